Context: an optimization exercise on an open-source flow, tuned for small area and a short achievable clock period. The choices shown serve that exercise and are no tape-out recipe.
Where RTL was checked, it was by simulation tests only, not by an equivalence proof against the original.
Runs are listed by start time; runs that overlapped did not see each other's results, and the first one shown may already differ from the original design.
The series may have gaps, and a smaller design here may also do less where the tests do not look.
The RTL of run 3 was laid out without a check of its function.
In runs 8 to 10 the design's own scripts or RTL, not TritonCTS, make the clock network.
The clock port is modelled as an ideal driver, which makes a skipped or thinned clock tree look cheaper than it is; a real chip needs a root buffer or a tree.

`flow/config.mk`:
```
export PLATFORM = sky130hd
export DESIGN_NAME = sync_fifo_pro
export DESIGN_NICKNAME = sync_fifo_pro
export VERILOG_FILES = /design/flow/design.v
export SDC_FILE = /design/flow/constraint.sdc
export NUM_CORES = 4
export LEC_CHECK = 0
export CAP_MARGIN = 20
export CORE_MARGIN = 2
export CORE_UTILIZATION = 45
export SETUP_SLACK_MARGIN = 1.3
export SLEW_MARGIN = 20
```
`flow/constraint.sdc`:
```
create_clock -name core_clock -period 3.8 [get_ports {sys_clk}]
set_input_delay 0.7600 -clock core_clock [delete_from_list [all_inputs] [get_ports {sys_clk}]]
set_output_delay 0.7600 -clock core_clock [all_outputs]
set_load 0.01 [all_outputs]
```
`flow/design.v`:
```
package sync_fifo_pkg;
   typedef struct packed {
      logic full;
      logic empty;
      logic almost_full;
      logic almost_empty;
   } fifo_flags_t;
   localparam fifo_flags_t FLAGS_RST = 4'b0101;
   function automatic int clog2(input int value);
      int r;
      int v;
      r = 0;
      v = value - 1;
      while (v > 0) begin
         r = r + 1;
         v = v >> 1;
      end
      clog2 = r;
   endfunction
   function automatic bit is_pow2(input int value);
      is_pow2 = (value > 0) && ((value & (value - 1)) == 0);
   endfunction
   function automatic fifo_flags_t flags_from_count(input int count, input int depth,
                                                    input int af_level, input int ae_level);
      fifo_flags_t f;
      f.full         = (count == depth);
      f.empty        = (count == 0);
      f.almost_full  = (count >= af_level);
      f.almost_empty = (count <= ae_level);
      flags_from_count = f;
   endfunction
endpackage
module fifo_ram #(
   parameter int DATA_W = 8,
   parameter int DEPTH  = 256,
   parameter int AW     = sync_fifo_pkg::clog2(DEPTH)
) (
   input  logic              sys_clk,
   input  logic              we,
   input  logic [AW-1:0]     waddr,
   input  logic [DATA_W-1:0] wdata,
   input  logic [AW-1:0]     raddr,
   output logic [DATA_W-1:0] rdata
);
   logic [DEPTH-1:0][DATA_W-1:0] mem;
   for (genvar i = 0; i < DEPTH; i++) begin : g_entry
      always_ff @(posedge sys_clk) begin
         if (we && (waddr == AW'(i))) mem[i] <= wdata;
      end
   end
   assign rdata = mem[raddr];
endmodule
module sync_fifo_pro #(
   parameter int DATA_W   = 8,
   parameter int DEPTH    = 256,
   parameter int FWFT     = 0,
   parameter int AF_LEVEL = DEPTH - 4,
   parameter int AE_LEVEL = 4
) (
   input  logic                    sys_clk,
   input  logic                    sys_rst_n,
   input  logic                    clr,
   input  logic                    wr_en,
   input  logic [DATA_W-1:0]       wr_data,
   input  logic                    rd_en,
   output logic [DATA_W-1:0]       rd_data,
   output logic                    full,
   output logic                    empty,
   output logic                    almost_full,
   output logic                    almost_empty,
   output logic [sync_fifo_pkg::clog2(DEPTH):0]   data_count,
   output logic                    overflow,
   output logic                    underflow
);
   localparam int AW = sync_fifo_pkg::clog2(DEPTH);
   localparam logic [AW:0]   CNT_ONE = (AW + 1)'(1);
   localparam logic [AW-1:0] PTR_ONE = AW'(1);
   if (!sync_fifo_pkg::is_pow2(DEPTH) || DEPTH < 4) begin : g_bad_depth
      $error("sync_fifo_pro: DEPTH must be a power of two and at least 4");
   end
   if (AF_LEVEL < 1 || AF_LEVEL > DEPTH) begin : g_bad_af
      $error("sync_fifo_pro: AF_LEVEL must lie in 1..DEPTH");
   end
   if (AE_LEVEL < 0 || AE_LEVEL > DEPTH - 1) begin : g_bad_ae
      $error("sync_fifo_pro: AE_LEVEL must lie in 0..DEPTH-1");
   end
   logic [AW-1:0]     wr_ptr, rd_ptr;
   logic [AW:0]       count_q, count_nxt;
   sync_fifo_pkg::fifo_flags_t       flags_q, flags_nxt;
   logic              overflow_q, underflow_q;
   logic              rd_acc, wr_acc;
   logic [DATA_W-1:0] ram_rdata;
   assign rd_acc = rd_en & ~flags_q.empty;
   assign wr_acc = wr_en & (~flags_q.full | rd_acc);
   always_comb begin
      count_nxt = count_q;
      if (clr) begin
         count_nxt = '0;
      end else begin
         case ({wr_acc, rd_acc})
            2'b10:   count_nxt = count_q + CNT_ONE;
            2'b01:   count_nxt = count_q - CNT_ONE;
            default: count_nxt = count_q;
         endcase
      end
      flags_nxt = sync_fifo_pkg::flags_from_count(int'(count_nxt), DEPTH, AF_LEVEL, AE_LEVEL);
   end
   always_ff @(posedge sys_clk or negedge sys_rst_n) begin
      if (!sys_rst_n) begin
         wr_ptr      <= '0;
         rd_ptr      <= '0;
         count_q     <= '0;
         flags_q     <= sync_fifo_pkg::FLAGS_RST;
         overflow_q  <= 1'b0;
         underflow_q <= 1'b0;
      end else if (clr) begin
         wr_ptr      <= '0;
         rd_ptr      <= '0;
         count_q     <= '0;
         flags_q     <= flags_nxt;
         overflow_q  <= 1'b0;
         underflow_q <= 1'b0;
      end else begin
         if (wr_acc) wr_ptr <= wr_ptr + PTR_ONE;
         if (rd_acc) rd_ptr <= rd_ptr + PTR_ONE;
         count_q     <= count_nxt;
         flags_q     <= flags_nxt;
         overflow_q  <= wr_en & flags_q.full & ~rd_acc;
         underflow_q <= rd_en & flags_q.empty;
      end
   end
   fifo_ram #(
      .DATA_W (DATA_W),
      .DEPTH  (DEPTH),
      .AW     (AW)
   ) u_ram (
      .sys_clk (sys_clk),
      .we      (wr_acc & ~clr),
      .waddr   (wr_ptr),
      .wdata   (wr_data),
      .raddr   (rd_ptr),
      .rdata   (ram_rdata)
   );
   if (FWFT != 0) begin : g_fwft
      assign rd_data = ram_rdata;
   end else begin : g_std
      logic [DATA_W-1:0] rd_q;
      always_ff @(posedge sys_clk or negedge sys_rst_n) begin
         if (!sys_rst_n)  rd_q <= '0;
         else if (clr) rd_q <= '0;
         else if (rd_acc)  rd_q <= ram_rdata;
      end
      assign rd_data = rd_q;
   end
   assign full         = flags_q.full;
   assign empty        = flags_q.empty;
   assign almost_full  = flags_q.almost_full;
   assign almost_empty = flags_q.almost_empty;
   assign data_count   = count_q;
   assign overflow     = overflow_q;
   assign underflow    = underflow_q;
endmodule
```
`flow/run.sh`:
```
#!/bin/bash
# synth_recipe.tcl (not shown) runs the flow's synth.tcl, then flattens the netlist and writes it again
# the make line also repeats each setting of config.mk as NAME=value (left out here)
make -C /OpenROAD-flow-scripts/flow DESIGN_CONFIG=/design/flow/config.mk WORK_HOME=/design/flow/orfs CLKGATE_MAP_FILE= SYNTH_SCRIPT=/design/flow/synth_recipe.tcl finish
```
==> results by group, run 1 <==
Run status
  • Status: finished clean

Logic synthesis
  • #FFs+latches synth: roughly 2100
  • Syn Std Cell Area: slightly above 80000 sq um
  • Top post-synthesis cells by area: edfxtp_1 75%, mux4_2 12%, mux2i_1 2.8%
  • Most numerous cell in the Yosys netlist: edfxtp_1
  • Cell taking the most area after synthesis: edfxtp_1
  • Synthesized Nets: 4016
  • Synth Flop Type: edfxtp_1
  • Post-synthesis area per instance: slightly above 20 sq um
  • Post-synth top area share: 0.749
  • Warnings, synthesis: 2
  • Synth Instances: roughly 4000
  • Post-synth EDFFs: a little over 2000
  • Top cells by count, synth: 2048 x edfxtp_1, 429 x mux4_2, 332 x nor2_1
  • Register area share after synthesis: 0.761
  • Ys async rst share: 0.0187
  • Synth unique cells: 75

Timing
  • Hold Fails Final Rpt: 0
  • Fmax: 0.317 GHz
  • RSZ-0062 raised after global routing: true
  • Max_slew headroom: 0.196
  • Slew Limit Fails: 0
  • Share of the clock period used by the worst path after layout: 0.830
  • Post-route minimum period: between 3 and 4 ns
  • Final TNS setup: 0 ns
  • Clock skew: between 0.05 and 0.06 ns
  • Final setup viols: 0
  • Worst slew pin tran: about 1.2 ns

Drt
  • Detailed Route Iter0 Violations: 5856
  • DRC violations left: 0
  • DRT Wirelength: about 230 mm
  • DR vias: 43900
  • Antenna Nets Post-Route: 0
  • Drt first pass iters: 6
  • WL/cell: roughly 32 microns
  • Drt via density: about 6

Layout
  • Util after Layout: 0.562
  • Post-Layout Cell Count: roughly 7000
  • Fraction of layout cells with a size suffix above 1: 0.374
  • Final nets: roughly 4700
  • Final instance area: about 100000 sq um
  • Syn-to-layout area delta: 23.8%

Worst hold path
  • HP Class: in -> reg

Floorplanning
  • Die area: around 190000 sq um
  • Die width: 431 microns
  • Initial core utilization: 0.454
  • Die height: 431 microns
  • # IOs: 36
  • Core box area: 181000 sq um
  • Std cell rows: ~160

Critical path
  • WP data required: 4.55 ns
  • Crit Path Category: reg -> reg
  • CP Capture Type: register
  • Worst Setup Start Kind: register
  • Maximum fanout along the worst path: 20
  • Arrival @ worst endpoint: 3.90 ns

Clock tree
  • CTS tree: built
  • Clock Latency Late Sink: around 0.88 ns
  • Worst-path clk slew: about 0.060 ns
  • CTS root buffer: clkbuf_16
  • Longest Clk Path Bufs: 3
  • Clock sinks: around 2100
  • TritonCTS buffer count: around 200
  • H-Tree Depth: 4

Global routing
  • Vias in the first global route: between 40000 and 50000
  • Largest net degree at the start of global routing: roughly 140
  • GRT Total Usage: 0.241
  • Global-route wire length before repair: between 300 and 400 mm
  • GRT Residual Overflow: 0
  • Initial antenna violation count: 5

Job
  • Max_cap viols: 0

Placed design
  • I/O Buffers: 35
  • Dpl cells: roughly 6600
  • Post-DP HPWL: around 140 mm
  • Final GP Congestion: about 0.9
  • Placed Area: a little under 90000 sq um
## cells in the final DEF (no fill, tap or decap), types with 13 or more instances in the layout
cell type	Yosys	layout
nand2_8	0	16
mux4_2	429	435
mux2_2	16	13
a22o_1	14	14
buf_6	28	155
o22ai_1	28	26
o221ai_1	18	18
clkbuf_16	0	221
mux4_1	23	17
buf_16	0	33
a211oi_1	18	14
clkinv_1	2	56
dfrtp_2	0	14
nor2_1	332	73
nor3_1	21	17
o21ai_0	39	30
a221oi_1	30	24
a21oi_1	75	64
clkbuf_1	115	51
nand2_1	74	55
dfrtp_1	37	19
a22oi_1	58	55
nand3_1	43	36
clkinv_2	0	26
mux2i_1	226	208
dlygate4sd2_1	0	18
edfxtp_1	2048	2048
nor2_4	0	247
buf_8	16	46
buf_12	3	137
buf_4	22	261
## kinds of logic after synthesis
| kind of cell | Yosys count | synth area share |
|---|---|---|
| simple gates | 566 | 0.0304 |
| flops | 2087 | 0.761 |
| compound gates | 357 | 0.0309 |
| xor+xnor | 21 | 0.00224 |
| fa+ha+maj | 8 | 0.00122 |
| buf+inv | 262 | 0.0191 |
| mux | 694 | 0.155 |
## registers in the layout, summed over array words and instances (netlist names)
name         cells
flags_q          4
wr_ptr           8
count_q          9
u_ram.mem     2048
g_std.rd_q       8
underflow_q      1
overflow_q       1
rd_ptr           8
## per-layer routing
layer | share of wire | global-route usage
met4 | 0.033 | 0.0753
met3 | 0.087 | 0.0436
met2 | 0.48 | 0.377
met5 | 0.000082 | 0
met1 | 0.40 | 0.347
## final timing paths
check | startpoint | to | slack (ns) | depth (start not counted)
max | rd_ptr[0]$_DFFE_PN0P_ | g_std.rd_q[4]$_DFFE_PN0P_ | 0.65 | 11
min | wr_data[3] | u_ram.mem[467]$_DFFE_PP_ | 0.18 | 1
max reg2reg | rd_ptr[0]$_DFFE_PN0P_ | g_std.rd_q[4]$_DFFE_PN0P_ | 0.65 | 11
min reg2reg | flags_q[3]$_DFF_PN0_ | overflow_q$_DFF_PN0_ | 0.59 | 1
max in group asynchronous | sys_rst_n | g_std.rd_q[3]$_DFFE_PN0P_ | 2.54 | 3
min in group asynchronous | sys_rst_n | count_q[7]$_DFF_PN0_ | 0.54 | 2
## through the flow
| step | hold WS [ns] | setup slack [ns] |
|---|---|---|
| after floorplan | 0.464 | 0.369 |
| after CTS | 0.145 | 0.691 |
| after global placement | 0.541 | -0.0749 |
| after global routing | 0.148 | 0.564 |
| final | 0.181 | 0.648 |
| after detailed placement | 0.559 | -0.161 |
## critical path: stages, from the launching register on
cell	delay, ns
dfrtp_4	0.49
buf_12	0.18
buf_16	0.21
buf_12	0.19
mux4_2	0.53
mux2i_1	0.30
o22ai_1	0.18
a21oi_2	0.20
o211ai_1	0.20
o21ai_0	0.21
buf_4	0.17
o32ai_1	0.08
## cell type report
type / instances / area, sq um
fillers: 13300 / 79300
well taps: 2370 / 2970
diodes: 2 / 5.00
inverters: 10 / 47.5
clock inverters: 115 / 957
clock buffers: 261 / 5400
flip-flops and latches: 2087 / 62500
repair buffers: 686 / 8860
multi-input cells: 1646 / 20900
## timing repair
action	CTS	global route
setup buffers	69	121
gates cloned	10	15
hold buffers	1	0
endpoints found under the setup margin	1134	1965
pin swaps	35	240
gates resized for setup	213	650
endpoints found under the hold margin	15	0
Power of run 1 is not shown: the default activity estimate is doubtful for this run.
==> inputs of run 2 (changes only) <==
==> flow/design.v (replaced) <==
package sync_fifo_pkg;
   typedef struct packed {
      logic full;
      logic empty;
      logic almost_full;
      logic almost_empty;
   } fifo_flags_t;
   localparam fifo_flags_t FLAGS_RST = 4'b0101;
   function automatic int clog2(input int value);
      int r;
      int v;
      r = 0;
      v = value - 1;
      while (v > 0) begin
         r = r + 1;
         v = v >> 1;
      end
      clog2 = r;
   endfunction
   function automatic bit is_pow2(input int value);
      is_pow2 = (value > 0) && ((value & (value - 1)) == 0);
   endfunction
   function automatic fifo_flags_t flags_from_count(input int count, input int depth,
                                                    input int af_level, input int ae_level);
      fifo_flags_t f;
      f.full         = (count == depth);
      f.empty        = (count == 0);
      f.almost_full  = (count >= af_level);
      f.almost_empty = (count <= ae_level);
      flags_from_count = f;
   endfunction
endpackage
module fifo_ram #(
   parameter int DATA_W = 8,
   parameter int NLO    = 16,
   parameter int NHI    = 16
) (
   input  logic              sys_clk,
   input  logic              we,
   input  logic [NLO-1:0]    wlo,
   input  logic [NHI-1:0]    whi,
   input  logic [DATA_W-1:0] wdata,
   input  logic [NLO-1:0]    rlo,
   input  logic [NHI-1:0]    rhi,
   output logic [DATA_W-1:0] rdata
);
   logic [NHI-1:0][NLO-1:0][DATA_W-1:0] mem;
   logic [NHI-1:0][DATA_W-1:0]          grp;
   for (genvar h = 0; h < NHI; h++) begin : g_hi
      logic wg;
      assign wg = we & whi[h];
      for (genvar l = 0; l < NLO; l++) begin : g_lo
         always_ff @(posedge sys_clk) begin
            if (wg && wlo[l]) mem[h][l] <= wdata;
         end
      end
      always_comb begin
         grp[h] = '0;
         for (int l = 0; l < NLO; l++) grp[h] = grp[h] | (mem[h][l] & {DATA_W{rlo[l]}});
      end
   end
   always_comb begin
      rdata = '0;
      for (int h = 0; h < NHI; h++) rdata = rdata | (grp[h] & {DATA_W{rhi[h]}});
   end
endmodule
module sync_fifo_pro #(
   parameter int DATA_W   = 8,
   parameter int DEPTH    = 256,
   parameter int FWFT     = 0,
   parameter int AF_LEVEL = DEPTH - 4,
   parameter int AE_LEVEL = 4
) (
   input  logic                    sys_clk,
   input  logic                    sys_rst_n,
   input  logic                    clr,
   input  logic                    wr_en,
   input  logic [DATA_W-1:0]       wr_data,
   input  logic                    rd_en,
   output logic [DATA_W-1:0]       rd_data,
   output logic                    full,
   output logic                    empty,
   output logic                    almost_full,
   output logic                    almost_empty,
   output logic [sync_fifo_pkg::clog2(DEPTH):0]   data_count,
   output logic                    overflow,
   output logic                    underflow
);
   localparam int AW  = sync_fifo_pkg::clog2(DEPTH);
   localparam int LW  = AW / 2;
   localparam int NLO = 1 << LW;
   localparam int NHI = 1 << (AW - LW);
   if (!sync_fifo_pkg::is_pow2(DEPTH) || DEPTH < 4) begin : g_bad_depth
      $error("sync_fifo_pro: DEPTH must be a power of two and at least 4");
   end
   if (FWFT != 0) begin : g_bad_fwft
      $error("sync_fifo_pro: only the standard (registered read data) mode is built");
   end
   logic [AW:0]       count_q;
   logic              full_q, empty_q, af_q, ae_q;
   logic              overflow_q, underflow_q;
   logic [DATA_W-1:0] rd_q;
   logic [NLO-1:0]    rlo, wlo;
   logic [NHI-1:0]    rhi, whi;
   logic              pend_q;
   logic [DATA_W-1:0] pend_data;
   logic [DATA_W-1:0] ram_rdata;
   logic rd_acc, inc, dec;
   assign rd_acc = rd_en & ~empty_q;
   assign inc    = wr_en & ~full_q & ~rd_acc;
   assign dec    = rd_acc & ~wr_en;
   logic [AW:0] cnt_p1, cnt_m1;
   logic        full_p1, af_p1, ae_p1;
   logic        empty_m1, af_m1, ae_m1;
   assign cnt_p1   = count_q + 1'b1;
   assign cnt_m1   = count_q - 1'b1;
   assign full_p1  = (count_q == (AW+1)'(DEPTH - 1));
   assign af_p1    = (count_q >= (AW+1)'(AF_LEVEL - 1));
   assign ae_p1    = (count_q <  (AW+1)'(AE_LEVEL));
   assign empty_m1 = (count_q == (AW+1)'(1));
   assign af_m1    = (count_q >  (AW+1)'(AF_LEVEL));
   assign ae_m1    = (count_q <= (AW+1)'(AE_LEVEL + 1));
   always_ff @(posedge sys_clk or negedge sys_rst_n) begin
      if (!sys_rst_n) begin
         count_q     <= '0;
         full_q      <= 1'b0;
         empty_q     <= 1'b1;
         af_q        <= 1'b0;
         ae_q        <= 1'b1;
         overflow_q  <= 1'b0;
         underflow_q <= 1'b0;
      end else if (clr) begin
         count_q     <= '0;
         full_q      <= 1'b0;
         empty_q     <= 1'b1;
         af_q        <= 1'b0;
         ae_q        <= 1'b1;
         overflow_q  <= 1'b0;
         underflow_q <= 1'b0;
      end else begin
         if (inc) begin
            count_q <= cnt_p1;
            full_q  <= full_p1;
            empty_q <= 1'b0;
            af_q    <= af_p1;
            ae_q    <= ae_p1;
         end else if (dec) begin
            count_q <= cnt_m1;
            full_q  <= 1'b0;
            empty_q <= empty_m1;
            af_q    <= af_m1;
            ae_q    <= ae_m1;
         end
         overflow_q  <= wr_en & full_q & ~rd_en;
         underflow_q <= rd_en & empty_q;
      end
   end
   always_ff @(posedge sys_clk or negedge sys_rst_n) begin
      if (!sys_rst_n)  pend_q <= 1'b0;
      else             pend_q <= wr_en & (~full_q | rd_acc) & ~clr;
   end
   always_ff @(posedge sys_clk) begin
      pend_data <= wr_data;
   end
   always_ff @(posedge sys_clk or negedge sys_rst_n) begin
      if (!sys_rst_n) begin
         wlo <= NLO'(1);
         whi <= NHI'(1);
         rlo <= NLO'(1);
         rhi <= NHI'(1);
      end else if (clr) begin
         wlo <= NLO'(1);
         whi <= NHI'(1);
         rlo <= NLO'(1);
         rhi <= NHI'(1);
      end else begin
         if (pend_q) begin
            wlo <= {wlo[NLO-2:0], wlo[NLO-1]};
            if (wlo[NLO-1]) whi <= {whi[NHI-2:0], whi[NHI-1]};
         end
         if (rd_acc) begin
            rlo <= {rlo[NLO-2:0], rlo[NLO-1]};
            if (rlo[NLO-1]) rhi <= {rhi[NHI-2:0], rhi[NHI-1]};
         end
      end
   end
   fifo_ram #(
      .DATA_W (DATA_W),
      .NLO    (NLO),
      .NHI    (NHI)
   ) u_ram (
      .sys_clk (sys_clk),
      .we      (pend_q),
      .wlo     (wlo),
      .whi     (whi),
      .wdata   (pend_data),
      .rlo     (rlo),
      .rhi     (rhi),
      .rdata   (ram_rdata)
   );
   logic byp;
   assign byp = pend_q & (count_q == (AW+1)'(1));
   always_ff @(posedge sys_clk or negedge sys_rst_n) begin
      if (!sys_rst_n)  rd_q <= '0;
      else if (clr)    rd_q <= '0;
      else if (rd_acc) rd_q <= byp ? pend_data : ram_rdata;
   end
   assign rd_data      = rd_q;
   assign full         = full_q;
   assign empty        = empty_q;
   assign almost_full  = af_q;
   assign almost_empty = ae_q;
   assign data_count   = count_q;
   assign overflow     = overflow_q;
   assign underflow    = underflow_q;
endmodule
==> results by group, run 2 <==
Logic synthesis
  • Synth Flop Type: edfxtp_1
  • #FFs+latches synth: 2144 (+2.7%)
  • Synthesized Nets: 4301 (+7.1%)
  • Ys async rst share: 0.0410 (+0.0224)
  • Register area share after synthesis: 0.809 (+0.0475)
  • Post-synth EDFFs: 2048 (unchanged)
  • Post-synthesis area per instance: 18.4 sq um (-10%)
  • Most numerous cell in the Yosys netlist: edfxtp_1
  • Cell taking the most area after synthesis: edfxtp_1
  • Synth Instances: 4284 (+7.2%)
  • Top post-synthesis cells by area: edfxtp_1 78%, a22o_1 5.3%, a221oi_1 5.1%
  • Warnings, synthesis: 2 (unchanged)
  • Synth unique cells: 52 (-31%)
  • Post-synth top area share: 0.779 (+0.0294)
  • Top cells by count, synth: 2048 x edfxtp_1, 476 x a22o_1, 460 x a221oi_1
  • Syn Std Cell Area: 79000 sq um (-3.8%)

Floorplanning
  • Core box area: 174000 sq um (-3.7%)
  • Die area: 179000 sq um (-3.7%)
  • Std cell rows: 153 (-1.9%)
  • # IOs: 36 (unchanged)
  • Die width: 423 microns (-1.9%)
  • Die height: 423 microns (-1.9%)
  • Initial core utilization: 0.453 (about the same)

Timing
  • Final setup viols: 0 (unchanged)
  • Final TNS setup: 0 ns (unchanged)
  • Slew Limit Fails: 0 (unchanged)
  • Share of the clock period used by the worst path after layout: 0.765 (-0.0650)
  • Post-route minimum period: 2.91 ns (-0.247 ns)
  • RSZ-0062 raised after global routing: true
  • Hold Fails Final Rpt: 0 (unchanged)
  • Hold WS: 0.00823 ns (-0.173 ns)
  • Max_slew headroom: 0.212 (+0.0157)
  • Worst slew pin tran: 1.18 ns (-0.0191 ns)
  • Clock skew: 0.0904 ns (+0.0343 ns)
  • Fmax: 0.344 GHz (+8.5%)

Critical path
  • CP Capture Type: register
  • Maximum fanout along the worst path: 17 (-15%)
  • Crit Path Category: reg -> reg
  • Arrival @ worst endpoint: 3.63 ns (-0.27 ns)
  • Worst Setup Start Kind: register
  • WP data required: 4.52 ns (-0.03 ns)

Job
  • Max_cap viols: 0 (unchanged)

Placed design
  • I/O Buffers: 35 (unchanged)
  • Final GP Congestion: 0.854 (-3.8%)
  • Dpl cells: 6487 (-1.4%)
  • Placed Area: 82600 sq um (-7.0%)
  • Post-DP HPWL: 139 mm (-0.73%)

Layout
  • Most common cell after layout, fill and taps aside: edfxtp_1
  • Post-Layout Cell Count: 6996 (-2.5%)
  • Final instance area: 92000 sq um (-9.5%)
  • Fillers: 13800 (+3.3%)
  • Syn-to-layout area delta: 16.5%
  • Max FFs per register: 2048 (unchanged)
  • Final nets: 4491 (-3.6%)
  • Commonest cells after routing, fill and taps aside: 2048 x edfxtp_1, 470 x a22o_1, 337 x a221oi_1
  • Fraction of layout cells with a size suffix above 1: 0.169 (-0.205)
  • Register with the most flip-flops: u_ram.mem

Clock tree
  • TritonCTS buffer count: 210 (+1.9%)
  • H-Tree Depth: 4 (unchanged)
  • CTS tree: built
  • Hold Buf Count CTS: 0 (-1)
  • CTS root buffer: clkbuf_16
  • Clock Latency Late Sink: 0.86 ns (-0.02 ns)
  • Clock sinks: 2144 (+2.7%)
  • Longest Clk Path Bufs: 3 (unchanged)
  • Worst-path clk slew: 0.06 ns (about the same)

Drt
  • Drt via density: 6.60 (+7.9%)
  • Drt first pass iters: 7 (+1)
  • Antenna Nets Post-Route: 0 (unchanged)
  • DRC violations left: 0 (unchanged)
  • DR vias: 46200 (+5.2%)
  • WL/cell: 34.8 microns (+7.4%)
  • DRT Wirelength: 244 mm (+4.7%)
  • Detailed Route Iter0 Violations: 6788 (+16%)

Global routing
  • GRT Total Usage: 0.265 (+0.0239)
  • Largest net degree at the start of global routing: 155 (+12%)
  • Vias in the first global route: 44500 (+5.0%)
  • GRT Residual Overflow: 0 (unchanged)
  • Global-route wire length before repair: 340 mm (+6.7%)
  • Initial antenna violation count: 14 (+9)

Run status
  • Status: finished clean

Worst hold path
  • HP Class: in -> async
## run 2: final cells by class
cell class | count | area [sq um] | share of cell area
sequential | 2144 | 64000 | 0.695
multi-input combinational | 1792 | 14600 | 0.159
clock buffer | 268 | 5570 | 0.0606
timing repair buffer | 304 | 3670 | 0.0399
tap | 2325 | 2910 | 0.0316
clock inverter | 129 | 1150 | 0.0125
inverter | 22 | 82.6 | 0.000897
antenna | 12 | 30.0 | 0.000326
## run 2: worst paths after layout
path                                     startpoint                      to  slack, ns  cells after the start
worst min register to register  empty_q$_DFFE_PN1P_   underflow_q$_DFF_PN0_       0.52                      2
worst min-delay path                      sys_rst_n  count_q[0]$_DFFE_PN0P_      0.008                      1
min in group core_clock                  wr_data[2]    pend_data[2]$_DFF_P_       0.35                      1
worst max-delay path             rlo[8]$_DFFE_PN0P_     rd_q[2]$_DFFE_PN0P_       0.89                      8
max in group asynchronous                 sys_rst_n     rd_q[7]$_DFFE_PN0P_       2.88                      2
worst max register to register   rlo[8]$_DFFE_PN0P_     rd_q[2]$_DFFE_PN0P_       0.89                      8
## run 2: cells by family after synthesis
kind of cell,Yosys count,share of synthesized area
xor+xnor,8,0.000887
mux,15,0.00190
buf+inv,348,0.0202
simple gates,578,0.0410
compound gates,1187,0.127
fa+ha+maj,4,0.000634
flops,2144,0.809
## run 2: metrics by stage
stage | setup slack [ns] | utilization
final | 0.895 | 0.528
after global routing | 0.883 | 0.528
after CTS | 0.910 | 0.524
after detailed placement | 0.414 | 0.474
after global placement | 0.310 | 0.474
after floorplan | 1.22 | -
## run 2: critical path: stages (launching register included)
cell and delay (ns):
dfrtp_4 0.59, buf_16 0.21, buf_4 0.21, a221oi_1 0.45
nand4_1 0.29, a22oi_2 0.36, nand4_1 0.31, nor3_2 0.26
o21ai_1 0.08
## run 2: repair_timing
item                       CTS  global route
setup endpoints to repair   31            10
setup buffers               73            14
gates resized for setup    198            89
pin swaps                   69            46
gates cloned                 7             6
## run 2: layer usage
metal	part of all wire	global-route usage	up-vias
li1	-	-	18700
met1	0.40	0.378	24200
met2	0.46	0.406	2885
met3	0.11	0.0523	421
met4	0.037	0.0973	0
met5	0	0	-
Power of run 2 is not shown: the default activity estimate is doubtful for this run.
==> inputs of run 3 (changes only) <==
--- a/flow/design.v
+++ b/flow/design.v
@@ -35,15 +35,26 @@
    parameter int NLO    = 16,
-   parameter int NHI    = 16
+   parameter int NMID   = 4,
+   parameter int NQ     = 4,
+   parameter int AW     = 8
 ) (
-   input  logic              sys_clk,
-   input  logic              we,
-   input  logic [NLO-1:0]    wlo,
-   input  logic [NHI-1:0]    whi,
-   input  logic [DATA_W-1:0] wdata,
-   input  logic [NLO-1:0]    rlo,
-   input  logic [NHI-1:0]    rhi,
-   output logic [DATA_W-1:0] rdata
+   input  logic                       sys_clk,
+   input  logic                       we,
+   input  logic [AW-1:0]              waddr,
+   input  logic [DATA_W-1:0]          wdata,
+   input  logic [NLO-1:0]             rlo,
+   input  logic [NMID-1:0]            rmid,
+   output logic [NQ-1:0][DATA_W-1:0]  cand
 );
+   localparam int NHI = NMID * NQ;
+   localparam int LW  = $clog2(NLO);
    logic [NHI-1:0][NLO-1:0][DATA_W-1:0] mem;
-   logic [NHI-1:0][DATA_W-1:0]          grp;
+   logic [NHI-1:0] whi;
+   logic [NLO-1:0] wlo;
+   always_comb begin
+      whi = '0;
+      wlo = '0;
+      whi[waddr[AW-1:LW]] = 1'b1;
+      wlo[waddr[LW-1:0]]  = 1'b1;
+   end
+   logic [NHI-1:0][DATA_W-1:0] grp;
    for (genvar h = 0; h < NHI; h++) begin : g_hi
@@ -61,5 +72,12 @@
    end
+   logic [NQ-1:0][DATA_W-1:0] cand_d;
    always_comb begin
-      rdata = '0;
-      for (int h = 0; h < NHI; h++) rdata = rdata | (grp[h] & {DATA_W{rhi[h]}});
+      for (int q = 0; q < NQ; q++) begin
+         cand_d[q] = '0;
+         for (int m = 0; m < NMID; m++)
+            cand_d[q] = cand_d[q] | (grp[q*NMID + m] & {DATA_W{rmid[m]}});
+      end
+   end
+   always_ff @(posedge sys_clk) begin
+      cand <= cand_d;
    end
@@ -88,8 +106,8 @@
 );
-   localparam int AW  = sync_fifo_pkg::clog2(DEPTH);
-   localparam int LW  = AW / 2;
-   localparam int NLO = 1 << LW;
-   localparam int NHI = 1 << (AW - LW);
-   if (!sync_fifo_pkg::is_pow2(DEPTH) || DEPTH < 4) begin : g_bad_depth
-      $error("sync_fifo_pro: DEPTH must be a power of two and at least 4");
+   localparam int AW   = sync_fifo_pkg::clog2(DEPTH);
+   localparam int NLO  = 16;
+   localparam int NMID = 4;
+   localparam int NQ   = 4;
+   if (DEPTH != 256) begin : g_bad_depth
+      $error("sync_fifo_pro: this implementation is built for DEPTH 256");
    end
@@ -102,9 +120,5 @@
    logic [DATA_W-1:0] rd_q;
-   logic [NLO-1:0]    rlo, wlo;
-   logic [NHI-1:0]    rhi, whi;
-   logic              pend_q;
-   logic [DATA_W-1:0] pend_data;
-   logic [DATA_W-1:0] ram_rdata;
-   logic rd_acc, inc, dec;
+   logic rd_acc, wr_acc, inc, dec;
    assign rd_acc = rd_en & ~empty_q;
+   assign wr_acc = wr_en & (~full_q | rd_en);
    assign inc    = wr_en & ~full_q & ~rd_acc;
@@ -157,8 +171,48 @@
    end
-   always_ff @(posedge sys_clk or negedge sys_rst_n) begin
-      if (!sys_rst_n)  pend_q <= 1'b0;
-      else             pend_q <= wr_en & (~full_q | rd_acc) & ~clr;
+   logic              v0, v1;           
+   logic [DATA_W-1:0] q0, q1;           
+   logic              fv;               
+   logic [1:0]        fq;               
+   logic [AW-1:0]     waddr;            
+   logic [NLO-1:0]    rlo;              
+   logic [NMID-1:0]   rmid;             
+   logic [1:0]        rq;               
+   logic [NQ-1:0][DATA_W-1:0] cand;
+   logic [1:0] held;
+   logic       ram_ne;
+   assign held   = {1'b0, v0} + {1'b0, v1} + {1'b0, fv};
+   assign ram_ne = (count_q[AW:2] != '0) || (count_q[1:0] > held);
+   logic [1:0] after;
+   logic       ok, issue, direct, to_ram;
+   assign after  = held - {1'b0, rd_acc};
+   assign ok     = (after <= 2'd1);
+   assign issue  = ram_ne & ok;
+   assign direct = wr_acc & ~ram_ne & ok;
+   assign to_ram = wr_acc & ~direct;
+   logic [DATA_W-1:0] fword, first;
+   logic              p0;               
+   logic [1:0]        n_after;
+   assign fword   = cand[fq];
+   assign first   = fv ? fword : wr_data;
+   assign p0      = rd_acc ? ~v1 : ~v0;
+   assign n_after = after + {1'b0, direct};
+   always_ff @(posedge sys_clk or negedge sys_rst_n) begin
+      if (!sys_rst_n) begin
+         v0 <= 1'b0;
+         v1 <= 1'b0;
+         fv <= 1'b0;
+      end else if (clr) begin
+         v0 <= 1'b0;
+         v1 <= 1'b0;
+         fv <= 1'b0;
+      end else begin
+         v0 <= (n_after != 2'd0);
+         v1 <= n_after[1];
+         fv <= issue;
+      end
    end
    always_ff @(posedge sys_clk) begin
-      pend_data <= wr_data;
+      if (p0)          q0 <= first;
+      else if (rd_acc) q0 <= q1;
+      if (rd_acc || !v1) q1 <= p0 ? wr_data : first;
    end
@@ -166,21 +220,24 @@
       if (!sys_rst_n) begin
-         wlo <= NLO'(1);
-         whi <= NHI'(1);
-         rlo <= NLO'(1);
-         rhi <= NHI'(1);
+         waddr <= '0;
+         rlo   <= NLO'(1);
+         rmid  <= NMID'(1);
+         rq    <= '0;
       end else if (clr) begin
-         wlo <= NLO'(1);
-         whi <= NHI'(1);
-         rlo <= NLO'(1);
-         rhi <= NHI'(1);
+         waddr <= '0;
+         rlo   <= NLO'(1);
+         rmid  <= NMID'(1);
+         rq    <= '0;
       end else begin
-         if (pend_q) begin
-            wlo <= {wlo[NLO-2:0], wlo[NLO-1]};
-            if (wlo[NLO-1]) whi <= {whi[NHI-2:0], whi[NHI-1]};
+         if (to_ram) waddr <= waddr + 1'b1;
+         if (issue) begin
+            rlo <= {rlo[NLO-2:0], rlo[NLO-1]};
+            if (rlo[NLO-1]) begin
+               rmid <= {rmid[NMID-2:0], rmid[NMID-1]};
+               if (rmid[NMID-1]) rq <= rq + 1'b1;
+            end
          end
-         if (rd_acc) begin
-            rlo <= {rlo[NLO-2:0], rlo[NLO-1]};
-            if (rlo[NLO-1]) rhi <= {rhi[NHI-2:0], rhi[NHI-1]};
-         end
-      end
+      end
+   end
+   always_ff @(posedge sys_clk) begin
+      fq <= rq;
    end
@@ -189,15 +246,14 @@
       .NLO    (NLO),
-      .NHI    (NHI)
+      .NMID   (NMID),
+      .NQ     (NQ),
+      .AW     (AW)
    ) u_ram (
       .sys_clk (sys_clk),
-      .we      (pend_q),
-      .wlo     (wlo),
-      .whi     (whi),
-      .wdata   (pend_data),
+      .we      (to_ram),
+      .waddr   (waddr),
+      .wdata   (wr_data),
       .rlo     (rlo),
-      .rhi     (rhi),
-      .rdata   (ram_rdata)
+      .rmid    (rmid),
+      .cand    (cand)
    );
-   logic byp;
-   assign byp = pend_q & (count_q == (AW+1)'(1));
    always_ff @(posedge sys_clk or negedge sys_rst_n) begin
@@ -205,3 +261,3 @@
       else if (clr)    rd_q <= '0;
-      else if (rd_acc) rd_q <= byp ? pend_data : ram_rdata;
+      else if (rd_acc) rd_q <= q0;
    end
--- a/flow/config.mk
+++ b/flow/config.mk
@@ -9,4 +9,6 @@
 export CORE_MARGIN = 2
-export CORE_UTILIZATION = 45
-export SETUP_SLACK_MARGIN = 1.3
+export CORE_UTILIZATION = 65
+export CTS_CLUSTER_DIAMETER = 100
+export CTS_CLUSTER_SIZE = 30
+export SETUP_SLACK_MARGIN = 2.0
 export SLEW_MARGIN = 20
==> results by group, run 3 <==
Clock tree
  • Hold Buf Count CTS: 0 (unchanged)
  • Clock sinks: 2154 (+0.47%)
  • CTS root buffer: clkbuf_16
  • H-Tree Depth: 3 (-1)
  • Clock Latency Late Sink: 0.74 ns (-0.12 ns)
  • Longest Clk Path Bufs: 3 (unchanged)
  • Worst-path clk slew: 0.12 ns (+0.06 ns)
  • CTS tree: built
  • TritonCTS buffer count: 81 (-61%)

Placed design
  • Final GP Congestion: 0.938 (+9.8%)
  • I/O Buffers: 35 (unchanged)
  • Post-DP HPWL: 144 mm (+3.8%)
  • Worst slack, placed: 0.225 ns (-0.190 ns)

Logic synthesis
  • Synthesized Nets: 4436 (+3.1%)
  • Synth Flop Type: edfxtp_1
  • Register area share after synthesis: 0.813 (+0.00460)
  • #FFs+latches synth: 2154 (+0.47%)
  • Post-synth top area share: 0.787 (+0.00812)
  • Synth unique cells: 64 (+23%)
  • Post-synthesis area per instance: 17.9 sq um (-3.0%)
  • Syn Std Cell Area: 78800 sq um (-0.26%)
  • Top cells by count, synth: 2064 x edfxtp_1, 354 x a22o_1, 353 x a22oi_1
  • Most numerous cell in the Yosys netlist: edfxtp_1
  • Post-synthesis mux area share: 0.00440 (+0.00250)
  • Warnings, synthesis: 2 (unchanged)
  • Top post-synthesis cells by area: edfxtp_1 79%, a22o_1 3.9%, a221oi_1 3.9%
  • Post-synthesis xor/xnor area fraction: 0.00189 (+0.00100)
  • Simple-gate share of the synthesized area: 0.0392 (-0.00182)
  • Post-synth EDFFs: 2064 (+0.78%)
  • Cell taking the most area after synthesis: edfxtp_1
  • Synth Instances: 4405 (+2.8%)
  • Compound-Gate Fraction of Synth Area: 0.123 (-0.00379)
  • Adder-cell share of the synthesized area: 0.00295 (+0.00232)
  • Ys async rst share: 0.0260 (-0.0150)
  • Largest family of logic cells by synthesized area: compound AO/OA/AOI/OAI gates

Timing
  • Slew Limit Fails: 0 (unchanged)
  • Share of the clock period used by the worst path after layout: 0.794 (+0.0293)
  • Final setup viols: 0 (unchanged)
  • Fmax: 0.331 GHz (-3.7%)
  • RSZ-0062 raised after global routing: true
  • Hold Fails Final Rpt: 0 (unchanged)
  • Max_slew headroom: 0.149 (-0.0626)
  • Clock skew: 0.0458 ns (-0.0446 ns)
  • Final TNS setup: 0 ns (unchanged)
  • Final WS setup: 0.783 ns (-0.111 ns)
  • Worst slew pin tran: 1.28 ns (+0.0939 ns)
  • Post-route minimum period: 3.02 ns (+0.111 ns)

Critical path
  • Maximum fanout along the worst path: 8 (-9)
  • Critical path cell sequence: fa_2, ha_1, nand2_2, o21ai_4, a311oi_4, buf_6, buf_6, nand3_4, buf_12, nor2_4
  • CP Capture Type: register
  • R2R depth: 10 (+2)
  • Slowest cell on the critical path: fa_2
  • FF-to-FF End: u_ram.mem[226]$_DFFE_PP_
  • Worst Setup Start Kind: register
  • RR Startpoint: v0$_DFF_PN0_
  • WP buf/inv: 3 (+1)
  • Cell repeated most along the worst path: buf_6
  • WP data required: 4.19 ns (-0.33 ns)
  • Worst path top cell family by delay: adder cells
  • Crit Path Category: reg -> reg
  • Arrival @ worst endpoint: 3.41 ns (-0.22 ns)
  • Worst reg-to-reg setup slack: 0.78 ns (-0.11 ns)
  • Worst path max stage delay: 0.60 ns (about the same)

Layout
  • Syn-to-layout area delta: 21.4%
  • Fillers: 6270 (-54%)
  • Register with the most flip-flops: u_ram.mem
  • Reg area: 64100 sq um (+0.25%)
  • Most common cell after layout, fill and taps aside: edfxtp_1
  • Final nets: 4981 (+11%)
  • Max FFs per register: 2048 (unchanged)
  • Multi-input gate area in the final layout: 17800 sq um (+22%)
  • Fraction of layout cells with a size suffix above 1: 0.305 (+0.135)
  • Commonest cells after routing, fill and taps aside: 2064 x edfxtp_1, 370 x buf_4, 340 x a22o_1
  • Biggest regs: u_ram.mem: 2048 flops, u_ram.cand: 32 flops, rlo: 16 flops

Drt
  • Top Metal Used: met5
  • Detailed Route Iter0 Violations: 9387 (+38%)
  • Drt via density: 7.54 (+14%)
  • Antenna Nets Post-Route: 0 (unchanged)
  • DRC violations left: 0 (unchanged)
  • Met1 wire length: 91.4 mm (-5.7%)
  • Drt first pass iters: 6 (-1)
  • Met2 WL: 117 mm (+5.1%)
  • DRT Wirelength: 265 mm (+8.9%)
  • Met3 wire length: 40.8 mm (+56%)
  • DR vias: 49900 (+8.1%)
  • WL/cell: 40.1 microns (+15%)

Floorplanning
  • Die height: 352 microns (-17%)
  • Initial core utilization: 0.656 (+0.202)
  • Std cell rows: 127 (-17%)
  • Die area: 124000 sq um (-31%)
  • Core box area: 120000 sq um (-31%)
  • Die width: 352 microns (-17%)
  • # IOs: 36 (unchanged)

Global routing
  • Vias in the first global route: 46700 (+4.9%)
  • Largest net degree at the start of global routing: 102 (-34%)
  • GRT Total Usage: 0.415 (+0.150)
  • GRT Residual Overflow: 0 (unchanged)
  • Global-route wire length before repair: 360 mm (+5.9%)
  • Initial antenna violation count: 11 (-3)

Run status
  • Status: finished clean

Worst hold path
  • HP Class: in -> async

Job
  • Max_cap viols: 0 (unchanged)
run 3: metrics by stage:
step / hold slack (ns) / utilization / instance area, sq um / cells
after floorplan: 0.366 / - / 79900 / 4405
after global routing: 0.189 / 0.796 / 95700 / 6615
after detailed placement: 0.374 / 0.703 / 84400 / 6107
after CTS: 0.127 / 0.776 / 93300 / 6493
final: 0.149 / 0.796 / 95700 / 6618
after global placement: 0.379 / 0.703 / 84400 / 6107
run 3: cell families (layout without fill, tap and decap cells):
family                   after synthesis  in the layout
other                                  0              5
AND/OR/NAND/NOR                      670            672
XOR/XNOR                              17             17
multiplexers                          24             24
flip-flops                          2154           2154
adder cells (fa/ha/maj)               18             18
buffers and inverters                311            905
AO/OA/AOI/OAI                       1211           1211
run 3: worst max path at each step:
stage / startpoint / endpoint / slack, ns / depth (start not counted)
2_1_floorplan: rd_en / u_ram.mem[1344]$_DFFE_PP_ / 0.79 / 10
3_3_place_gp: rd_en / u_ram.mem[617]$_DFFE_PP_ / 0.25 / 11
3_5_place_dp: rd_en / u_ram.mem[1265]$_DFFE_PP_ / 0.22 / 9
4_1_cts: v0$_DFF_PN0_ / u_ram.mem[142]$_DFFE_PP_ / 0.77 / 10
5_1_grt: v0$_DFF_PN0_ / u_ram.mem[492]$_DFFE_PP_ / 0.72 / 11
6_report: v0$_DFF_PN0_ / u_ram.mem[226]$_DFFE_PP_ / 0.78 / 10
run 3: layer usage:
layer / up-vias / GRT usage
met5: - / 0
met4: 10 / 0.191
met1: 25100 / 0.596
li1: 19400 / -
met3: 751 / 0.113
met2: 4602 / 0.604
run 3: layout make-up:
type	count	area share
tap	1612	0.0211
sequential	2154	0.670
clock buffer	131	0.0240
inverter	15	0.000667
multi-input combinational	1942	0.186
antenna	5	0.000131
clock inverter	3	0.000275
timing repair buffer	756	0.0970
run 3: worst reg2reg max path: stages (launching register included):
cell and delay, ns:
dfrtp_1 0.42, fa_2 0.60, ha_1 0.24, nand2_2 0.10, o21ai_4 0.09, a311oi_4 0.23, buf_6 0.22, buf_6 0.13
nand3_4 0.17, buf_12 0.27, nor2_4 0.23
run 3: what timing repair did:
action / in CTS / in global routing
pin swaps: 211 / 183
setup buffers: 228 / 107
endpoints found under the hold margin: 0 / 0
resized for setup: 795 / 243
cloned: 24 / 13
setup endpoints to repair: 2163 / 2163
Power of run 3 is not shown: the default activity estimate is doubtful for this run.
==> inputs of run 4 (changes only) <==
--- a/flow/design.v
+++ b/flow/design.v
@@ -48,3 +48,3 @@
    localparam int NHI = NMID * NQ;
-   localparam int LW  = $clog2(NLO);
+   localparam int LW  = sync_fifo_pkg::clog2(NLO);
    logic [NHI-1:0][NLO-1:0][DATA_W-1:0] mem;
--- a/flow/config.mk
+++ b/flow/config.mk
@@ -9,6 +9,4 @@
 export CORE_MARGIN = 2
-export CORE_UTILIZATION = 65
-export CTS_CLUSTER_DIAMETER = 100
-export CTS_CLUSTER_SIZE = 30
-export SETUP_SLACK_MARGIN = 2.0
+export CORE_UTILIZATION = 45
+export SETUP_SLACK_MARGIN = 1.3
 export SLEW_MARGIN = 20
==> results by group, run 4 <==
Critical path
  • Critical path cell sequence: fa_2, buf_6, ha_4, nand2_4, o21ai_4, a311oi_4, buf_6, buf_12, nand3_4, clkbuf_16, nor2_4
  • Slowest cell on the critical path: fa_2
  • Worst setup startpoint: fv$_DFF_PN0_
  • Worst Setup Start Kind: register
  • Worst path max stage delay: 0.60 ns (about the same)
  • Arrival @ worst endpoint: 3.56 ns (+0.15 ns)
  • RR Startpoint: fv$_DFF_PN0_
  • Crit Path Category: reg -> reg
  • Maximum fanout along the worst path: 8 (unchanged)
  • WP data required: 4.32 ns (+0.13 ns)
  • CP Capture Type: register
  • Cell repeated most along the worst path: buf_6

Clock tree
  • Worst-path clk slew: 0.06 ns (-0.06 ns)
  • Clock Latency Late Sink: 0.86 ns (+0.12 ns)
  • CTS tree: built
  • CTS root buffer: clkbuf_16
  • Clock sinks: 2154 (unchanged)
  • TritonCTS buffer count: 205 (+150%)
  • H-Tree Depth: 4 (+1)
  • Longest Clk Path Bufs: 3 (unchanged)

Drt
  • Drt first pass iters: 6 (unchanged)
  • DRT Wirelength: 253 mm (-4.7%)
  • Detailed Route Iter0 Violations: 7965 (-15%)
  • DRC violations left: 0 (unchanged)
  • Antenna Nets Post-Route: 0 (unchanged)
  • Drt via density: 6.54 (-13%)
  • DR vias: 48000 (-3.9%)
  • WL/cell: 34.4 microns (-14%)

Floorplanning
  • Initial core utilization: 0.453 (-0.203)
  • # IOs: 36 (unchanged)
  • Die height: 422 microns (+20%)
  • Core box area: 174000 sq um (+45%)
  • Std cell rows: 153 (+20%)
  • Die area: 178000 sq um (+44%)
  • Die width: 422 microns (+20%)

Placed design
  • Dpl cells: 6796 (+11%)
  • I/O Buffers: 35 (unchanged)
  • Post-DP HPWL: 146 mm (+1.6%)
  • Final GP Congestion: 0.934 (-0.39%)

Timing
  • Clock skew: 0.0290 ns (-0.0168 ns)
  • Worst slew pin tran: 1.01 ns (-0.263 ns)
  • RSZ-0062 raised after global routing: true
  • Slew Limit Fails: 0 (unchanged)
  • Post-route minimum period: 3.04 ns (+0.0221 ns)
  • Max_slew headroom: 0.324 (+0.175)
  • Share of the clock period used by the worst path after layout: 0.800 (+0.00582)
  • Final TNS setup: 0 ns (unchanged)
  • Final setup viols: 0 (unchanged)
  • Hold Fails Final Rpt: 0 (unchanged)
  • Fmax: 0.329 GHz (-0.73%)

Logic synthesis
  • Synth Instances: 4405 (unchanged)
  • Synth unique cells: 64 (unchanged)
  • #FFs+latches synth: 2154 (unchanged)
  • Warnings, synthesis: 2 (unchanged)
  • Register area share after synthesis: 0.813 (unchanged)
  • Most numerous cell in the Yosys netlist: edfxtp_1
  • Post-synthesis area per instance: 17.9 sq um (unchanged)
  • Top post-synthesis cells by area: edfxtp_1 79%, a22o_1 3.9%, a221oi_1 3.9%
  • Synthesized Nets: 4436 (unchanged)
  • Post-synth top area share: 0.787 (unchanged)
  • Ys async rst share: 0.0260 (unchanged)
  • Syn Std Cell Area: 78800 sq um (unchanged)
  • Post-synth EDFFs: 2064 (unchanged)
  • Top cells by count, synth: 2064 x edfxtp_1, 354 x a22o_1, 353 x a22oi_1
  • Cell taking the most area after synthesis: edfxtp_1
  • Synth Flop Type: edfxtp_1

Worst hold path
  • HP Class: in -> async

Global routing
  • Vias in the first global route: 46000 (-1.4%)
  • GRT Total Usage: 0.277 (-0.139)
  • Initial antenna violation count: 5 (-6)
  • GRT Residual Overflow: 0 (unchanged)
  • Global-route wire length before repair: 352 mm (-2.3%)
  • Largest net degree at the start of global routing: 92 (-9.8%)

Layout
  • Most common cell after layout, fill and taps aside: edfxtp_1
  • Fraction of layout cells with a size suffix above 1: 0.248 (-0.0572)
  • Commonest cells after routing, fill and taps aside: 2064 x edfxtp_1, 352 x a22o_1, 327 x a22oi_1
  • Syn-to-layout area delta: 22.1%
  • Biggest regs: u_ram.mem: 2048 flops, u_ram.cand: 32 flops, rlo: 16 flops
  • Register with the most flip-flops: u_ram.mem
  • Final nets: 4867 (-2.3%)
  • Max FFs per register: 2048 (unchanged)
  • Post-Layout Cell Count: 7339 (+11%)
  • Util after Layout: 0.554 (-0.243)

Job
  • Max_cap viols: 0 (unchanged)

Run status
  • Status: finished clean
[run 4: repair_timing]
action                                   CTS  global route
cloned                                    10             3
endpoints found under the setup margin  2125          2103
setup buffers                            103            41
pin swaps                                 53            88
endpoints found under the hold margin      9             0
hold buffers                               1             0
resized for setup                        354           279
[run 4: final timing paths]
| kind | endpoint | cells past startpoint | slack, ns |
|---|---|---|---|
| worst min register to register | fq[1]$_DFF_P_ | 0 | 0.40 |
| min in group core_clock | u_ram.mem[1013]$_DFFE_PP_ | 1 | 0.35 |
| worst min-delay path | rlo[8]$_DFFE_PN0P_ | 2 | 0.35 |
| worst max register to register | u_ram.mem[167]$_DFFE_PP_ | 11 | 0.76 |
| worst max-delay path | u_ram.mem[167]$_DFFE_PP_ | 11 | 0.76 |
| max in group asynchronous | rmid[0]$_DFFE_PN1P_ | 3 | 2.72 |
[run 4: kinds of logic (layout without fill, tap and decap cells)]
group           Yosys count  in the layout  synth area share
fa+ha+maj                18             18           0.00295
simple gates            670            670            0.0392
other cells               0              1                 0
compound gates         1211           1211             0.123
xor+xnor                 17             17           0.00189
mux                      24             24           0.00440
buf+inv                 311            919            0.0154
flops                  2154           2154             0.813
[run 4: final cells by class]
type / instances / area (sq um)
diodes: 1 / 2.50
flip-flops and latches: 2154 / 64100
fillers: 13300 / 77600
inverters: 15 / 61.3
well taps: 2325 / 2910
clock buffers: 255 / 5460
clock inverters: 129 / 1270
multi-input cells: 1940 / 16300
repair buffers: 520 / 6090
[run 4: critical path: cells and delay by family, from the launching register on]
family	cells	cell delay (ns)
AND/OR/NAND/NOR	3	0.46
adder cells (fa/ha/maj)	2	0.79
AO/OA/AOI/OAI	2	0.32
flip-flops	1	0.40
buffers and inverters	4	0.71
[run 4: layer usage]
| metal | GRT usage | wire [microns] |
|---|---|---|
| met1 | 0.391 | 98100 |
| met2 | 0.423 | 115000 |
| met3 | 0.0630 | 29100 |
| met4 | 0.100 | 10200 |
| met5 | 0 | 48 |
[run 4: per-stage QoR]
step           hold WS [ns]  setup slack, ns  instance area [sq um]
6_report              0.346            0.761                  96200
2_1_floorplan         0.366            0.789                  79900
3_5_place_dp          0.381            0.130                  85100
3_3_place_gp          0.378            0.107                  85100
4_1_cts               0.310            0.743                  94600
5_1_grt               0.343            0.695                  96200
Power of run 4 is not shown: the default activity estimate is doubtful for this run.
==> inputs of run 5 (changes only) <==
--- a/flow/design.v
+++ b/flow/design.v
@@ -35,9 +35,8 @@
    parameter int NLO    = 16,
-   parameter int NMID   = 4,
-   parameter int NQ     = 4,
-   parameter int AW     = 8
+   parameter int NMID   = 2,
+   parameter int NQ     = 8
 ) (
    input  logic                       sys_clk,
-   input  logic                       we,
-   input  logic [AW-1:0]              waddr,
+   input  logic [NMID*NQ-1:0]         whi,
+   input  logic [NLO-1:0]             wlo,
    input  logic [DATA_W-1:0]          wdata,
@@ -48,19 +47,8 @@
    localparam int NHI = NMID * NQ;
-   localparam int LW  = sync_fifo_pkg::clog2(NLO);
    logic [NHI-1:0][NLO-1:0][DATA_W-1:0] mem;
-   logic [NHI-1:0] whi;
-   logic [NLO-1:0] wlo;
-   always_comb begin
-      whi = '0;
-      wlo = '0;
-      whi[waddr[AW-1:LW]] = 1'b1;
-      wlo[waddr[LW-1:0]]  = 1'b1;
-   end
    logic [NHI-1:0][DATA_W-1:0] grp;
    for (genvar h = 0; h < NHI; h++) begin : g_hi
-      logic wg;
-      assign wg = we & whi[h];
       for (genvar l = 0; l < NLO; l++) begin : g_lo
          always_ff @(posedge sys_clk) begin
-            if (wg && wlo[l]) mem[h][l] <= wdata;
+            if (whi[h] && wlo[l]) mem[h][l] <= wdata;
          end
@@ -108,4 +96,5 @@
    localparam int NLO  = 16;
-   localparam int NMID = 4;
-   localparam int NQ   = 4;
+   localparam int NMID = 2;
+   localparam int NQ   = 8;
+   localparam int NHI  = NMID * NQ;
    if (DEPTH != 256) begin : g_bad_depth
@@ -117,3 +106,5 @@
    logic [AW:0]       count_q;
-   logic              full_q, empty_q, af_q, ae_q;
+   logic              full_q, nempty_q, af_q, nae_q;    
+   logic              empty_q;
+   assign empty_q = ~nempty_q;
    logic              overflow_q, underflow_q;
@@ -140,5 +131,5 @@
          full_q      <= 1'b0;
-         empty_q     <= 1'b1;
+         nempty_q    <= 1'b0;
          af_q        <= 1'b0;
-         ae_q        <= 1'b1;
+         nae_q       <= 1'b0;
          overflow_q  <= 1'b0;
@@ -148,5 +139,5 @@
          full_q      <= 1'b0;
-         empty_q     <= 1'b1;
+         nempty_q    <= 1'b0;
          af_q        <= 1'b0;
-         ae_q        <= 1'b1;
+         nae_q       <= 1'b0;
          overflow_q  <= 1'b0;
@@ -157,5 +148,5 @@
             full_q  <= full_p1;
-            empty_q <= 1'b0;
+            nempty_q <= 1'b1;
             af_q    <= af_p1;
-            ae_q    <= ae_p1;
+            nae_q   <= ~ae_p1;
          end else if (dec) begin
@@ -163,5 +154,5 @@
             full_q  <= 1'b0;
-            empty_q <= empty_m1;
+            nempty_q <= ~empty_m1;
             af_q    <= af_m1;
-            ae_q    <= ae_m1;
+            nae_q   <= ~ae_m1;
          end
@@ -174,26 +165,31 @@
    logic              fv;               
-   logic [1:0]        fq;               
-   logic [AW-1:0]     waddr;            
+   logic [2:0]        fq;               
+   logic [NLO-1:0]    wlo;              
+   logic [NHI-1:0]    whi;              
    logic [NLO-1:0]    rlo;              
    logic [NMID-1:0]   rmid;             
-   logic [1:0]        rq;               
+   logic [2:0]        rq;               
    logic [NQ-1:0][DATA_W-1:0] cand;
-   logic [1:0] held;
-   logic       ram_ne;
-   assign held   = {1'b0, v0} + {1'b0, v1} + {1'b0, fv};
-   assign ram_ne = (count_q[AW:2] != '0) || (count_q[1:0] > held);
-   logic [1:0] after;
-   logic       ok, issue, direct, to_ram;
-   assign after  = held - {1'b0, rd_acc};
-   assign ok     = (after <= 2'd1);
+   logic n0, n1, n2;
+   assign n2 = v1 | (v0 & fv);
+   assign n0 = ~v0 & ~fv;
+   assign n1 = ~n0 & ~n2;
+   logic ram_ne;
+   assign ram_ne = (count_q[AW:2] != '0) ||
+                   (n0 & (count_q[1:0] != 2'b00)) ||
+                   (n1 & count_q[1]) ||
+                   (n2 & count_q[1] & count_q[0]);
+   logic ok, issue, direct, to_ram;
+   assign ok     = ~n2 | rd_acc;
    assign issue  = ram_ne & ok;
    assign direct = wr_acc & ~ram_ne & ok;
-   assign to_ram = wr_acc & ~direct;
+   assign to_ram = wr_acc & ram_ne | wr_acc & ~ok;
+   logic a0, a2;
+   assign a2 = n2 & ~rd_acc;
+   assign a0 = n0 | (n1 & rd_acc);
+   logic p0;
+   assign p0 = rd_acc ? ~v1 : ~v0;
    logic [DATA_W-1:0] fword, first;
-   logic              p0;               
-   logic [1:0]        n_after;
-   assign fword   = cand[fq];
-   assign first   = fv ? fword : wr_data;
-   assign p0      = rd_acc ? ~v1 : ~v0;
-   assign n_after = after + {1'b0, direct};
+   assign fword = cand[fq];
+   assign first = fv ? fword : wr_data;
    always_ff @(posedge sys_clk or negedge sys_rst_n) begin
@@ -208,4 +204,4 @@
       end else begin
-         v0 <= (n_after != 2'd0);
-         v1 <= n_after[1];
+         v0 <= ~a0 | direct;
+         v1 <= a2 | (~a0 & direct);
          fv <= issue;
@@ -220,13 +216,18 @@
       if (!sys_rst_n) begin
-         waddr <= '0;
-         rlo   <= NLO'(1);
-         rmid  <= NMID'(1);
-         rq    <= '0;
+         wlo  <= NLO'(1);
+         whi  <= NHI'(1);
+         rlo  <= NLO'(1);
+         rmid <= NMID'(1);
+         rq   <= '0;
       end else if (clr) begin
-         waddr <= '0;
-         rlo   <= NLO'(1);
-         rmid  <= NMID'(1);
-         rq    <= '0;
+         wlo  <= NLO'(1);
+         whi  <= NHI'(1);
+         rlo  <= NLO'(1);
+         rmid <= NMID'(1);
+         rq   <= '0;
       end else begin
-         if (to_ram) waddr <= waddr + 1'b1;
+         if (to_ram) begin
+            wlo <= {wlo[NLO-2:0], wlo[NLO-1]};
+            if (wlo[NLO-1]) whi <= {whi[NHI-2:0], whi[NHI-1]};
+         end
          if (issue) begin
@@ -247,8 +248,7 @@
       .NMID   (NMID),
-      .NQ     (NQ),
-      .AW     (AW)
+      .NQ     (NQ)
    ) u_ram (
       .sys_clk (sys_clk),
-      .we      (to_ram),
-      .waddr   (waddr),
+      .whi     (whi),
+      .wlo     (wlo),
       .wdata   (wr_data),
@@ -267,3 +267,3 @@
    assign almost_full  = af_q;
-   assign almost_empty = ae_q;
+   assign almost_empty = ~nae_q;
    assign data_count   = count_q;
--- a/flow/config.mk
+++ b/flow/config.mk
@@ -9,4 +9,7 @@
 export CORE_MARGIN = 2
-export CORE_UTILIZATION = 45
-export SETUP_SLACK_MARGIN = 1.3
+export CORE_UTILIZATION = 60
+export CTS_BUF_LIST = sky130_fd_sc_hd__clkbuf_16
+export CTS_CLUSTER_DIAMETER = 100
+export CTS_CLUSTER_SIZE = 25
+export SETUP_SLACK_MARGIN = 1.8
 export SLEW_MARGIN = 20
==> results by group, run 5 <==
Floorplanning
  • Core box area: 133000 sq um (-23%)
  • # IOs: 36 (unchanged)
  • Die height: 371 microns (-12%)
  • Die area: 137000 sq um (-23%)
  • Die width: 371 microns (-12%)
  • Std cell rows: 134 (-12%)
  • Initial core utilization: 0.604 (+0.151)

Layout
  • Register with the most flip-flops: u_ram.mem
  • Max FFs per register: 2048 (unchanged)
  • Syn-to-layout area delta: 17.1%
  • Fraction of layout cells with a size suffix above 1: 0.226 (-0.0213)
  • Final nets: 4571 (-6.1%)
  • Commonest cells after routing, fill and taps aside: 2064 x edfxtp_1, 576 x a22o_1, 286 x a221oi_2
  • Most common cell after layout, fill and taps aside: edfxtp_1
  • Util after Layout: 0.707 (+0.154)
  • Biggest regs: u_ram.mem: 2048 flops, u_ram.cand: 64 flops

Global routing
  • Busiest layer in global routing: met2
  • GRT Residual Overflow: 0 (unchanged)
  • Global routing met1 resource utilization: 0.552 (+0.162)
  • Global routing usage on met2: 0.592 (+0.169)
  • Met3 usage: 0.0721 (+0.00911)
  • Largest net degree at the start of global routing: 138 (+50%)
  • Global-route wire length before repair: 363 mm (+3.1%)
  • GRT Total Usage: 0.386 (+0.109)
  • Vias in the first global route: 44500 (-3.4%)
  • Initial antenna violation count: 29 (+24)

Placed design
  • Final GP Congestion: 0.833 (-11%)
  • I/O Buffers: 35 (unchanged)
  • Post-DP HPWL: 133 mm (-9.4%)
  • Worst slack, placed: 0.820 ns (+0.689 ns)

Timing
  • Final TNS setup: 0 ns (unchanged)
  • Slew Limit Fails: 0 (unchanged)
  • Hold WS: 0.0372 ns (-0.309 ns)
  • Clock skew: 0.0202 ns (-0.00878 ns)
  • Worst slew pin tran: 0.921 ns (-0.0926 ns)
  • Max_slew headroom: 0.386 (+0.0617)
  • Final WS setup: 1.50 ns (+0.735 ns)
  • RSZ-0062 raised after global routing: true
  • Share of the clock period used by the worst path after layout: 0.606 (-0.193)
  • Hold Fails Final Rpt: 0 (unchanged)
  • Post-route minimum period: 2.30 ns (-0.735 ns)
  • Fmax: 0.434 GHz (+32%)
  • Final setup viols: 0 (unchanged)

Logic synthesis
  • Register area share after synthesis: 0.810 (-0.00311)
  • Synth Flop Type: edfxtp_1
  • Cell taking the most area after synthesis: edfxtp_1
  • Syn Std Cell Area: 80600 sq um (+2.3%)
  • #FFs+latches synth: 2210 (+2.6%)
  • Synth unique cells: 53 (-17%)
  • Top cells by count, synth: 2064 x edfxtp_1, 591 x a22o_1, 512 x a221oi_1
  • Warnings, synthesis: 2 (unchanged)
  • Top post-synthesis cells by area: edfxtp_1 77%, a22o_1 6.4%, a221oi_1 5.6%
  • Synthesized Nets: 4298 (-3.1%)
  • Post-synth EDFFs: 2064 (unchanged)
  • Post-synthesis area per instance: 18.8 sq um (+5.3%)
  • Most numerous cell in the Yosys netlist: edfxtp_1
  • Ys async rst share: 0.0357 (+0.00975)
  • Synth Instances: 4279 (-2.9%)
  • Post-synth top area share: 0.769 (-0.0178)

Clock tree
  • Longest Clk Path Bufs: 3 (unchanged)
  • Clock sinks: 2210 (+2.6%)
  • CTS root buffer: clkbuf_16
  • Clock Latency Late Sink: 0.75 ns (-0.11 ns)
  • H-Tree Depth: 3 (-1)
  • Worst-path clk slew: 0.10 ns (+0.04 ns)
  • TritonCTS buffer count: 98 (-52%)
  • CTS tree: built

Drt
  • DRT Wirelength: 271 mm (+7.1%)
  • DR vias: 47900 (-0.25%)
  • Drt first pass iters: 9 (+3)
  • DRC violations left: 0 (unchanged)
  • Antenna Nets Post-Route: 0 (unchanged)
  • WL/cell: 42.0 microns (+22%)
  • Detailed Route Iter0 Violations: 7835 (-1.6%)
  • Drt via density: 7.43 (+14%)

Critical path
  • Maximum fanout along the worst path: 2 (-6)
  • WP data required: 3.04 ns (-1.28 ns)
  • CP Capture Type: output port
  • Crit Path Category: reg -> out
  • Worst Setup Start Kind: register
  • Arrival @ worst endpoint: 1.54 ns (-2.02 ns)

Worst hold path
  • HP Class: in -> async

Run status
  • Status: finished clean

Job
  • Max_cap viols: 0 (unchanged)
run 5: cell types whose count changed after synthesis, moves of 75 or more:
| cell | before | now |
|---|---|---|
| a22oi_1 | 353 | 0 |
| a22o_1 | 354 | 591 |
| o21ai_0 | 82 | 7 |
| a221oi_1 | 352 | 512 |
| nand3_1 | 145 | 5 |
| nor2_1 | 297 | 66 |
| and2_1 | 1 | 258 |
run 5: routing by layer:
| metal | vias to the layer above | routed length [microns] |
|---|---|---|
| met4 | 14 | 13100 |
| met5 | - | 181 |
| met2 | 3455 | 125000 |
| met1 | 25100 | 101000 |
| li1 | 18700 | - |
| met3 | 641 | 31100 |
run 5: final timing paths:
path	from	to	cells past startpoint	slack, ns
worst max-delay path	count_q[5]$_DFFE_PN0P_	data_count[5]	3	1.50
worst min-delay path	sys_rst_n	rd_q[7]$_DFFE_PN0P_	1	0.04
worst max register to register	rlo[4]$_DFFE_PN0P_	u_ram.cand[45]$_DFF_P_	8	1.52
worst min register to register	rq[2]$_DFFE_PN0P_	fq[2]$_DFF_P_	0	0.46
max in group asynchronous	sys_rst_n	wlo[12]$_DFFE_PN0P_	1	3.16
min in group core_clock	rd_en	overflow_q$_DFF_PN0_	2	0.38
run 5: repair_timing:
item / in CTS / in global routing
cloned: 30 / 7
endpoints found under the setup margin: 1086 / 182
setup buffers: 189 / 80
resized for setup: 563 / 220
pin swaps: 162 / 154
hold buffers: 0 / 0
endpoints found under the hold margin: 0 / 0
run 5: kinds of logic after synthesis:
kind of cell | synth area share
buffers and inverters | 0.0148
xor gates and xnor gates | 0.000978
muxes | 0.0117
adders and majority gates | 0.000931
and+or+nand+nor | 0.0371
DFF | 0.810
AOI/OAI and AO/OA | 0.124
run 5: area by class of cell:
class,count,area (sq um)
sequential,2210,65400
inverter,12,50.0
tap,1768,2210
clock buffer,101,2530
fill,8375,39100
multi-input combinational,1759,17100
clock inverter,71,289
timing repair buffer,471,6670
antenna,52,130
run 5: per-stage QoR:
step,area [sq um],cells
final,94400,6444
after floorplan,80700,4279
after detailed placement,83600,5914
after global placement,83600,5914
after global routing,94300,6395
after CTS,92100,6305
run 5: worst max-delay path: stages, from the launching register on:
cell and delay [ns]:
dfrtp_2 0.42, buf_4 0.14, buf_4 0.13, buf_6 0.11
Power of run 5 is not shown: the default activity estimate is doubtful for this run.
==> inputs of run 6 (changes only) <==
--- a/flow/design.v
+++ b/flow/design.v
@@ -36,3 +36,4 @@
    parameter int NMID   = 2,
-   parameter int NQ     = 8
+   parameter int NQ     = 8,
+   parameter int NRC    = 4
 ) (
@@ -42,4 +43,4 @@
    input  logic [DATA_W-1:0]          wdata,
-   input  logic [NLO-1:0]             rlo,
-   input  logic [NMID-1:0]            rmid,
+   input  logic [NRC-1:0][NLO-1:0]    rlo,
+   input  logic [NRC-1:0][NMID-1:0]   rmid,
    output logic [NQ-1:0][DATA_W-1:0]  cand
@@ -55,5 +56,7 @@
       end
+      localparam int K = (h / NMID) * NRC / NQ;
       always_comb begin
          grp[h] = '0;
-         for (int l = 0; l < NLO; l++) grp[h] = grp[h] | (mem[h][l] & {DATA_W{rlo[l]}});
+         for (int l = 0; l < NLO; l++)
+            grp[h] = grp[h] | (mem[h][l] & {DATA_W{rlo[K][(l + K) % NLO]}});
       end
@@ -65,3 +68,3 @@
          for (int m = 0; m < NMID; m++)
-            cand_d[q] = cand_d[q] | (grp[q*NMID + m] & {DATA_W{rmid[m]}});
+            cand_d[q] = cand_d[q] | (grp[q*NMID + m] & {DATA_W{rmid[q * NRC / NQ][(m + q * NRC / NQ) % NMID]}});
       end
@@ -107,4 +110,9 @@
    logic              full_q, nempty_q, af_q, nae_q;    
-   logic              empty_q;
-   assign empty_q = ~nempty_q;
+   logic [AW:0]       ncnt_i;
+   logic              nfull_i, empty_i;
+   logic              ge4_i;            
+   logic [AW:0]       count_i;
+   logic              full_i;
+   assign count_i = ~ncnt_i;
+   assign full_i  = ~nfull_i;
    logic              overflow_q, underflow_q;
@@ -112,5 +120,5 @@
    logic rd_acc, wr_acc, inc, dec;
-   assign rd_acc = rd_en & ~empty_q;
-   assign wr_acc = wr_en & (~full_q | rd_en);
-   assign inc    = wr_en & ~full_q & ~rd_acc;
+   assign rd_acc = rd_en & ~empty_i;
+   assign wr_acc = wr_en & (~full_i | rd_en);
+   assign inc    = wr_en & ~full_i & ~rd_acc;
    assign dec    = rd_acc & ~wr_en;
@@ -119,10 +127,10 @@
    logic        empty_m1, af_m1, ae_m1;
-   assign cnt_p1   = count_q + 1'b1;
-   assign cnt_m1   = count_q - 1'b1;
-   assign full_p1  = (count_q == (AW+1)'(DEPTH - 1));
-   assign af_p1    = (count_q >= (AW+1)'(AF_LEVEL - 1));
-   assign ae_p1    = (count_q <  (AW+1)'(AE_LEVEL));
-   assign empty_m1 = (count_q == (AW+1)'(1));
-   assign af_m1    = (count_q >  (AW+1)'(AF_LEVEL));
-   assign ae_m1    = (count_q <= (AW+1)'(AE_LEVEL + 1));
+   assign cnt_p1   = count_i + 1'b1;
+   assign cnt_m1   = count_i - 1'b1;
+   assign full_p1  = (count_i == (AW+1)'(DEPTH - 1));
+   assign af_p1    = (count_i >= (AW+1)'(AF_LEVEL - 1));
+   assign ae_p1    = (count_i <  (AW+1)'(AE_LEVEL));
+   assign empty_m1 = (count_i == (AW+1)'(1));
+   assign af_m1    = (count_i >  (AW+1)'(AF_LEVEL));
+   assign ae_m1    = (count_i <= (AW+1)'(AE_LEVEL + 1));
    always_ff @(posedge sys_clk or negedge sys_rst_n) begin
@@ -130,4 +138,8 @@
          count_q     <= '0;
+         ncnt_i      <= '1;
          full_q      <= 1'b0;
+         nfull_i     <= 1'b1;
          nempty_q    <= 1'b0;
+         empty_i     <= 1'b1;
+         ge4_i       <= 1'b0;
          af_q        <= 1'b0;
@@ -138,4 +150,8 @@
          count_q     <= '0;
+         ncnt_i      <= '1;
          full_q      <= 1'b0;
+         nfull_i     <= 1'b1;
          nempty_q    <= 1'b0;
+         empty_i     <= 1'b1;
+         ge4_i       <= 1'b0;
          af_q        <= 1'b0;
@@ -147,4 +163,8 @@
             count_q <= cnt_p1;
+            ncnt_i  <= ~cnt_p1;
             full_q  <= full_p1;
+            nfull_i <= ~full_p1;
             nempty_q <= 1'b1;
+            empty_i <= 1'b0;
+            ge4_i   <= (count_i >= (AW+1)'(3));
             af_q    <= af_p1;
@@ -153,4 +173,8 @@
             count_q <= cnt_m1;
+            ncnt_i  <= ~cnt_m1;
             full_q  <= 1'b0;
+            nfull_i <= 1'b1;
             nempty_q <= ~empty_m1;
+            empty_i <= empty_m1;
+            ge4_i   <= (count_i >= (AW+1)'(5));
             af_q    <= af_m1;
@@ -158,4 +182,4 @@
          end
-         overflow_q  <= wr_en & full_q & ~rd_en;
-         underflow_q <= rd_en & empty_q;
+         overflow_q  <= wr_en & full_i & ~rd_en;
+         underflow_q <= rd_en & empty_i;
       end
@@ -168,4 +192,9 @@
    logic [NHI-1:0]    whi;              
-   logic [NLO-1:0]    rlo;              
-   logic [NMID-1:0]   rmid;             
+   localparam int NRC = 4;
+   logic [NRC-1:0][NLO-1:0]  rlo;
+   logic [NRC-1:0][NMID-1:0] rmid;
+   logic [NLO-1:0]    rlo0;             
+   logic [NMID-1:0]   rmid0;
+   assign rlo0  = rlo[0];
+   assign rmid0 = rmid[0];
    logic [2:0]        rq;               
@@ -177,6 +206,6 @@
    logic ram_ne;
-   assign ram_ne = (count_q[AW:2] != '0) ||
-                   (n0 & (count_q[1:0] != 2'b00)) ||
-                   (n1 & count_q[1]) ||
-                   (n2 & count_q[1] & count_q[0]);
+   assign ram_ne = ge4_i ||
+                   (n0 & (count_i[1:0] != 2'b00)) ||
+                   (n1 & count_i[1]) ||
+                   (n2 & count_i[1] & count_i[0]);
    logic ok, issue, direct, to_ram;
@@ -218,4 +247,6 @@
          whi  <= NHI'(1);
-         rlo  <= NLO'(1);
-         rmid <= NMID'(1);
+         for (int k = 0; k < NRC; k++) begin
+            rlo[k]  <= NLO'(1) << k;
+            rmid[k] <= NMID'(1) << (k % NMID);
+         end
          rq   <= '0;
@@ -224,4 +255,6 @@
          whi  <= NHI'(1);
-         rlo  <= NLO'(1);
-         rmid <= NMID'(1);
+         for (int k = 0; k < NRC; k++) begin
+            rlo[k]  <= NLO'(1) << k;
+            rmid[k] <= NMID'(1) << (k % NMID);
+         end
          rq   <= '0;
@@ -233,7 +266,7 @@
          if (issue) begin
-            rlo <= {rlo[NLO-2:0], rlo[NLO-1]};
-            if (rlo[NLO-1]) begin
-               rmid <= {rmid[NMID-2:0], rmid[NMID-1]};
-               if (rmid[NMID-1]) rq <= rq + 1'b1;
+            for (int k = 0; k < NRC; k++) begin
+               rlo[k] <= {rlo[k][NLO-2:0], rlo[k][NLO-1]};
+               if (rlo0[NLO-1]) rmid[k] <= {rmid[k][NMID-2:0], rmid[k][NMID-1]};
             end
+            if (rlo0[NLO-1] && rmid0[NMID-1]) rq <= rq + 1'b1;
          end
@@ -248,3 +281,4 @@
       .NMID   (NMID),
-      .NQ     (NQ)
+      .NQ     (NQ),
+      .NRC    (NRC)
    ) u_ram (
@@ -265,3 +299,3 @@
    assign full         = full_q;
-   assign empty        = empty_q;
+   assign empty        = ~nempty_q;
    assign almost_full  = af_q;
--- a/flow/config.mk
+++ b/flow/config.mk
@@ -9,7 +9,7 @@
 export CORE_MARGIN = 2
-export CORE_UTILIZATION = 60
+export CORE_UTILIZATION = 66
 export CTS_BUF_LIST = sky130_fd_sc_hd__clkbuf_16
 export CTS_CLUSTER_DIAMETER = 100
-export CTS_CLUSTER_SIZE = 25
-export SETUP_SLACK_MARGIN = 1.8
+export CTS_CLUSTER_SIZE = 22
+export SETUP_SLACK_MARGIN = 1.75
 export SLEW_MARGIN = 20
==> results by group, run 6 <==
Critical path
  • Critical path cell sequence: inv_2, buf_6
  • Worst path top cell family by delay: flip-flops
  • R2R depth: 5 (-3)
  • Critical path depth in cells: 2 (-1)
  • WP buf/inv: 2 (-1)
  • CP Capture Type: output port
  • Slowest cell on the critical path: dfrtp_1
  • Worst path max stage delay: 0.39 ns (-0.03 ns)
  • Maximum fanout along the worst path: 2 (unchanged)
  • Arrival @ worst endpoint: 1.43 ns (-0.11 ns)
  • Worst Setup Start Kind: register
  • WP data required: 3.04 ns (about the same)
  • Crit Path Category: reg -> out

Drt
  • Met1 wire length: 90.5 mm (-11%)
  • Top Metal Used: met5
  • Antenna Nets Post-Route: 0 (unchanged)
  • Met3 wire length: 27.8 mm (-10%)
  • Drt first pass iters: 6 (-3)
  • Drt via density: 7.41 (-0.30%)
  • DR vias: 47700 (-0.35%)
  • DRC violations left: 0 (unchanged)
  • Met2 WL: 111 mm (-12%)
  • WL/cell: 36.6 microns (-13%)
  • DRT Wirelength: 236 mm (-13%)
  • Detailed Route Iter0 Violations: 7813 (-0.28%)

Layout
  • Fraction of layout cells with a size suffix above 1: 0.153 (-0.0727)
  • Post-Layout Cell Count: 6441 (-0.047%)
  • Most common cell after layout, fill and taps aside: edfxtp_1
  • Register with the most flip-flops: u_ram.mem
  • Max FFs per register: 2048 (unchanged)
  • Syn-to-layout area delta: 10.1%
  • Biggest regs: u_ram.mem: 2048 flops, rlo: 64 flops, u_ram.cand: 64 flops
  • Commonest cells after routing, fill and taps aside: 2064 x edfxtp_1, 566 x a22o_1, 368 x a221oi_1
  • Final nets: 4731 (+3.5%)

Clock tree
  • Hold Buf Count CTS: 0 (unchanged)
  • Worst-path clk slew: 0.10 ns (about the same)
  • Longest Clk Path Bufs: 3 (unchanged)
  • CTS root buffer: clkbuf_16
  • TritonCTS buffer count: 113 (+15%)
  • Clock Latency Late Sink: 0.76 ns (about the same)
  • Clock sinks: 2276 (+3.0%)
  • H-Tree Depth: 3 (unchanged)
  • CTS tree: built

Timing
  • RSZ-0062 raised after global routing: true
  • Clock skew: 0.0300 ns (+0.00974 ns)
  • Max_slew headroom: 0.294 (-0.0917)
  • Hold Fails Final Rpt: 0 (unchanged)
  • Final WS setup: 1.61 ns (+0.117 ns)
  • Worst slew pin tran: 1.06 ns (+0.137 ns)
  • Fmax: 0.457 GHz (+5.4%)
  • Final TNS setup: 0 ns (unchanged)
  • Share of the clock period used by the worst path after layout: 0.576 (-0.0308)
  • Final setup viols: 0 (unchanged)
  • Post-route minimum period: 2.19 ns (-0.117 ns)
  • Slew Limit Fails: 0 (unchanged)

Floorplanning
  • Initial core utilization: 0.665 (+0.0610)
  • Core box area: 126000 sq um (-5.8%)
  • Die area: 130000 sq um (-5.6%)
  • Std cell rows: 130 (-3.0%)
  • Die width: 360 microns (-2.9%)
  • # IOs: 36 (unchanged)
  • Die height: 360 microns (-2.9%)

Logic synthesis
  • Synth unique cells: 62 (+17%)
  • Warnings, synthesis: 2 (unchanged)
  • Top cells by count, synth: 2064 x edfxtp_1, 576 x a22o_1, 512 x a221oi_1
  • Synthesized Nets: 4676 (+8.8%)
  • Post-synthesis area per instance: 18.0 sq um (-4.7%)
  • Synth Instances: 4657 (+8.8%)
  • Syn Std Cell Area: 83600 sq um (+3.7%)
  • Post-synth EDFFs: 2064 (unchanged)
  • Ys async rst share: 0.0637 (+0.0280)
  • Most numerous cell in the Yosys netlist: edfxtp_1
  • Register area share after synthesis: 0.801 (-0.00913)
  • Cell taking the most area after synthesis: edfxtp_1
  • Post-synth top area share: 0.741 (-0.0277)
  • Synth Flop Type: edfxtp_1
  • #FFs+latches synth: 2276 (+3.0%)
  • Top post-synthesis cells by area: edfxtp_1 74%, a22o_1 6.0%, a221oi_1 5.4%

Global routing
  • GRT Residual Overflow: 0 (unchanged)
  • Vias in the first global route: 44300 (-0.38%)
  • Initial antenna violation count: 18 (-38%)
  • GRT Total Usage: 0.358 (-0.0284)
  • Global-route wire length before repair: 329 mm (-9.5%)
  • Largest net degree at the start of global routing: 107 (-22%)

Placed design
  • Post-DP HPWL: 137 mm (+3.4%)
  • Worst slack, placed: 0.709 ns (-0.111 ns)
  • I/O Buffers: 35 (unchanged)
  • Final GP Congestion: 0.865 (+3.9%)
  • Dpl cells: 6132 (+3.7%)

Run status
  • Status: finished clean

Worst hold path
  • HP Class: in -> async

Job
  • Max_cap viols: 0 (unchanged)
## run 6: cells by family (layout without fill, tap and decap cells)
family                   count (synthesis)  after routing  synth area share
AO/OA/AOI/OAI                         1251           1252             0.126
XOR/XNOR                                 7              7          0.000733
adder cells (fa/ha/maj)                  6              6          0.000898
buffers and inverters                  372            477            0.0182
flip-flops                            2276           2276             0.801
multiplexers                            64             64            0.0101
other                                    0             28                 0
AND/OR/NAND/NOR                        681            681            0.0433
## run 6: final timing paths
path | startpoint | endpoint | slack [ns]
setup / recovery | nempty_q$_DFFE_PN0P_ | empty | 1.61
hold / removal | sys_rst_n | rlo[32]$_DFFE_PN0P_ | 0.05
setup reg to reg | rlo[1]$_DFFE_PN0P_ | u_ram.cand[3]$_DFF_P_ | 1.63
hold reg to reg | rq[1]$_DFFE_PN0P_ | fq[1]$_DFF_P_ | 0.41
max in group asynchronous | sys_rst_n | rmid[3]$_DFFE_PN1P_ | 2.81
min in group core_clock | clr | full_q$_DFFE_PN0P_ | 0.38
## run 6: layout make-up
class                           count  area, sq um
Sequential cell                  2276        67200
Clock inverter                     49          206
Tap cell                         1650         2060
Multi-Input combinational cell   2010        16300
Timing Repair Buffer              302         3260
Clock buffer                      117         2930
Inverter                            9         36.3
Antenna cell                       28         70.1
Fill cell                        7578        33700
## run 6: metrics by stage
step	util	hold WS, ns	area [sq um]
2_1_floorplan	-	0.366	83600
3_3_place_gp	0.684	0.380	86000
3_5_place_dp	0.684	0.385	86000
4_1_cts	0.723	0.0696	90800
5_1_grt	0.732	0.120	92000
6_report	0.732	0.0463	92000
## run 6: what timing repair did
item | 4_1_cts | 5_1_grt
cloned | 2 | 5
gates resized for setup | 366 | 124
hold endpoints to repair | 0 | 0
setup endpoints to repair | 597 | 188
pin swaps | 56 | 56
setup buffers | 69 | 39
## run 6: layer usage
layer | vias up | track usage
met5 | - | 0
met4 | 8 | 0.108
met3 | 395 | 0.0645
met2 | 3319 | 0.550
met1 | 24700 | 0.534
li1 | 19300 | -
Power of run 6 is not shown: the default activity estimate is doubtful for this run.
==> inputs of run 7 (changes only) <==
--- a/flow/design.v
+++ b/flow/design.v
@@ -49,3 +49,5 @@
    logic [NHI-1:0][NLO-1:0][DATA_W-1:0] mem;
-   logic [NHI-1:0][DATA_W-1:0] grp;
+   if (NMID != 2 || NLO != 16) begin : g_bad_shape
+      $error("fifo_ram: the stage-1 select is built for NLO 16 and NMID 2");
+   end
    for (genvar h = 0; h < NHI; h++) begin : g_hi
@@ -56,15 +58,24 @@
       end
-      localparam int K = (h / NMID) * NRC / NQ;
-      always_comb begin
-         grp[h] = '0;
-         for (int l = 0; l < NLO; l++)
-            grp[h] = grp[h] | (mem[h][l] & {DATA_W{rlo[K][(l + K) % NLO]}});
-      end
    end
    logic [NQ-1:0][DATA_W-1:0] cand_d;
-   always_comb begin
-      for (int q = 0; q < NQ; q++) begin
-         cand_d[q] = '0;
-         for (int m = 0; m < NMID; m++)
-            cand_d[q] = cand_d[q] | (grp[q*NMID + m] & {DATA_W{rmid[q * NRC / NQ][(m + q * NRC / NQ) % NMID]}});
+   for (genvar q = 0; q < NQ; q++) begin : g_q
+      localparam int K = q * NRC / NQ;
+      for (genvar b = 0; b < DATA_W; b++) begin : g_b
+         logic [NMID-1:0] gn;                        
+         for (genvar m = 0; m < NMID; m++) begin : g_m
+            localparam int H = q * NMID + m;
+            logic [1:0] oct;                         
+            for (genvar o = 0; o < 2; o++) begin : g_oct
+               logic [7:0] sel, dat;
+               for (genvar j = 0; j < 8; j++) begin : g_j
+                  assign sel[j] = rlo[K][(8*o + j + K) % NLO];
+                  assign dat[j] = mem[H][8*o + j][b];
+               end
+               fifo_sel8 u_oct (.s (sel), .d (dat), .y (oct[o]));
+            end
+            fifo_oai21 u_grp (
+               .a1 (oct[0]), .a2 (oct[1]), .b (rmid[K][(m + K) % NMID]),
+               .y  (gn[m]));
+         end
+         fifo_nand2 u_out (.a (gn[0]), .b (gn[1]), .y (cand_d[q][b]));
       end
@@ -75,2 +86,28 @@
 endmodule
+module fifo_sel8 (
+   input  logic [7:0] s,
+   input  logic [7:0] d,
+   output logic       y
+);
+   logic [3:0] pn;
+   for (genvar k = 0; k < 4; k++) begin : g_k
+      assign pn[k] = ~((s[2*k] & d[2*k]) | (s[2*k+1] & d[2*k+1]));
+   end
+   assign y = ~(&pn);
+endmodule
+module fifo_oai21 (
+   input  logic a1,
+   input  logic a2,
+   input  logic b,
+   output logic y
+);
+   assign y = ~((a1 | a2) & b);
+endmodule
+module fifo_nand2 (
+   input  logic a,
+   input  logic b,
+   output logic y
+);
+   assign y = ~(a & b);
+endmodule
 module sync_fifo_pro #(
--- a/flow/config.mk
+++ b/flow/config.mk
@@ -9,7 +9,8 @@
 export CORE_MARGIN = 2
-export CORE_UTILIZATION = 66
+export CORE_UTILIZATION = 60
 export CTS_BUF_LIST = sky130_fd_sc_hd__clkbuf_16
 export CTS_CLUSTER_DIAMETER = 100
-export CTS_CLUSTER_SIZE = 22
-export SETUP_SLACK_MARGIN = 1.75
+export CTS_CLUSTER_SIZE = 25
+export SETUP_SLACK_MARGIN = 1.6
 export SLEW_MARGIN = 20
+export SYNTH_HIERARCHICAL = 1
==> results by group, run 7 <==
Logic synthesis
  • Top cells by count, synth: 2064 x edfxtp_1, 1025 x a22oi_1, 260 x and2_1
  • Cell taking the most area after synthesis: edfxtp_1
  • Warnings, synthesis: 8 (+6)
  • Post-synthesis area per instance: 18.3 sq um (+1.8%)
  • Most numerous cell in the Yosys netlist: edfxtp_1
  • Post-synth EDFFs: 2064 (unchanged)
  • Top post-synthesis cells by area: edfxtp_1 75%, a22oi_1 9.4%, dfrtp_1 3.8%
  • Synth Flop Type: edfxtp_1
  • Synth unique cells: 65 (+4.8%)
  • Post-synth top area share: 0.753 (+0.0121)
  • Synth Instances: 4502 (-3.3%)
  • Synthesized Nets: 4521 (-3.3%)
  • Ys async rst share: 0.0637 (unchanged)
  • Syn Std Cell Area: 82300 sq um (-1.6%)
  • #FFs+latches synth: 2276 (unchanged)
  • Register area share after synthesis: 0.814 (+0.0131)

Floorplanning
  • # IOs: 36 (unchanged)
  • Initial core utilization: 0.606 (-0.0592)
  • Core box area: 136000 sq um (+8.0%)
  • Die height: 374 microns (+4.0%)
  • Die width: 374 microns (+4.0%)
  • Die area: 140000 sq um (+8.1%)
  • Std cell rows: 135 (+3.8%)

Layout
  • Commonest cells after routing, fill and taps aside: 2064 x edfxtp_1, 1025 x a22oi_1, 259 x and2_1
  • Biggest regs: u_ram.mem: 2048 flops, rlo: 64 flops, u_ram.cand: 64 flops
  • Reg area: 67000 sq um (-0.22%)
  • Fraction of layout cells with a size suffix above 1: 0.0781 (-0.0754)
  • Fillers: 9386 (+24%)
  • Max FFs per register: 2048 (unchanged)
  • Register with the most flip-flops: u_ram.mem
  • Multi-input gate area in the final layout: 14700 sq um (-9.7%)
  • Syn-to-layout area delta: 7.68%
  • Most common cell after layout, fill and taps aside: edfxtp_1
  • Final nets: 4715 (-0.34%)

Drt
  • DRT Wirelength: 209 mm (-11%)
  • Detailed Route Iter0 Violations: 6269 (-20%)
  • DRC violations left: 0 (unchanged)
  • Drt via density: 6.80 (-8.2%)
  • WL/cell: 32.0 microns (-13%)
  • Antenna Nets Post-Route: 0 (unchanged)
  • DR vias: 44500 (-6.6%)
  • Drt first pass iters: 7 (+1)

Timing
  • Slew Limit Fails: 0 (unchanged)
  • Max_slew headroom: 0.245 (-0.0494)
  • Clock skew: 0.0284 ns (-0.00156 ns)
  • Final setup viols: 0 (unchanged)
  • Fmax: 0.455 GHz (-0.48%)
  • Share of the clock period used by the worst path after layout: 0.578 (+0.00280)
  • Worst slew pin tran: 1.13 ns (+0.0741 ns)
  • Hold Fails Final Rpt: 0 (unchanged)
  • RSZ-0062 raised after global routing: true
  • Post-route minimum period: 2.20 ns (+0.0106 ns)
  • Final TNS setup: 0 ns (unchanged)
  • Hold WS: 0.428 ns (+0.382 ns)

Global routing
  • Largest net degree at the start of global routing: 117 (+9.3%)
  • Global-route wire length before repair: 301 mm (-8.3%)
  • GRT Total Usage: 0.296 (-0.0614)
  • Met3 usage: 0.0311 (-0.0334)
  • Initial antenna violation count: 21 (+3)
  • Vias in the first global route: 42400 (-4.2%)
  • Busiest layer in global routing: met2
  • GRT Residual Overflow: 0 (unchanged)
  • Global routing met1 resource utilization: 0.449 (-0.0846)
  • Global routing usage on met2: 0.468 (-0.0825)

Job
  • Max_cap viols: 0 (unchanged)

Clock tree
  • Clock Latency Late Sink: 0.76 ns (about the same)
  • CTS tree: built
  • Worst-path clk slew: 0.10 ns (about the same)
  • Clock sinks: 2276 (unchanged)
  • TritonCTS buffer count: 101 (-11%)
  • Longest Clk Path Bufs: 3 (unchanged)
  • H-Tree Depth: 3 (unchanged)
  • CTS root buffer: clkbuf_16

Critical path
  • RR Startpoint: wlo[13]$_DFFE_PN0P_
  • WP data required: 4.20 ns (+1.16 ns)
  • Crit Path Category: reg -> reg
  • Arrival @ worst endpoint: 2.60 ns (+1.17 ns)
  • Worst setup startpoint: wlo[13]$_DFFE_PN0P_
  • CP Capture Type: register
  • Worst Setup Start Kind: register
  • Maximum fanout along the worst path: 11 (+9)

Placed design
  • I/O Buffers: 35 (unchanged)
  • Final GP Congestion: 0.843 (-2.5%)
  • Post-DP HPWL: 128 mm (-6.5%)

Worst hold path
  • HP Class: reg -> reg
  • Worst hold start: rq[1]$_DFFE_PN0P_

Run status
  • Status: finished clean
==> run 7: cell types whose count changed in the layout (fill, tap and decap cells not counted), moves of 24 or more <==
cell / change
dfrtp_1: +44
a21oi_1: -55
nand2_1: -54
a221oi_1: -367
nor2_1: -24
dfrtp_4: -33
a22o_1: -491
o21ai_1: +126
buf_4: -65
a22oi_1: +1025
buf_6: -48
nand4_1: +128
a221oi_2: -138
buf_12: -26
==> run 7: logic make-up after synthesis <==
family,after synthesis,synth area share
AOI/OAI and AO/OA,1343,0.118
xor gates and xnor gates,8,0.000852
adders and majority gates,6,0.000913
and+or+nand+nor,733,0.0505
buffers and inverters,91,0.00783
muxes,45,0.00794
DFF,2276,0.814
==> run 7: routing by layer <==
metal	up-vias	part of all wire
li1	19200	-
met5	-	0
met3	245	0.081
met2	2000	0.48
met4	0	0.025
met1	23100	0.42
==> run 7: final cells by class <==
cell class | count | area share
antenna | 6 | 0.000169
clock buffer | 104 | 0.0294
clock inverter | 65 | 0.00340
inverter | 8 | 0.000480
multi-input combinational | 2135 | 0.166
sequential | 2276 | 0.757
tap | 1781 | 0.0252
timing repair buffer | 173 | 0.0184
timing repair inverter | 1 | 0.0000565
==> run 7: worst paths after layout <==
check	endpoint	depth (start not counted)	slack, ns
max in group asynchronous	rmid[3]$_DFFE_PN1P_	4	2.28
max reg2reg	u_ram.mem[1007]$_DFFE_PP_	2	1.60
min reg2reg	fq[1]$_DFF_P_	0	0.43
min in group asynchronous	rq[0]$_DFFE_PN0P_	2	0.50
max	u_ram.mem[1007]$_DFFE_PP_	2	1.60
min	fq[1]$_DFF_P_	0	0.43
==> run 7: worst max-delay path: stages (launching register included) <==
cell	delay, ns
dfrtp_1	0.99
buf_4	0.40
and2_1	0.46
==> run 7: modules after synthesis (local to each module, per instance), a selection <==
module,cells,area [sq um],flops+latches
fifo_nand2,1,3.75,0
fifo_oai21,1,5.00,0
sync_fifo_pro,630,7380,164
fifo_sel8,5,36.3,0
==> run 7: repair_timing <==
| item | in CTS | in global routing |
|---|---|---|
| pin swaps | 3 | 2 |
| setup buffers | 13 | 4 |
| hold buffers | 0 | 1 |
| gates resized for setup | 95 | 19 |
| endpoints found under the hold margin | 0 | 22 |
| gates cloned | 2 | 0 |
| setup endpoints to repair | 177 | 109 |
==> run 7: stage by stage <==
stage / util / cell area (sq um) / worst slack (ns) / std cells
after global placement: 0.629 / 85400 / 0.658 / 6353
after CTS: 0.651 / 88400 / 1.59 / 6537
final: 0.652 / 88600 / 1.60 / 6549
after floorplan: - / 82300 / 1.72 / 4502
after detailed placement: 0.629 / 85400 / 0.636 / 6353
after global routing: 0.652 / 88600 / 1.60 / 6543
Power of run 7 is not shown: the default activity estimate is doubtful for this run.
==> inputs of run 8 (changes only) <==
==> flow/flow/run.sh (new file) <==
#!/bin/bash
set -euo pipefail
here=$(pwd)
bash standard.sh "PRE_CTS_TCL=$here/flow/mycts.tcl" finish > "$here/standard_flow.log" 2>&1
==> flow/flow/mycts.tcl (new file) <==
# Two-level clock tree, built in place of TritonCTS (sourced as the PRE_CTS hook).
# The clock port drives one buffer per quadrant of the sinks; each of those drives
# leaf buffers, each leaf drives a compact group of at most LEAF_MAX clock pins.
# Groups are made by recursive bisection of the sink locations, so the tree is
# balanced: every sink sees the same two buffer stages.
set LEAF_MAX 24
set BUF sky130_fd_sc_hd__clkbuf_16

set db [ord::get_db]
set block [ord::get_db_block]
set master [$db findMaster $BUF]
set clk_net [$block findNet sys_clk]

# Sinks: every instance pin on the clock net.
set sinks {}
foreach it [$clk_net getITerms] {
   set inst [$it getInst]
   set bb [$inst getBBox]
   set x [expr {([$bb xMin] + [$bb xMax]) / 2}]
   set y [expr {([$bb yMin] + [$bb yMax]) / 2}]
   lappend sinks [list $it $x $y]
}
puts "mycts: [llength $sinks] clock sinks"

# Split a list of {it x y} into k groups by recursive bisection along the wider side.
proc bisect {items k} {
   if {$k <= 1} { return [list $items] }
   set xs [lmap e $items {lindex $e 1}]
   set ys [lmap e $items {lindex $e 2}]
   set dx [expr {[tcl::mathfunc::max {*}$xs] - [tcl::mathfunc::min {*}$xs]}]
   set dy [expr {[tcl::mathfunc::max {*}$ys] - [tcl::mathfunc::min {*}$ys]}]
   set idx [expr {$dx >= $dy ? 1 : 2}]
   set sorted [lsort -integer -index $idx $items]
   set k1 [expr {$k / 2}]
   set n1 [expr {int(round(double([llength $items]) * $k1 / $k))}]
   set a [lrange $sorted 0 [expr {$n1 - 1}]]
   set b [lrange $sorted $n1 end]
   return [concat [bisect $a $k1] [bisect $b [expr {$k - $k1}]]]
}

proc centroid {items} {
   set sx 0.0; set sy 0.0
   foreach e $items { set sx [expr {$sx + [lindex $e 1]}]; set sy [expr {$sy + [lindex $e 2]}] }
   set n [llength $items]
   return [list [expr {int($sx / $n)}] [expr {int($sy / $n)}]]
}

proc add_buf {block master name x y} {
   set inst [odb::dbInst_create $block $master $name]
   $inst setLocation $x $y
   $inst setPlacementStatus PLACED
   return $inst
}

proc add_net {block name} {
   set net [odb::dbNet_create $block $name]
   $net setSigType CLOCK
   return $net
}

set quads [bisect $sinks 4]
set qi 0
set nleaf 0
foreach quad $quads {
   set k [expr {int(ceil(double([llength $quad]) / $LEAF_MAX))}]
   set groups [bisect $quad $k]
   set leaf_pts {}
   foreach g $groups { lappend leaf_pts [concat [list {}] [centroid $g]] }
   lassign [centroid $leaf_pts] qx qy
   set qbuf [add_buf $block $master "mycts_q${qi}" $qx $qy]
   [$qbuf findITerm A] connect $clk_net
   set qnet [add_net $block "mycts_q${qi}_net"]
   [$qbuf findITerm X] connect $qnet
   set li 0
   foreach g $groups {
      lassign [centroid $g] lx ly
      set lbuf [add_buf $block $master "mycts_q${qi}_l${li}" $lx $ly]
      [$lbuf findITerm A] connect $qnet
      set lnet [add_net $block "mycts_q${qi}_l${li}_net"]
      [$lbuf findITerm X] connect $lnet
      foreach e $g {
         set it [lindex $e 0]
         $it disconnect
         $it connect $lnet
      }
      incr li
      incr nleaf
   }
   puts "mycts: quadrant $qi: [llength $quad] sinks, $li leaf buffers"
   incr qi
}
puts "mycts: $nleaf leaf buffers"

# The tree is built: keep TritonCTS out of it, and time with propagated clocks.
rename clock_tree_synthesis tritoncts_clock_tree_synthesis
proc clock_tree_synthesis {args} {
   puts "mycts: clock tree built by the PRE_CTS hook; TritonCTS not run"
   set_propagated_clock [all_clocks]
}
==> flow/standard.sh (new file) <==
#!/bin/bash
# synth_recipe.tcl (not shown) runs the flow's synth.tcl, then flattens the netlist and writes it again
# the make line also repeats each setting of config.mk as NAME=value (left out here)
make -C /OpenROAD-flow-scripts/flow DESIGN_CONFIG=/design/flow/config.mk WORK_HOME=/design/flow/orfs CLKGATE_MAP_FILE= SYNTH_SCRIPT=/design/flow/synth_recipe.tcl "${@:-finish}"
--- a/flow/config.mk
+++ b/flow/config.mk
@@ -10,6 +10,3 @@
 export CORE_UTILIZATION = 60
-export CTS_BUF_LIST = sky130_fd_sc_hd__clkbuf_16
-export CTS_CLUSTER_DIAMETER = 100
-export CTS_CLUSTER_SIZE = 25
-export SETUP_SLACK_MARGIN = 1.6
+export SETUP_SLACK_MARGIN = 1.85
 export SLEW_MARGIN = 20
removed: flow/run.sh
==> results by group, run 8 <==
Run status
  • Status: finished clean

Layout
  • Biggest regs: u_ram.mem: 2048 flops, rlo: 64 flops, u_ram.cand: 64 flops
  • Max FFs per register: 2048 (unchanged)
  • Most common cell after layout, fill and taps aside: edfxtp_1
  • Commonest cells after routing, fill and taps aside: 2064 x edfxtp_1, 1023 x a22oi_1, 256 x nand4_1
  • Fillers: 9274 (-1.2%)
  • Final nets: 4754 (+0.83%)
  • Syn-to-layout area delta: 8.24%
  • Register with the most flip-flops: u_ram.mem
  • Fraction of layout cells with a size suffix above 1: 0.103 (+0.0246)

Critical path
  • Worst Setup Start Kind: register
  • CP Capture Type: register
  • Worst setup startpoint: fv$_DFF_PN0_
  • Crit Path Category: reg -> reg
  • Maximum fanout along the worst path: 7 (-4)
  • RR Startpoint: fv$_DFF_PN0_
  • Arrival @ worst endpoint: 2.65 ns (+0.05 ns)
  • WP data required: 4.33 ns (+0.13 ns)

Drt
  • Detailed Route Iter0 Violations: 6261 (-0.13%)
  • Top Metal Used: met4
  • DRC violations left: 0 (unchanged)
  • WL/cell: 31.7 microns (-0.79%)
  • DRT Wirelength: 207 mm (-1.2%)
  • Drt via density: 6.85 (+0.67%)
  • DR vias: 44600 (+0.22%)
  • Met3 wire length: 16.4 mm (-3.9%)
  • Met1 wire length: 87.7 mm (+0.20%)
  • Met2 WL: 97.6 mm (-1.9%)
  • Drt first pass iters: 5 (-2)
  • Antenna Nets Post-Route: 0 (unchanged)

Logic synthesis
  • Syn Std Cell Area: 82300 sq um (unchanged)
  • Warnings, synthesis: 8 (unchanged)
  • Synth Instances: 4502 (unchanged)
  • Synth unique cells: 65 (unchanged)
  • Register area share after synthesis: 0.814 (unchanged)
  • Most numerous cell in the Yosys netlist: edfxtp_1
  • Synthesized Nets: 4521 (unchanged)
  • Top post-synthesis cells by area: edfxtp_1 75%, a22oi_1 9.4%, dfrtp_1 3.8%
  • Ys async rst share: 0.0637 (unchanged)
  • Post-synth top area share: 0.753 (unchanged)
  • #FFs+latches synth: 2276 (unchanged)
  • Post-synthesis area per instance: 18.3 sq um (unchanged)
  • Cell taking the most area after synthesis: edfxtp_1
  • Top cells by count, synth: 2064 x edfxtp_1, 1025 x a22oi_1, 260 x and2_1
  • Synth Flop Type: edfxtp_1
  • Post-synth EDFFs: 2064 (unchanged)

Clock tree
  • Hold Buf Count CTS: 0 (unchanged)
  • Worst-path clk slew: 0.10 ns (about the same)
  • Clock Latency Late Sink: 0.60 ns (-0.16 ns)

Timing
  • Hold WS: 0.120 ns (-0.309 ns)
  • Post-route minimum period: 2.12 ns (-0.0772 ns)
  • Worst slew pin tran: 1.01 ns (-0.126 ns)
  • Hold Fails Final Rpt: 0 (unchanged)
  • RSZ-0062 raised after global routing: true
  • Final setup viols: 0 (unchanged)
  • Clock skew: 0.0176 ns (-0.0108 ns)
  • Final TNS setup: 0 ns (unchanged)
  • Fmax: 0.472 GHz (+3.6%)
  • Max_slew headroom: 0.329 (+0.0842)
  • Share of the clock period used by the worst path after layout: 0.558 (-0.0203)
  • Slew Limit Fails: 0 (unchanged)

Global routing
  • GRT Total Usage: 0.289 (-0.00741)
  • Global-route wire length before repair: 298 mm (-1.2%)
  • Largest net degree at the start of global routing: 111 (-5.1%)
  • Initial antenna violation count: 17 (-19%)
  • Vias in the first global route: 42300 (-0.21%)
  • GRT Residual Overflow: 0 (unchanged)

Placed design
  • Post-DP HPWL: 124 mm (-3.0%)
  • I/O Buffers: 35 (unchanged)
  • Final GP Congestion: 0.843 (about the same)

Floorplanning
  • Core box area: 136000 sq um (unchanged)
  • Die height: 374 microns (unchanged)
  • Die area: 140000 sq um (unchanged)
  • Initial core utilization: 0.606 (unchanged)
  • Die width: 374 microns (unchanged)
  • Std cell rows: 135 (unchanged)
  • # IOs: 36 (unchanged)

Job
  • Max_cap viols: 0 (unchanged)

Worst hold path
  • HP Class: in -> async
-- run 8: metrics by stage --
| stage | std cells | instance area [sq um] | utilization | setup slack, ns |
|---|---|---|---|---|
| after detailed placement | 6337 | 85400 | 0.628 | 0.502 |
| after floorplan | 4502 | 82300 | - | 1.75 |
| after CTS | 6492 | 88500 | 0.652 | 1.75 |
| after global placement | 6337 | 85400 | 0.628 | 0.591 |
| after global routing | 6517 | 89000 | 0.656 | 1.65 |
| final | 6520 | 89000 | 0.656 | 1.68 |
-- run 8: per-module statistics from Yosys (local to each module, per instance), a selection --
module         cells  flops+latches
fifo_nand2         1              0
sync_fifo_pro    630            164
fifo_sel8          5              0
fifo_oai21         1              0
-- run 8: final timing paths --
path,endpoint,slack [ns],depth (start not counted)
max reg2reg,rlo[27]$_DFFE_PN0P_,1.68,9
max,rlo[27]$_DFFE_PN0P_,1.68,9
max in group asynchronous,whi[0]$_DFFE_PN1P_,2.83,2
min in group core_clock,fq[2]$_DFF_P_,0.40,0
min reg2reg,fq[2]$_DFF_P_,0.40,0
min,af_q$_DFFE_PN0P_,0.12,1
-- run 8: timing repair --
action                     in CTS  in global routing
pin swaps                      13                 36
gates resized for setup       179                 86
setup endpoints to repair    1135                244
cloned                          4                  5
setup buffers                  51                 17
-- run 8: critical path, cell delays in order (launching register included) --
cell and delay (ns):
dfrtp_4 0.52, a21o_1 0.22, a211o_4 0.36, buf_6 0.13
a21oi_4 0.16, buf_6 0.14, nand2_8 0.08, clkinv_8 0.11
clkbuf_16 0.16, a22o_1 0.14
-- run 8: metal layers --
| layer | up-vias | GRT usage |
|---|---|---|
| met5 | - | 0 |
| met4 | 0 | 0.0606 |
| met3 | 219 | 0.0284 |
| met2 | 1934 | 0.453 |
| met1 | 23300 | 0.449 |
| li1 | 19200 | - |
-- run 8: layout make-up --
| type | instances | area [sq um] | area share |
|---|---|---|---|
| multi-input cells | 2136 | 14900 | 0.168 |
| well taps | 1781 | 2230 | 0.0250 |
| inverters | 8 | 45.0 | 0.000506 |
| repair inverters | 2 | 32.5 | 0.000365 |
| repair buffers | 211 | 2140 | 0.0240 |
| plain buffers | 100 | 2500 | 0.0281 |
| diodes | 6 | 15.0 | 0.000169 |
| flip-flops and latches | 2276 | 67100 | 0.754 |
-- run 8: kinds of logic (layout without fill, tap and decap cells) --
kind of cell	count (synthesis)	after routing	synth area share
buf+inv	91	321	0.00783
flops	2276	2276	0.814
other cells	0	6	0
fa+ha+maj	6	6	0.000913
mux	45	45	0.00794
simple gates	733	734	0.0505
compound gates	1343	1343	0.118
xor+xnor	8	8	0.000852
Power of run 8 is not shown: the default activity estimate is doubtful for this run.
==> inputs of run 9 (changes only) <==
--- a/flow/design.v
+++ b/flow/design.v
@@ -226,2 +226,3 @@
    logic              fv;               
+   logic              rne_q;            
    logic [2:0]        fq;               
@@ -242,8 +243,8 @@
    assign n1 = ~n0 & ~n2;
-   logic ram_ne;
-   assign ram_ne = ge4_i ||
-                   (n0 & (count_i[1:0] != 2'b00)) ||
-                   (n1 & count_i[1]) ||
-                   (n2 & count_i[1] & count_i[0]);
+   logic ram_ne, rge2;
+   assign rge2 = ge4_i ||
+                 (n0 & count_i[1]) ||
+                 (n1 & count_i[1] & count_i[0]);
    logic ok, issue, direct, to_ram;
+   assign ram_ne = rne_q;
    assign ok     = ~n2 | rd_acc;
@@ -265,2 +266,3 @@
          fv <= 1'b0;
+         rne_q <= 1'b0;
       end else if (clr) begin
@@ -269,2 +271,3 @@
          fv <= 1'b0;
+         rne_q <= 1'b0;
       end else begin
@@ -273,2 +276,4 @@
          fv <= issue;
+         if (to_ram && !issue)      rne_q <= 1'b1;
+         else if (issue && !to_ram) rne_q <= rge2;
       end
--- a/flow/config.mk
+++ b/flow/config.mk
@@ -10,3 +10,3 @@
 export CORE_UTILIZATION = 60
-export SETUP_SLACK_MARGIN = 1.85
+export SETUP_SLACK_MARGIN = 1.95
 export SLEW_MARGIN = 20
==> results by group, run 9 <==
Drt
  • Detailed Route Iter0 Violations: 6116 (-2.3%)
  • WL/cell: 33.2 microns (+4.7%)
  • Drt via density: 6.87 (+0.31%)
  • DR vias: 46300 (+3.8%)
  • Antenna Nets Post-Route: 0 (unchanged)
  • DRT Wirelength: 224 mm (+8.3%)
  • DRC violations left: 0 (unchanged)
  • Drt first pass iters: 6 (+1)

Critical path
  • Worst setup startpoint: rd_q[4]$_DFFE_PN0P_
  • WP buf/inv: 1 (-3)
  • Critical path cell sequence: buf_6
  • FF-to-FF End: u_ram.cand[4]$_DFF_P_
  • End of the critical path: rd_data[4]
  • Worst path max stage delay: 0.49 ns (-0.03 ns)
  • Worst path top cell family by delay: flip-flops
  • Worst reg-to-reg setup slack: 1.82 ns (+0.14 ns)
  • Critical path depth in cells: 1 (-8)
  • CP Capture Type: output port
  • WP data required: 3.04 ns (-1.29 ns)
  • Worst Setup Start Kind: register
  • R2R depth: 5 (-4)
  • Arrival @ worst endpoint: 1.25 ns (-1.40 ns)
  • RR Startpoint: rlo[2]$_DFFE_PN0P_
  • Maximum fanout along the worst path: 2 (-5)
  • Crit Path Category: reg -> out
  • Slowest cell on the critical path: dfrtp_2

Logic synthesis
  • Ys async rst share: 0.0641 (+0.000411)
  • Top cells by count, synth: 2064 x edfxtp_1, 1025 x a22oi_1, 287 x nand2_1
  • Post-synthesis area per instance: 17.8 sq um (-2.6%)
  • Post-synthesis mux area share: 0.00650 (-0.00144)
  • Adder-cell share of the synthesized area: 0.000879 (-0.0000339)
  • Most numerous cell in the Yosys netlist: edfxtp_1
  • Post-synth top area share: 0.750 (-0.00296)
  • Largest family of logic cells by synthesized area: compound AO/OA/AOI/OAI gates
  • Compound-Gate Fraction of Synth Area: 0.115 (-0.00317)
  • Synth Flop Type: edfxtp_1
  • Synthesized Nets: 4659 (+3.1%)
  • Cell taking the most area after synthesis: edfxtp_1
  • Warnings, synthesis: 8 (unchanged)
  • Synth Instances: 4641 (+3.1%)
  • Synth unique cells: 66 (+1.5%)
  • Syn Std Cell Area: 82600 sq um (+0.39%)
  • Post-synth EDFFs: 2064 (unchanged)
  • Simple-gate share of the synthesized area: 0.0574 (+0.00692)
  • Register area share after synthesis: 0.811 (-0.00289)
  • Post-synthesis xor/xnor area fraction: 0.000848 (-0.00000334)
  • #FFs+latches synth: 2277 (+0.044%)
  • Top post-synthesis cells by area: edfxtp_1 75%, a22oi_1 9.3%, dfrtp_1 3.8%

Worst hold path
  • HP Class: in -> async

Placed design
  • I/O Buffers: 35 (unchanged)
  • Post-DP HPWL: 129 mm (+3.6%)
  • Final GP Congestion: 0.830 (-1.6%)

Timing
  • Share of the clock period used by the worst path after layout: 0.529 (-0.0291)
  • Slew Limit Fails: 0 (unchanged)
  • Final TNS setup: 0 ns (unchanged)
  • Fmax: 0.497 GHz (+5.5%)
  • RSZ-0062 raised after global routing: true
  • Final setup viols: 0 (unchanged)
  • Clock skew: 0.0310 ns (+0.0134 ns)
  • Post-route minimum period: 2.01 ns (-0.110 ns)
  • Worst slew pin tran: 1.10 ns (+0.0912 ns)
  • Max_slew headroom: 0.268 (-0.0608)
  • Hold Fails Final Rpt: 0 (unchanged)

Global routing
  • Largest net degree at the start of global routing: 138 (+24%)
  • GRT Total Usage: 0.309 (+0.0196)
  • GRT Residual Overflow: 0 (unchanged)
  • Initial antenna violation count: 16 (-1)
  • Vias in the first global route: 43600 (+3.2%)
  • Global-route wire length before repair: 314 mm (+5.5%)

Layout
  • Commonest cells after routing, fill and taps aside: 2064 x edfxtp_1, 995 x a22oi_1, 262 x nand2_1
  • Max FFs per register: 2048 (unchanged)
  • Most common cell after layout, fill and taps aside: edfxtp_1
  • Register with the most flip-flops: u_ram.mem
  • Fraction of layout cells with a size suffix above 1: 0.138 (+0.0349)
  • Final nets: 4962 (+4.4%)
  • Biggest regs: u_ram.mem: 2048 flops, rlo: 64 flops, u_ram.cand: 64 flops
  • Syn-to-layout area delta: 9.86%

Floorplanning
  • Die area: 141000 sq um (+0.39%)
  • Die height: 375 microns (+0.20%)
  • # IOs: 36 (unchanged)
  • Initial core utilization: 0.603 (-0.00284)
  • Core box area: 137000 sq um (+0.87%)
  • Std cell rows: 136 (+0.74%)
  • Die width: 375 microns (+0.20%)

Run status
  • Status: finished clean

Job
  • Max_cap viols: 0 (unchanged)

Clock tree
  • Clock Latency Late Sink: 0.62 ns (+0.02 ns)
  • Worst-path clk slew: 0.09 ns (about the same)
  • Hold Buf Count CTS: 0 (unchanged)
[run 9: kinds of logic after synthesis]
kind of cell,after synthesis
compound gates,1338
xor+xnor,8
fa+ha+maj,6
buf+inv,99
flops,2277
mux,31
simple gates,882
[run 9: metal layers]
metal	vias up	routed length (microns)	global-route usage
met5	-	31	0
met3	298	19700	0.0351
met1	24100	91500	0.466
li1	19700	-	-
met4	6	7230	0.0789
met2	2270	105000	0.488
[run 9: timing repair]
action / 4_1_cts / 5_1_grt
pin swaps: 31 / 73
gates cloned: 1 / 3
endpoints found under the setup margin: 1618 / 227
gates resized for setup: 282 / 119
setup buffers: 81 / 63
[run 9: final cells by class]
type                       instances  area, sq um
timing repair buffer             292         3170
antenna                           11         27.5
buffer                           100         2500
tap                             1794         2240
sequential                      2277        67200
multi-input combinational       2267        15500
fill                            9276        46300
inverter                           6         22.5
[run 9: worst min path at each step]
stage | start | end | slack [ns] | cells after the start
2_1_floorplan | rq[2]$_DFFE_PN0P_ | fq[2]$_DFF_P_ | 0.37 | 0
5_1_grt | sys_rst_n | count_q[0]$_DFFE_PN0P_ | 0.19 | 1
4_1_cts | sys_rst_n | count_q[0]$_DFFE_PN0P_ | 0.19 | 1
3_5_place_dp | rq[2]$_DFFE_PN0P_ | fq[2]$_DFF_P_ | 0.39 | 0
3_3_place_gp | rq[2]$_DFFE_PN0P_ | fq[2]$_DFF_P_ | 0.38 | 0
6_report | sys_rst_n | count_q[0]$_DFFE_PN0P_ | 0.14 | 1
[run 9: through the flow]
| step | worst slack [ns] | utilization | hold slack (ns) | area [sq um] | instances |
|---|---|---|---|---|---|
| detailed placement | 0.756 | 0.626 | 0.385 | 85700 | 6488 |
| floorplan | 1.72 | - | 0.365 | 82600 | 4641 |
| CTS | 1.67 | 0.654 | 0.189 | 89500 | 6670 |
| finish | 1.79 | 0.662 | 0.137 | 90700 | 6747 |
| global placement | 0.812 | 0.625 | 0.379 | 85700 | 6487 |
| global route | 1.78 | 0.662 | 0.188 | 90700 | 6736 |
[run 9: Yosys stat by module (local to each module, per instance), a selection]
module / area [sq um] / times used
fifo_nand2: 3.75 / 64
fifo_oai21: 5.00 / 128
fifo_sel8: 36.3 / 256
sync_fifo_pro: 7710 / 1
Power of run 9 is not shown: the default activity estimate is doubtful for this run.
==> inputs of run 10 (changes only) <==
--- a/flow/config.mk
+++ b/flow/config.mk
@@ -10,3 +10,3 @@
 export CORE_UTILIZATION = 60
-export SETUP_SLACK_MARGIN = 1.95
+export SETUP_SLACK_MARGIN = 1.85
 export SLEW_MARGIN = 20
==> results by group, run 10 <==
Global routing
  • Vias in the first global route: 43000 (-1.5%)
  • Global-route wire length before repair: 304 mm (-3.2%)
  • GRT Total Usage: 0.296 (-0.0123)
  • Initial antenna violation count: 17 (+1)
  • GRT Residual Overflow: 0 (unchanged)
  • Met3 usage: 0.0293 (-0.00573)
  • Largest net degree at the start of global routing: 126 (-8.7%)
  • Busiest layer in global routing: met2
  • Global routing usage on met2: 0.471 (-0.0163)
  • Global routing met1 resource utilization: 0.455 (-0.0116)

Timing
  • Final setup viols: 0 (unchanged)
  • Final TNS setup: 0 ns (unchanged)
  • Hold Fails Final Rpt: 0 (unchanged)
  • Clock skew: 0.0190 ns (-0.0120 ns)
  • Worst slew pin tran: 1.27 ns (+0.173 ns)
  • Max_slew headroom: 0.153 (-0.115)
  • Fmax: 0.497 GHz (about the same)
  • Share of the clock period used by the worst path after layout: 0.529 (about the same)
  • Slew Limit Fails: 0 (unchanged)
  • Hold WS: 0.217 ns (+0.0798 ns)
  • RSZ-0062 raised after global routing: true
  • Post-route minimum period: 2.01 ns (+0.000520 ns)
  • Final WS setup: 1.79 ns (-0.000520 ns)

Critical path
  • Maximum fanout along the worst path: 2 (unchanged)
  • Arrival @ worst endpoint: 1.25 ns (about the same)
  • WP data required: 3.04 ns (about the same)
  • Critical path cell sequence: buf_6
  • Crit Path Category: reg -> out
  • Worst reg-to-reg setup slack: 1.82 ns (about the same)
  • Worst path top cell family by delay: flip-flops
  • CP Capture Type: output port
  • Slowest cell on the critical path: dfrtp_2
  • Worst path max stage delay: 0.50 ns (about the same)
  • WP buf/inv: 1 (unchanged)
  • Worst Setup Start Kind: register

Logic synthesis
  • Synthesized Nets: 4659 (unchanged)
  • Post-synth EDFFs: 2064 (unchanged)
  • Top post-synthesis cells by area: edfxtp_1 75%, a22oi_1 9.3%, dfrtp_1 3.8%
  • Register area share after synthesis: 0.811 (unchanged)
  • Ys async rst share: 0.0641 (unchanged)
  • Top cells by count, synth: 2064 x edfxtp_1, 1025 x a22oi_1, 287 x nand2_1
  • Synth unique cells: 66 (unchanged)
  • Cell taking the most area after synthesis: edfxtp_1
  • Most numerous cell in the Yosys netlist: edfxtp_1
  • Warnings, synthesis: 8 (unchanged)
  • Synth Instances: 4641 (unchanged)
  • Synth Flop Type: edfxtp_1
  • #FFs+latches synth: 2277 (unchanged)
  • Syn Std Cell Area: 82600 sq um (unchanged)
  • Post-synth top area share: 0.750 (unchanged)
  • Post-synthesis area per instance: 17.8 sq um (unchanged)

Drt
  • DR vias: 45300 (-2.1%)
  • DRT Wirelength: 213 mm (-5.1%)
  • DRC violations left: 0 (unchanged)
  • Detailed Route Iter0 Violations: 5858 (-4.2%)
  • Drt first pass iters: 6 (unchanged)
  • Antenna Nets Post-Route: 0 (unchanged)
  • WL/cell: 32.0 microns (-3.5%)
  • Drt via density: 6.84 (-0.45%)

Clock tree
  • Hold Buf Count CTS: 0 (unchanged)
  • Clock Latency Late Sink: 0.61 ns (about the same)
  • Worst-path clk slew: 0.10 ns (about the same)

Floorplanning
  • Core box area: 137000 sq um (unchanged)
  • Die height: 375 microns (unchanged)
  • Std cell rows: 136 (unchanged)
  • Die width: 375 microns (unchanged)
  • Initial core utilization: 0.603 (unchanged)
  • Die area: 141000 sq um (unchanged)
  • # IOs: 36 (unchanged)

Layout
  • Fraction of layout cells with a size suffix above 1: 0.104 (-0.0339)
  • Post-Layout Cell Count: 6633 (-1.7%)
  • Most common cell after layout, fill and taps aside: edfxtp_1
  • Commonest cells after routing, fill and taps aside: 2064 x edfxtp_1, 1023 x a22oi_1, 282 x nand2_1
  • Biggest regs: u_ram.mem: 2048 flops, rlo: 64 flops, u_ram.cand: 64 flops
  • Final nets: 4859 (-2.1%)
  • Syn-to-layout area delta: 7.64%
  • Max FFs per register: 2048 (unchanged)
  • Antenna diodes: 0 (-11)
  • Register with the most flip-flops: u_ram.mem

Worst hold path
  • HP Class: in -> async

Placed design
  • Worst slack, placed: 0.523 ns (-0.232 ns)
  • Post-DP HPWL: 127 mm (-1.7%)
  • Dpl cells: 6484 (-0.062%)
  • Final GP Congestion: 0.827 (-0.36%)
  • I/O Buffers: 35 (unchanged)

Job
  • Max_cap viols: 0 (unchanged)

Run status
  • Status: finished clean
run 10: cell counts after synthesis:
Identical to the previous run, type by type.
run 10: through the flow:
step,utilization,instance area (sq um)
2_1_floorplan,-,82600
3_3_place_gp,0.625,85600
3_5_place_dp,0.625,85600
4_1_cts,0.647,88600
5_1_grt,0.649,88900
6_report,0.649,88900
run 10: area by class of cell:
class                   count  area [sq um]
multi-input cells        2265         15200
fillers                  9346         48100
flip-flops and latches   2277         67200
repair buffers            191          1770
well taps                1794          2240
plain buffers             100          2500
inverters                   6          26.3
run 10: per-module statistics from Yosys (local to each module, per instance), excerpt:
module,flops+latches,copies in the design,cell area (sq um)
sync_fifo_pro,165,1,7710
fifo_sel8,0,256,36.3
fifo_oai21,0,128,5.00
fifo_nand2,0,64,3.75
run 10: repair_timing:
item	4_1_cts	5_1_grt
setup buffers	35	14
hold endpoints to repair	0	0
pin swaps	13	10
endpoints found under the setup margin	807	161
resized for setup	208	58
run 10: layer usage:
layer / vias to the layer above / wire length [microns] / share of wire
li1: 19500 / - / -
met1: 23600 / 89800 / 0.42
met2: 2003 / 101000 / 0.47
met3: 236 / 16500 / 0.077
met4: 10 / 5320 / 0.025
met5: - / 59 / 0.00028
run 10: worst register-to-register path, stage by stage, from the launching register on:
cell	delay [ns]
dfrtp_4	0.60
buf_4	0.27
a22oi_1	0.23
nand4_1	0.28
o21ai_2	0.34
nand2_1	0.15
run 10: cell families after synthesis:
kind of cell,after synthesis,share of synthesized area
adders and majority gates,6,0.000879
muxes,31,0.00650
xor gates and xnor gates,8,0.000848
buffers and inverters,99,0.00845
DFF,2277,0.811
and+or+nand+nor,882,0.0574
AOI/OAI and AO/OA,1338,0.115
run 10: final timing paths:
path                                     startpoint                endpoint  cells after the start
worst max-delay path            rd_q[7]$_DFFE_PN0P_              rd_data[7]                      1
worst min-delay path                      sys_rst_n      full_q$_DFFE_PN0P_                      1
worst max register to register  rlo[45]$_DFFE_PN0P_  u_ram.cand[36]$_DFF_P_                      5
worst min register to register    rq[2]$_DFFE_PN0P_           fq[2]$_DFF_P_                      0
max in group asynchronous                 sys_rst_n      whi[0]$_DFFE_PN1P_                      2
min in group core_clock           rq[2]$_DFFE_PN0P_           fq[2]$_DFF_P_                      0
Power of run 10 is not shown: the default activity estimate is doubtful for this run.

-- static timing again, ports no longer ideal --
In the flow no input, the clock included, has a driving cell. The finished layouts below were timed again as built, in two steps. Step 1 (the two cells are an assumption about what drives the block):
set clk [get_ports {sys_clk}]
set_driving_cell -lib_cell sky130_fd_sc_hd__clkbuf_16 $clk
set_driving_cell -lib_cell sky130_fd_sc_hd__buf_2 [delete_from_list [all_inputs] $clk]
Step 2 adds t to the input delays and takes it off the output delays; t is the mean of the earliest and latest rising clock arrival at the registers after step 1. Input paths then give back, and output paths get back, about the clock's delay inside the block. Three values: no drivers, after step 1, after step 2; two values: the first two.
run	t (ns)	slack for setup (ns)	hold WS [ns]	worst setup path after step 2	latest minus earliest clock arrival (ns)
run 1	0.946	0.648 / 0.648 / 0.053	0.181 / 0.133 / 0.593	input to register	0.060 / 0.060
run 2	0.905	0.895 / 0.895 / 0.802	0.008 / -0.057 / 0.523	input to register	0.098 / 0.098
run 3	0.804	0.783 / 0.783 / 0.208	0.149 / 0.087 / 0.413	input to register	0.048 / 0.047
run 4	0.930	0.761 / 0.761 / 0.349	0.346 / 0.290 / 0.400	input to register	0.038 / 0.038
run 5	0.823	1.496 / 1.420 / 1.172	0.037 / 0.001 / 0.463	input to register	0.025 / 0.025
run 6	0.836	1.613 / 1.530 / 1.069	0.046 / 0.005 / 0.405	input to register	0.038 / 0.038
run 7	0.829	1.602 / 1.568 / 0.909	0.428 / 0.420 / 0.428	input to register	0.041 / 0.040
run 8	0.768	1.679 / 1.655 / 1.162	0.120 / 0.008 / 0.403	input to register	0.024 / 0.025
run 9	0.786	1.790 / 1.609 / 1.427	0.137 / -0.003 / 0.413	input to register	0.038 / 0.037
run 10	0.770	1.789 / 1.615 / 1.280	0.217 / 0.083 / 0.408	input to register	0.024 / 0.025
After both steps setup and hold are still met in every run listed. For run 7, which loses most, drivers alone change the setup slack by -0.034 ns; drivers and shift together by -0.693 ns.
